What follows belongs to an exercise in optimizing a design on an open flow for small area, a short achievable clock period and few clock cycles; a production flow would make more cautious choices.
Function was checked by simulation only, so behaviour that the tests miss may differ from the original.
Runs are listed by start time; runs that overlapped did not see each other's results, and the first one shown may already differ from the original design.
Not every run is shown, and edits may drop behaviour that the tests do not exercise.
Power and IR drop assume default switching activity.

`design.v`:
```
package gis_pkg;
   localparam int MAX_KEPT   = 64;
   localparam int COORD_BITS = 12;
   localparam int POS_W  = COORD_BITS;
   localparam int SIZE_W = COORD_BITS + 1;
   localparam int EDGE_W = SIZE_W + 1;
   localparam int SPAN_W = EDGE_W;
   localparam int AREA_W = 2 * SIZE_W;
   localparam int INNER_W = 2 * SPAN_W;
   localparam int UNI_W  = INNER_W + 1;
   localparam int Q_BITS = 8;
   localparam int CNT_W  = $clog2(MAX_KEPT + 1);
   localparam int ADDR_W = (MAX_KEPT > 1) ? $clog2(MAX_KEPT) : 1;
   localparam int THR_W = 9;
   localparam int LIM_W = 13;
   localparam int RHS_W = THR_W + UNI_W - 1;
   localparam int ASP_W = LIM_W + SIZE_W;
   localparam int CSR_ADDR_W = 1;
   localparam int CSR_DATA_W = LIM_W;
   localparam logic [CSR_ADDR_W-1:0] CSR_OVERLAP_THR  = 1'd0;
   localparam logic [CSR_ADDR_W-1:0] CSR_ASPECT_LIMIT = 1'd1;
   localparam logic [THR_W-1:0] THR_RESET = 9'd128;
   localparam logic [LIM_W-1:0] LIM_RESET = 13'd8;
   localparam logic [1:0] VERDICT_KEPT    = 2'd0;
   localparam logic [1:0] VERDICT_OVERLAP = 2'd1;
   localparam logic [1:0] VERDICT_ASPECT  = 2'd2;
   localparam logic [1:0] VERDICT_FULL    = 2'd3;
   localparam logic [CNT_W-1:0] MAX_KEPT_C = CNT_W'(MAX_KEPT);
   typedef struct packed {
      logic [POS_W-1:0]  box_left;
      logic [POS_W-1:0]  box_top;
      logic [SIZE_W-1:0] box_width;
      logic [SIZE_W-1:0] box_height;
      logic              starts_set;
   } req_type;
   typedef struct packed {
      logic             accepted;
      logic [1:0]       verdict;
      logic [CNT_W-1:0] accepted_total;
   } rsp_type;
   typedef struct packed {
      logic [POS_W-1:0]  left;
      logic [POS_W-1:0]  top;
      logic [SIZE_W-1:0] width;
      logic [SIZE_W-1:0] height;
   } entry_type;
   typedef struct packed {
      logic clear;
      logic issue;
   } ovl_ctrl_type;
   typedef struct packed {
      logic busy;
      logic hit;
   } ovl_stat_type;
endpackage
module gis_ram #(
   parameter int WIDTH  = 8,
   parameter int DEPTH  = 64,
   parameter int ADDR_W = (DEPTH > 1) ? $clog2(DEPTH) : 1
) (
   input  logic              clock,
   input  logic              wr_en,
   input  logic [ADDR_W-1:0] wr_addr,
   input  logic [WIDTH-1:0]  wr_data,
   input  logic              rd_en,
   input  logic [ADDR_W-1:0] rd_addr,
   output logic [WIDTH-1:0]  rd_data
);
   logic [WIDTH-1:0] mem_ff [DEPTH];
   logic [WIDTH-1:0] rd_data_ff;
   always_ff @(posedge clock) begin
      if (wr_en) begin
         mem_ff[wr_addr] <= wr_data;
      end
      if (rd_en) begin
         rd_data_ff <= mem_ff[rd_addr];
      end
   end
   assign rd_data = rd_data_ff;
endmodule
import gis_pkg::*;
module gis_overlap (
   input  logic                     clock,
   input  logic                     reset,
   input  gis_pkg::ovl_ctrl_type    ctrl,
   input  gis_pkg::entry_type       box,
   input  logic [gis_pkg::THR_W-1:0] thr,
   input  gis_pkg::entry_type       rd_data,
   output gis_pkg::ovl_stat_type    stat
);
   function automatic logic [SPAN_W-1:0] span_len(
      input logic [POS_W-1:0]  a0,
      input logic [SIZE_W-1:0] aw,
      input logic [POS_W-1:0]  b0,
      input logic [SIZE_W-1:0] bw
   );
      logic [EDGE_W-1:0] a_lo, b_lo, a_hi, b_hi, lo, hi;
      logic [EDGE_W:0]   diff;
      a_lo = {{(EDGE_W-POS_W){1'b0}}, a0};
      b_lo = {{(EDGE_W-POS_W){1'b0}}, b0};
      a_hi = a_lo + {{(EDGE_W-SIZE_W){1'b0}}, aw};
      b_hi = b_lo + {{(EDGE_W-SIZE_W){1'b0}}, bw};
      lo   = (a_lo > b_lo) ? a_lo : b_lo;
      hi   = (a_hi < b_hi) ? a_hi : b_hi;
      diff = {1'b0, hi} + {{EDGE_W{1'b0}}, 1'b1} - {1'b0, lo};
      span_len = (hi >= lo) ? diff[SPAN_W-1:0] : '0;
   endfunction
   logic                      v_rd_ff, v1_ff, v2_ff, v3_ff, v4_ff;
   logic [AREA_W-1:0]         box_area_ff;
   logic [SPAN_W-1:0]         s1_iw_ff, s1_ih_ff;
   logic [SIZE_W-1:0]         s1_sw_ff, s1_sh_ff;
   logic [INNER_W-1:0]        s2_inner_ff;
   logic [AREA_W-1:0]         s2_sarea_ff;
   logic [INNER_W-1:0]        s3_inner_ff;
   logic signed [UNI_W-1:0]   s3_uni_ff;
   logic signed [UNI_W-1:0]   uni_in;
   logic [INNER_W-1:0]        s4_inner_ff;
   logic [RHS_W-1:0]          s4_rhs_ff;
   logic                      s4_pos_ff, s4_zero_ff;
   logic [RHS_W-1:0]          lhs;
   logic                      over;
   logic                      hit_ff;
   always_ff @(posedge clock) begin
      if (reset) begin
         v_rd_ff <= 1'b0;
         v1_ff   <= 1'b0;
         v2_ff   <= 1'b0;
         v3_ff   <= 1'b0;
         v4_ff   <= 1'b0;
      end else begin
         v_rd_ff <= ctrl.issue;
         v1_ff   <= v_rd_ff;
         v2_ff   <= v1_ff;
         v3_ff   <= v2_ff;
         v4_ff   <= v3_ff;
      end
   end
   assign uni_in = $signed({{(UNI_W-AREA_W){1'b0}}, box_area_ff})
                 + $signed({{(UNI_W-AREA_W){1'b0}}, s2_sarea_ff})
                 - $signed({1'b0, s2_inner_ff});
   always_ff @(posedge clock) begin
      box_area_ff <= AREA_W'(box.width) * AREA_W'(box.height);
      s1_iw_ff    <= span_len(box.left, box.width, rd_data.left, rd_data.width);
      s1_ih_ff    <= span_len(box.top, box.height, rd_data.top, rd_data.height);
      s1_sw_ff    <= rd_data.width;
      s1_sh_ff    <= rd_data.height;
      s2_inner_ff <= INNER_W'(s1_iw_ff) * INNER_W'(s1_ih_ff);
      s2_sarea_ff <= AREA_W'(s1_sw_ff) * AREA_W'(s1_sh_ff);
      s3_inner_ff <= s2_inner_ff;
      s3_uni_ff   <= uni_in;
      s4_inner_ff <= s3_inner_ff;
      s4_pos_ff   <= !s3_uni_ff[UNI_W-1] && (s3_uni_ff != '0);
      s4_zero_ff  <= (s3_uni_ff == '0);
      s4_rhs_ff   <= {{(RHS_W-THR_W){1'b0}}, thr}
                   * {{(RHS_W-UNI_W+1){1'b0}}, s3_uni_ff[UNI_W-2:0]};
   end
   assign lhs  = {{(RHS_W-INNER_W-Q_BITS){1'b0}}, s4_inner_ff, {Q_BITS{1'b0}}};
   assign over = (s4_pos_ff && (lhs > s4_rhs_ff)) || (s4_zero_ff && (s4_inner_ff != '0));
   always_ff @(posedge clock) begin
      if (reset || ctrl.clear) begin
         hit_ff <= 1'b0;
      end else if (v4_ff && over) begin
         hit_ff <= 1'b1;
      end
   end
   assign stat.busy = v_rd_ff | v1_ff | v2_ff | v3_ff | v4_ff;
   assign stat.hit  = hit_ff;
endmodule
import gis_pkg::*;
module greedy_iou_box_suppressor_top (
   input  logic                           clock,
   input  logic                           reset,
   input  logic                           req_valid,
   output logic                           req_ready,
   input  logic [50:0]                    req_data,
   output logic                           rsp_valid,
   input  logic                           rsp_ready,
   output logic [9:0]                     rsp_data,
   input  logic                           csr_we,
   input  logic [gis_pkg::CSR_ADDR_W-1:0] csr_addr,
   input  logic [gis_pkg::CSR_DATA_W-1:0] csr_wdata
);
   gis_pkg::req_type          req_s;
   assign req_s = req_data;
   localparam logic [1:0] S_IDLE   = 2'd0;
   localparam logic [1:0] S_SCAN   = 2'd1;
   localparam logic [1:0] S_DRAIN  = 2'd2;
   localparam logic [1:0] S_DECIDE = 2'd3;
   logic [1:0]       state_ff, state_in;
   logic [CNT_W-1:0] count_ff, count_in;
   logic [CNT_W-1:0] idx_ff, idx_in;
   gis_pkg::entry_type        box_ff;
   logic             first_ff;
   logic [THR_W-1:0] thr_ff;
   logic [LIM_W-1:0] lim_ff;
   logic [ASP_W-1:0] lim_h_ff, lim_w_ff;
   logic             rsp_valid_ff, rsp_valid_in;
   gis_pkg::rsp_type          rsp_ff, rsp_in;
   logic             accept, commit, aspect_bad;
   logic [CNT_W-1:0] eff_count;
   logic [1:0]       verdict_c;
   gis_pkg::ovl_ctrl_type     ovl_ctrl;
   gis_pkg::ovl_stat_type     ovl_stat;
   gis_pkg::entry_type        rd_data;
   gis_pkg::entry_type        req_box;
   assign req_ready = (state_ff == S_IDLE);
   assign accept    = req_valid && req_ready;
   assign commit    = (state_ff == S_DECIDE) && (!rsp_valid_ff || rsp_ready);
   assign req_box.left   = req_s.box_left;
   assign req_box.top    = req_s.box_top;
   assign req_box.width  = req_s.box_width;
   assign req_box.height = req_s.box_height;
   assign ovl_ctrl.clear = accept;
   assign ovl_ctrl.issue = (state_ff == S_SCAN) && (idx_ff != count_ff);
   always_ff @(posedge clock) begin
      if (reset) begin
         thr_ff <= THR_RESET;
         lim_ff <= LIM_RESET;
      end else if (csr_we) begin
         unique case (csr_addr)
            CSR_OVERLAP_THR:  thr_ff <= csr_wdata[THR_W-1:0];
            CSR_ASPECT_LIMIT: lim_ff <= csr_wdata[LIM_W-1:0];
            default: ;
         endcase
      end
   end
   always_ff @(posedge clock) begin
      lim_h_ff <= ASP_W'(lim_ff) * ASP_W'(box_ff.height);
      lim_w_ff <= ASP_W'(lim_ff) * ASP_W'(box_ff.width);
   end
   assign aspect_bad = ({{(ASP_W-SIZE_W){1'b0}}, box_ff.width} >= lim_h_ff)
                    || ({{(ASP_W-SIZE_W){1'b0}}, box_ff.height} >= lim_w_ff);
   assign eff_count = first_ff ? '0 : count_ff;
   always_comb begin
      if (first_ff) begin
         verdict_c = VERDICT_KEPT;
      end else if (ovl_stat.hit) begin
         verdict_c = VERDICT_OVERLAP;
      end else if (aspect_bad) begin
         verdict_c = VERDICT_ASPECT;
      end else begin
         verdict_c = VERDICT_KEPT;
      end
      if ((verdict_c == VERDICT_KEPT) && (eff_count >= MAX_KEPT_C)) begin
         verdict_c = VERDICT_FULL;
      end
   end
   always_comb begin
      state_in     = state_ff;
      idx_in       = idx_ff;
      count_in     = count_ff;
      rsp_valid_in = rsp_valid_ff;
      rsp_in       = rsp_ff;
      if (rsp_ready) begin
         rsp_valid_in = 1'b0;
      end
      unique case (state_ff)
         S_IDLE: begin
            idx_in = '0;
            if (accept) begin
               state_in = req_s.starts_set ? S_DECIDE : S_SCAN;
            end
         end
         S_SCAN: begin
            if (idx_ff == count_ff) begin
               state_in = S_DRAIN;
            end else begin
               idx_in = idx_ff + CNT_W'(1);
            end
         end
         S_DRAIN: begin
            if (!ovl_stat.busy) begin
               state_in = S_DECIDE;
            end
         end
         S_DECIDE: begin
            if (commit) begin
               count_in = (verdict_c == VERDICT_KEPT) ? eff_count + CNT_W'(1) : eff_count;
               rsp_valid_in          = 1'b1;
               rsp_in.accepted       = (verdict_c == VERDICT_KEPT);
               rsp_in.verdict        = verdict_c;
               rsp_in.accepted_total = count_in;
               state_in              = S_IDLE;
            end
         end
         default: state_in = S_IDLE;
      endcase
   end
   always_ff @(posedge clock) begin
      if (reset) begin
         state_ff     <= S_IDLE;
         count_ff     <= '0;
         idx_ff       <= '0;
         rsp_valid_ff <= 1'b0;
      end else begin
         state_ff     <= state_in;
         count_ff     <= count_in;
         idx_ff       <= idx_in;
         rsp_valid_ff <= rsp_valid_in;
      end
   end
   always_ff @(posedge clock) begin
      rsp_ff <= rsp_in;
      if (accept) begin
         box_ff   <= req_box;
         first_ff <= req_s.starts_set;
      end
   end
   gis_ram #(
      .WIDTH  (2 * gis_pkg::POS_W + 2 * gis_pkg::SIZE_W),
      .DEPTH  (MAX_KEPT),
      .ADDR_W (ADDR_W)
   ) u_store (
      .clock   (clock),
      .wr_en   (commit && (verdict_c == VERDICT_KEPT)),
      .wr_addr (eff_count[ADDR_W-1:0]),
      .wr_data (box_ff),
      .rd_en   (ovl_ctrl.issue),
      .rd_addr (idx_ff[ADDR_W-1:0]),
      .rd_data (rd_data)
   );
   gis_overlap u_overlap (
      .clock   (clock),
      .reset   (reset),
      .ctrl    (ovl_ctrl),
      .box     (box_ff),
      .thr     (thr_ff),
      .rd_data (rd_data),
      .stat    (ovl_stat)
   );
   assign rsp_valid = rsp_valid_ff;
   assign rsp_data  = rsp_ff;
endmodule
```
`run.sh`:
```
#!/bin/bash
# synth_recipe.tcl (not shown) runs the flow's synth.tcl, then flattens the netlist and writes it again
# the make line also repeats each setting of config.mk as NAME=value (left out here)
make -C /OpenROAD-flow-scripts/flow DESIGN_CONFIG=/design/flow/config.mk WORK_HOME=/design/flow/orfs CLKGATE_MAP_FILE= SYNTH_SCRIPT=/design/flow/synth_recipe.tcl finish
```
`config.mk`:
```
export PLATFORM = sky130hd
export DESIGN_NAME = greedy_iou_box_suppressor_top
export DESIGN_NICKNAME = greedy_iou_box_suppressor_top
export VERILOG_FILES = /design/flow/design.v
export SDC_FILE = /design/flow/constraint.sdc
export NUM_CORES = 4
export LEC_CHECK = 0
export CAP_MARGIN = 20
export CORE_MARGIN = 2
export CORE_UTILIZATION = 40
export SLEW_MARGIN = 20
```
`constraint.sdc`:
```
create_clock -name core_clock -period 10.0 [get_ports {clock}]
set_input_delay 2.0000 -clock core_clock [delete_from_list [all_inputs] [get_ports {clock}]]
set_output_delay 2.0000 -clock core_clock [all_outputs]
set_load 0.01 [all_outputs]
```
==> results by group, run 1 <==
Yosys
  • Syn Inst Count: 10800
  • Post-Synthesis Cell Area: approximately 180000 um2
  • Syn nets: 12400
  • Flops & latches, synth: 3666
  • YS warnings: 3
  • Top cells by count, synth: 3311 x edfxtp_1, 1209 x inv_1, 1050 x mux4_2
  • Yosys top cell area share: 55.8%
  • Synth top area cells: edfxtp_1 56%, mux4_2 13%, fa_1 9.3%
  • Unique masters post-synth: between 80 and 90
  • Avg Cell Area, Syn: 16.5 um2
  • Post-synth top flop: edfxtp_1
  • Ys async rst share: 0%
  • Most common cell in the netlist: edfxtp_1
  • Sequential share of the synthesized area: 59.8%
  • Cell accounting for the most synthesized area: edfxtp_1
  • EDFF count, synth: 3311

Global route
  • Total track usage: 22.3%
  • First-pass GRT wire length: 726 mm
  • Vias in the first global route: 99800
  • Overflow after GRT: 0
  • Antenna violations before repair: 57
  • Largest net degree at the start of global routing: 137

Floorplan
  • Die W: 671 um
  • Initial Utilization: 40.1%
  • Die ar.: 451000 um2
  • Die H: 671 um
  • Count of boundary I/O pins: just over 80
  • CORE AREA: approximately 440000 um2
  • Row cnt: 245

Detailed routing
  • WL/cell: 29.4 um
  • Starting DRT DRC Count: 11300
  • # DRC: 0
  • Routed vias: 97300
  • Drt pass-1 iters: 7
  • Drt total wl: 508 mm
  • Final antenna-violating net count: 0
  • Drt via density: 5.63

Worst setup path
  • CP Max Fanout: 5
  • Worst path required time: between 10 and 15 ns
  • CP Capture Type: flip-flop
  • Critical path's largest stage delay: a little under 0.6 ns
  • Worst setup path class: reg2reg
  • Slowest cell on the critical path: o41ai_1
  • Crit start category: flip-flop
  • CP arrival: 9.02 ns
  • CP most frequent cell: ha_1
  • R2r setup slk: 1.76 ns

Clocking
  • Root Buffer: clkbuf_16
  • # clock sinks: 3666
  • CTS Hold Bufs: 0
  • H-Tree Depth: 5
  • Reg clk slew, reported paths: 0.06 ns
  • Post-CTS sizing: 0
  • Skew-Pair Late Insertion Delay: just under 1 ns
  • CTS tree: done
  • Clock Path Buffers: 4
  • Post-CTS setup buffer count: 0
  • TritonCTS Buffers: 370

Power and ir drop
  • Clk pwr share: about 22%
  • Sw Ratio: between 30 and 40%
  • Peak VDD IR: 0.634 mV
  • Total power: 62.2 mW
  • Internal: 38.6 mW
  • Sw Pwr: 23.5 mW
  • Leak Pwr: 70.8 nW
  • Pwr per Cell Area: 311 nW/um2
  • Combinational share of power: 46.5%
  • Sequential share of power: 31.2%

Layout
  • Final Util: 45.0%
  • Fraction of layout cells with a size suffix above 1: 17.3%
  • P&R area growth vs syn: 12.2%
  • Nets: 12600
  • Non-filler cells, final: roughly 17000
  • Final instance area: around 200000 um2

Timing
  • Final worst path period share: 82.4%
  • Rel. slew slack: 17.8%
  • Hold_ws: 0.327 ns
  • RSZ-0062 raised after global routing: false
  • Final hold vios: 0
  • Final worst slack: 1.76 ns
  • Fmax: ~0.12 GHz
  • Final slew viol count: 0
  • Fin crit period: 8.24 ns
  • Setup Skew: 0.0882 ns
  • Setup Viol. Count Final: 0
  • Setup TNS: 0 ns
  • Worst slew pin tran: around 1.2 ns

Run status
  • Status: finished clean

Job
  • Max_cap viols: 0

Placed design
  • Routability cong.: 0.872
  • Cell Count Post-Placement: ~17000
  • Post-Place Worst Slack: between 1.5 and 2 ns
  • Placed cell area: 188000 um2
  • Dpl hpwl: 311 mm
  • PortBufs: 81

Hold path
  • HP Class: reg2reg
-- worst paths after layout --
check	startpoint	end	depth (start not counted)
hold reg to reg	u_overlap.s3_inner_ff[0]	u_overlap.s4_inner_ff[0]	0
setup / recovery	u_store.rd_data_ff[38]	u_overlap.s1_iw_ff[13]	35
setup reg to reg	u_store.rd_data_ff[38]	u_overlap.s1_iw_ff[13]	35
hold / removal	u_overlap.s3_inner_ff[0]	u_overlap.s4_inner_ff[0]	0
-- power by group through the flow --
stage	Clock [mW]	Combinational (mW)	Sequential, mW
floorplan	0	21.6	19.2
global placement	0	28.6	19.7
detailed placement	0	29.0	19.7
CTS	14.0	29.2	19.4
global route	14.6	32.6	19.4
finish	13.8	28.9	19.4
-- worst max-delay path: cells and delay by family, from the launching register on --
| family | cells | cell delay, ns |
|---|---|---|
| AO/OA/AOI/OAI | 16 | 3.83 |
| XOR/XNOR | 2 | 0.37 |
| adder cells (fa/ha/maj) | 7 | 2.36 |
| buffers and inverters | 2 | 0.12 |
| flip-flops | 1 | 0.45 |
| multiplexers | 1 | 0.37 |
| AND/OR/NAND/NOR | 7 | 0.56 |
-- cell families (layout without fill, tap and decap cells) --
kind of cell,after synthesis,count (layout),share of synthesized area (%)
AO/OA/AOI/OAI,679,679,2.50
XOR/XNOR,261,261,1.28
adder cells (fa/ha/maj),1522,1522,14.2
buffers and inverters,1679,2233,3.54
flip-flops,3666,3666,59.8
multiplexers,1108,1108,13.6
other,0,34,0
AND/OR/NAND/NOR,1868,1868,5.10
-- flip-flops by register name (all words and copies together), names as in the netlist, 26 cells and up --
name	flops
box_ff	50
lim_h_ff	26
lim_w_ff	26
u_overlap.box_area_ff	26
u_overlap.s2_inner_ff	28
u_overlap.s2_sarea_ff	26
u_overlap.s3_inner_ff	28
u_overlap.s3_uni_ff	29
u_overlap.s4_inner_ff	28
u_overlap.s4_rhs_ff	37
u_store.mem_ff	3200
u_store.rd_data_ff	50
-- area by class of cell --
class | count | area [um2]
diodes | 34 | 85.1
clock buffers | 447 | 9650
clock inverters | 236 | 2380
fillers | 38300 | 245000
inverters | 1210 | 4540
multi-input cells | 5438 | 65800
flip-flops and latches | 3666 | 107000
well taps | 5928 | 7420
repair buffers | 340 | 3410
-- per-layer routing --
layer | up-vias | routed length [um] | track usage [%]
met5 | - | 55 | 0
met4 | 8 | 20100 | 7.94
met3 | 795 | 41900 | 3.36
met2 | 4354 | 240000 | 35.9
met1 | 51900 | 206000 | 31.0
li1 | 40200 | - | -
-- cell usage in the layout (no fill, tap or decap), types with 43 or more instances in the layout --
master	instances
a21o_1	104
a21oi_1	218
and2_1	522
buf_12	45
buf_4	207
clkbuf_1	69
clkbuf_16	372
clkdlybuf4s50_1	80
clkinv_1	84
clkinv_2	66
dfxtp_1	348
edfxtp_1	3311
fa_1	826
ha_1	695
inv_1	1208
mux2i_1	43
mux4_2	1050
nand2_1	747
nand3_1	48
nor2_1	203
nor2_4	65
nor2b_1	54
nor3_1	58
o21ai_0	116
xnor2_1	180
xor2_1	81
Testbench counts, summed over its fixed seeds: cycles 112,091.
==> run 2: changes to the inputs <==
==> design.v (replaced) <==
package gis_pkg;
   localparam int MAX_KEPT = 64;
   localparam int CAP    = 11;
   localparam int NSLOT  = MAX_KEPT + CAP;
   localparam int SLOT_W = $clog2(NSLOT);
   localparam int QD     = 3;
   localparam int FK     = 5;
   localparam int CNT_W = $clog2(MAX_KEPT + 1);
   localparam int THR_W = 9;
   localparam int LIM_W = 13;
   localparam logic [THR_W-1:0] THR_RESET = 9'd128;
   localparam logic [LIM_W-1:0] LIM_RESET = 13'd8;
   localparam logic [1:0] VERDICT_KEPT    = 2'd0;
   localparam logic [1:0] VERDICT_OVERLAP = 2'd1;
   localparam logic [1:0] VERDICT_ASPECT  = 2'd2;
   localparam logic [1:0] VERDICT_FULL    = 2'd3;
   typedef struct packed {
      logic [11:0] l;
      logic [13:0] r;
      logic [11:0] t;
      logic [13:0] b;
   } edge_type;
endpackage
module gis_ram #(
   parameter int WIDTH = 9,
   parameter int DEPTH = 8,
   parameter int AW    = (DEPTH > 1) ? $clog2(DEPTH) : 1
) (
   input  logic             clock,
   input  logic             reset,
   input  logic             push,
   input  logic [WIDTH-1:0] wdata,
   input  logic             pop,
   output logic             nonempty,
   output logic [WIDTH-1:0] rdata
);
   logic [WIDTH-1:0] mem_ff [DEPTH];
   logic [AW-1:0]    wp_ff, rp_ff;
   logic [AW:0]      cnt_ff;
   always_ff @(posedge clock) begin
      if (reset) begin
         wp_ff  <= '0;
         rp_ff  <= '0;
         cnt_ff <= '0;
      end else begin
         if (push) wp_ff <= (wp_ff == AW'(DEPTH - 1)) ? '0 : wp_ff + AW'(1);
         if (pop)  rp_ff <= (rp_ff == AW'(DEPTH - 1)) ? '0 : rp_ff + AW'(1);
         cnt_ff <= cnt_ff + (AW+1)'(push) - (AW+1)'(pop);
      end
   end
   always_ff @(posedge clock) begin
      if (push) mem_ff[wp_ff] <= wdata;
   end
   assign nonempty = (cnt_ff != '0);
   assign rdata    = mem_ff[rp_ff];
endmodule
module gis_cnt #(
   parameter int N = 8,
   parameter int K = 5
) (
   input  logic [N-1:0] v,
   output logic [K-1:0] ge
);
   localparam int L = (N > 1) ? $clog2(N) : 1;
   localparam int P = 1 << L;
   logic [K*(2*P-1)-1:0] node;
   for (genvar i = 0; i < P; i++) begin : g_leaf
      if (i < N) begin : g_in
         assign node[K*(P-1+i) +: K] = K'(v[i]);
      end else begin : g_pad
         assign node[K*(P-1+i) +: K] = '0;
      end
   end
   for (genvar n = 0; n < P - 1; n++) begin : g_node
      logic [K-1:0] a, b, c;
      assign a = node[K*(2*n+1) +: K];
      assign b = node[K*(2*n+2) +: K];
      always_comb begin
         for (int k = 0; k < K; k++) begin
            c[k] = a[k] | b[k];
            for (int j = 0; j < k; j++) begin
               c[k] = c[k] | (a[j] & b[k-1-j]);
            end
         end
      end
      assign node[K*n +: K] = c;
   end
   assign ge = node[K-1:0];
endmodule
module gis_add #(
   parameter int W = 8
) (
   input  logic [W-1:0] a,
   input  logic [W-1:0] b,
   input  logic         ci,
   output logic [W-1:0] s
);
   localparam int L = (W > 1) ? $clog2(W) : 1;
   logic [L:0][W-1:0] g, p;
   for (genvar i = 0; i < W; i++) begin : g_in
      if (i == 0) begin : g_ci
         assign g[0][i] = (a[i] & b[i]) | ((a[i] ^ b[i]) & ci);
      end else begin : g_nc
         assign g[0][i] = a[i] & b[i];
      end
      assign p[0][i] = a[i] ^ b[i];
   end
   for (genvar l = 0; l < L; l++) begin : g_lvl
      for (genvar i = 0; i < W; i++) begin : g_bit
         if (i >= (1 << l)) begin : g_op
            assign g[l+1][i] = g[l][i] | (p[l][i] & g[l][i-(1<<l)]);
            assign p[l+1][i] = p[l][i] & p[l][i-(1<<l)];
         end else begin : g_pass
            assign g[l+1][i] = g[l][i];
            assign p[l+1][i] = p[l][i];
         end
      end
   end
   for (genvar i = 0; i < W; i++) begin : g_sum
      if (i == 0) begin : g_s0
         assign s[i] = p[0][i] ^ ci;
      end else begin : g_si
         assign s[i] = p[0][i] ^ g[L][i-1];
      end
   end
endmodule
import gis_pkg::*;
module gis_mul #(
   parameter int AW = 14,
   parameter int BW = 7
) (
   input  logic [AW-1:0]    a,
   input  logic [BW-1:0]    b,
   output logic [AW+BW-1:0] p
);
   localparam int PW = AW + BW;
   function automatic logic [2*PW-1:0] csa(input logic [PW-1:0] x, input logic [PW-1:0] y,
                                           input logic [PW-1:0] z);
      csa = {x ^ y ^ z, ((x & y) | (x & z) | (y & z)) << 1};
   endfunction
   logic [PW-1:0] pp [BW];
   logic [PW-1:0] s0, s1, s2, s3, s4, s5, c0, c1, c2, c3, c4, c5, u, v;
   for (genvar j = 0; j < BW; j++) begin : g_pp
      assign pp[j] = PW'(a & {AW{b[j]}}) << j;
   end
   if (BW == 6) begin : g_6
      assign {s0, c0} = csa(pp[0], pp[1], pp[2]);
      assign {s1, c1} = csa(pp[3], pp[4], pp[5]);
      assign {s2, c2} = csa(s0, c0, s1);
      assign {u, v}   = csa(s2, c2, c1);
   end else if (BW == 7) begin : g_7
      assign {s0, c0} = csa(pp[0], pp[1], pp[2]);
      assign {s1, c1} = csa(pp[3], pp[4], pp[5]);
      assign {s2, c2} = csa(s0, c0, s1);
      assign {s3, c3} = csa(s2, c2, c1);
      assign {u, v}   = csa(s3, c3, pp[6]);
   end else begin : g_9
      assign {s0, c0} = csa(pp[0], pp[1], pp[2]);
      assign {s1, c1} = csa(pp[3], pp[4], pp[5]);
      assign {s2, c2} = csa(pp[6], pp[7], pp[8]);
      assign {s3, c3} = csa(s0, c0, s1);
      assign {s4, c4} = csa(c1, s2, c2);
      assign {s5, c5} = csa(s3, c3, s4);
      assign {u, v}   = csa(s5, c5, c4);
   end
   gis_add #(.W(PW)) u_add (.a(u), .b(v), .ci(1'b0), .s(p));
endmodule
module gis_pair (
   input  logic                      clock,
   input  gis_pkg::edge_type         s2_b,
   input  gis_pkg::edge_type         kbox,
   input  logic [19:0]               s4_ab_lo,
   input  logic [18:0]               s4_ab_hi,
   input  logic [gis_pkg::THR_W-1:0] thr,
   output logic                      hit
);
   function automatic logic [57:0] csa29(input logic [28:0] x, input logic [28:0] y,
                                         input logic [28:0] z);
      csa29 = {x ^ y ^ z, ((x & y) | (x & z) | (y & z)) << 1};
   endfunction
   function automatic logic [75:0] csa38(input logic [37:0] x, input logic [37:0] y,
                                         input logic [37:0] z);
      csa38 = {x ^ y ^ z, ((x & y) | (x & z) | (y & z)) << 1};
   endfunction
   gis_pkg::edge_type s2_k;
   logic           s3_pos;
   logic [13:0]    s3_iw, s3_ih;
   logic [12:0]    s3_kw, s3_kh;
   logic           s4_pos;
   logic [20:0]    s4_in_lo, s4_in_hi;
   logic [19:0]    s4_ak_lo;
   logic [18:0]    s4_ak_hi;
   logic           s5_pos;
   logic [26:0]    s5_inner;
   logic [28:0]    s5_uni;
   logic           s6_pos, s6_upos, s6_uzero;
   logic [26:0]    s6_inner;
   logic [22:0]    s6_q_lo, s6_q_hi;
   logic           s7_hit;
   logic [13:0]    hi_x, lo_x, hi_y, lo_y;
   logic [20:0]    in_lo, in_hi;
   logic [19:0]    ak_lo;
   logic [18:0]    ak_hi;
   logic [22:0]    q_lo, q_hi;
   logic [27:0]    inner_full;
   logic [28:0]    uni_full;
   logic [28:0]    ua0, ua1, ub0, ub1, uc0, uc1, ud0, ud1;
   logic [37:0]    da, db;
   logic [13:0]    iw, ih, kw, kh;
   logic [37:0]    dsum;
   assign hi_x = (s2_b.r < s2_k.r) ? s2_b.r : s2_k.r;
   assign lo_x = (s2_b.l > s2_k.l) ? {2'b0, s2_b.l} : {2'b0, s2_k.l};
   assign hi_y = (s2_b.b < s2_k.b) ? s2_b.b : s2_k.b;
   assign lo_y = (s2_b.t > s2_k.t) ? {2'b0, s2_b.t} : {2'b0, s2_k.t};
   gis_mul #(.AW(14), .BW(7)) u_in_lo (.a(s3_iw), .b(s3_ih[6:0]),  .p(in_lo));
   gis_mul #(.AW(14), .BW(7)) u_in_hi (.a(s3_iw), .b(s3_ih[13:7]), .p(in_hi));
   gis_mul #(.AW(13), .BW(7)) u_ak_lo (.a(s3_kw), .b(s3_kh[6:0]),  .p(ak_lo));
   gis_mul #(.AW(13), .BW(6)) u_ak_hi (.a(s3_kw), .b(s3_kh[12:7]), .p(ak_hi));
   gis_add #(.W(28)) u_inner (.a({7'b0, s4_in_lo}), .b({s4_in_hi, 7'b0}), .ci(1'b0), .s(inner_full));
   assign {ua0, ua1} = csa29({9'b0, s4_ab_lo}, {3'b0, s4_ab_hi, 7'b0}, {9'b0, s4_ak_lo});
   assign {ub0, ub1} = csa29({3'b0, s4_ak_hi, 7'b0}, ~{8'b0, s4_in_lo}, ~{1'b0, s4_in_hi, 7'b0});
   assign {uc0, uc1} = csa29(ua0, ua1 | 29'd1, ub0);
   assign {ud0, ud1} = csa29(uc0, uc1, ub1 | 29'd1);
   gis_add #(.W(29)) u_uni (.a(ud0), .b(ud1), .ci(1'b0), .s(uni_full));
   gis_add #(.W(14)) u_iw (.a(hi_x), .b(~lo_x), .ci(1'b1), .s(iw));
   gis_add #(.W(14)) u_ih (.a(hi_y), .b(~lo_y), .ci(1'b1), .s(ih));
   gis_add #(.W(14)) u_kw (.a(s2_k.r), .b(~{2'b0, s2_k.l}), .ci(1'b0), .s(kw));
   gis_add #(.W(14)) u_kh (.a(s2_k.b), .b(~{2'b0, s2_k.t}), .ci(1'b0), .s(kh));
   gis_add #(.W(38)) u_dsum (.a(da), .b(db), .ci(1'b1), .s(dsum));
   gis_mul #(.AW(14), .BW(9)) u_q_lo (.a(s5_uni[13:0]),  .b(thr), .p(q_lo));
   gis_mul #(.AW(14), .BW(9)) u_q_hi (.a(s5_uni[27:14]), .b(thr), .p(q_hi));
   assign {da, db} = csa38({3'b0, s6_inner, 8'b0}, ~{15'b0, s6_q_lo}, ~{1'b0, s6_q_hi, 14'b0});
   always_ff @(posedge clock) begin
      s2_k <= kbox;
      s3_pos <= (s2_b.l < s2_k.r) && (s2_k.l < s2_b.r) && (s2_b.t < s2_k.b) && (s2_k.t < s2_b.b);
      s3_iw  <= iw;
      s3_ih  <= ih;
      s3_kw  <= kw[12:0];
      s3_kh  <= kh[12:0];
      s4_pos   <= s3_pos;
      s4_in_lo <= in_lo;
      s4_in_hi <= in_hi;
      s4_ak_lo <= ak_lo;
      s4_ak_hi <= ak_hi;
      s5_pos   <= s4_pos;
      s5_inner <= inner_full[26:0];
      s5_uni   <= uni_full;
      s6_pos   <= s5_pos;
      s6_inner <= s5_inner;
      s6_upos  <= !s5_uni[28] && (s5_uni != '0);
      s6_uzero <= (s5_uni == '0);
      s6_q_lo  <= q_lo;
      s6_q_hi  <= q_hi;
      s7_hit <= s6_pos && ((s6_upos && !dsum[37])
                           || (s6_uzero && (s6_inner != '0)));
   end
   assign hit = s7_hit;
endmodule
module gis_overlap #(
   parameter int SBW = 1
) (
   input  logic                      clock,
   input  logic                      reset,
   input  logic                      in_v,
   input  logic [SBW-1:0]            in_sb,
   input  gis_pkg::edge_type         box,
   input  gis_pkg::edge_type         kbox0,
   input  gis_pkg::edge_type         kbox1,
   input  logic [gis_pkg::THR_W-1:0] thr,
   input  logic [gis_pkg::LIM_W-1:0] lim,
   output logic [SBW-1:0]            pre_sb,
   output logic                      out_v,
   output logic [SBW-1:0]            out_sb,
   output logic                      hit0,
   output logic                      hit1,
   output logic                      aspect_bad
);
   logic           s2_v, s3_v, s4_v, s5_v, s6_v, s7_v;
   logic [SBW-1:0] s2_sb, s3_sb, s4_sb, s5_sb, s6_sb, s7_sb;
   gis_pkg::edge_type s2_b;
   logic [12:0]    s3_bw, s3_bh;
   logic [19:0]    s4_ab_lo, s4_lh_lo, s4_lw_lo;
   logic [18:0]    s4_ab_hi, s4_lh_hi, s4_lw_hi;
   logic [12:0]    s4_bw, s4_bh;
   logic           s5_asp, s6_asp, s7_asp;
   logic [19:0]    ab_lo, lh_lo, lw_lo;
   logic [18:0]    ab_hi, lh_hi, lw_hi;
   logic [26:0]    lim_h, lim_w;
   always_ff @(posedge clock) begin
      if (reset) begin
         s2_v <= 1'b0;
         s3_v <= 1'b0;
         s4_v <= 1'b0;
         s5_v <= 1'b0;
         s6_v <= 1'b0;
         s7_v <= 1'b0;
      end else begin
         s2_v <= in_v;
         s3_v <= s2_v;
         s4_v <= s3_v;
         s5_v <= s4_v;
         s6_v <= s5_v;
         s7_v <= s6_v;
      end
   end
   gis_mul #(.AW(13), .BW(7)) u_ab_lo (.a(s3_bw), .b(s3_bh[6:0]),  .p(ab_lo));
   gis_mul #(.AW(13), .BW(6)) u_ab_hi (.a(s3_bw), .b(s3_bh[12:7]), .p(ab_hi));
   gis_mul #(.AW(13), .BW(7)) u_lh_lo (.a(lim),   .b(s3_bh[6:0]),  .p(lh_lo));
   gis_mul #(.AW(13), .BW(6)) u_lh_hi (.a(lim),   .b(s3_bh[12:7]), .p(lh_hi));
   gis_mul #(.AW(13), .BW(7)) u_lw_lo (.a(lim),   .b(s3_bw[6:0]),  .p(lw_lo));
   gis_mul #(.AW(13), .BW(6)) u_lw_hi (.a(lim),   .b(s3_bw[12:7]), .p(lw_hi));
   logic [13:0]    bw, bh;
   gis_add #(.W(27)) u_lim_h (.a({7'b0, s4_lh_lo}), .b({1'b0, s4_lh_hi, 7'b0}), .ci(1'b0), .s(lim_h));
   gis_add #(.W(27)) u_lim_w (.a({7'b0, s4_lw_lo}), .b({1'b0, s4_lw_hi, 7'b0}), .ci(1'b0), .s(lim_w));
   gis_add #(.W(14)) u_bw (.a(s2_b.r), .b(~{2'b0, s2_b.l}), .ci(1'b0), .s(bw));
   gis_add #(.W(14)) u_bh (.a(s2_b.b), .b(~{2'b0, s2_b.t}), .ci(1'b0), .s(bh));
   always_ff @(posedge clock) begin
      s2_sb <= in_sb;
      s2_b  <= box;
      s3_sb <= s2_sb;
      s3_bw <= bw[12:0];
      s3_bh <= bh[12:0];
      s4_sb    <= s3_sb;
      s4_ab_lo <= ab_lo;
      s4_ab_hi <= ab_hi;
      s4_lh_lo <= lh_lo;
      s4_lh_hi <= lh_hi;
      s4_lw_lo <= lw_lo;
      s4_lw_hi <= lw_hi;
      s4_bw    <= s3_bw;
      s4_bh    <= s3_bh;
      s5_sb  <= s4_sb;
      s5_asp <= ({14'b0, s4_bw} >= lim_h) || ({14'b0, s4_bh} >= lim_w);
      s6_sb  <= s5_sb;
      s6_asp <= s5_asp;
      s7_sb  <= s6_sb;
      s7_asp <= s6_asp;
   end
   gis_pair u_pair0 (
      .clock    (clock),
      .s2_b     (s2_b),
      .kbox     (kbox0),
      .s4_ab_lo (s4_ab_lo),
      .s4_ab_hi (s4_ab_hi),
      .thr      (thr),
      .hit      (hit0)
   );
   gis_pair u_pair1 (
      .clock    (clock),
      .s2_b     (s2_b),
      .kbox     (kbox1),
      .s4_ab_lo (s4_ab_lo),
      .s4_ab_hi (s4_ab_hi),
      .thr      (thr),
      .hit      (hit1)
   );
   assign pre_sb     = s6_sb;
   assign out_v      = s7_v;
   assign out_sb     = s7_sb;
   assign aspect_bad = s7_asp;
endmodule
import gis_pkg::*;
module greedy_iou_box_suppressor_top (
   input  logic        clock,
   input  logic        reset,
   input  logic        req_valid,
   output logic        req_ready,
   input  logic [50:0] req_data,
   output logic        rsp_valid,
   input  logic        rsp_ready,
   output logic [9:0]  rsp_data,
   input  logic        csr_we,
   input  logic [0:0]  csr_addr,
   input  logic [12:0] csr_wdata
);
   localparam int NS  = gis_pkg::NSLOT;
   localparam int SW  = gis_pkg::SLOT_W;
   localparam int OW  = $clog2(gis_pkg::CAP + 1);
   localparam int QW  = $clog2(gis_pkg::QD + 1);
   localparam int SBW = 4 + 3 * SW;
   function automatic logic ge16(input logic [15:0] a, input logic [15:0] b);
      logic [15:0] g0, e0;
      logic [7:0]  g1, e1;
      logic [3:0]  g2, e2;
      logic [1:0]  g3, e3;
      g0 = a & ~b;
      e0 = ~(a ^ b);
      for (int i = 0; i < 8; i++) begin
         g1[i] = g0[2*i+1] | (e0[2*i+1] & g0[2*i]);
         e1[i] = e0[2*i+1] & e0[2*i];
      end
      for (int i = 0; i < 4; i++) begin
         g2[i] = g1[2*i+1] | (e1[2*i+1] & g1[2*i]);
         e2[i] = e1[2*i+1] & e1[2*i];
      end
      for (int i = 0; i < 2; i++) begin
         g3[i] = g2[2*i+1] | (e2[2*i+1] & g2[2*i]);
         e3[i] = e2[2*i+1] & e2[2*i];
      end
      ge16 = g3[1] | (e3[1] & g3[0]) | (e3[1] & e3[0]);
   endfunction
   logic [THR_W-1:0] thr_ff;
   logic [LIM_W-1:0] lim_ff;
   always_ff @(posedge clock) begin
      if (reset) begin
         thr_ff <= THR_RESET;
         lim_ff <= LIM_RESET;
      end else if (csr_we) begin
         if (csr_addr == 1'b0) thr_ff <= csr_wdata[THR_W-1:0];
         else                  lim_ff <= csr_wdata[LIM_W-1:0];
      end
   end
   logic        ready_ff, in_v_ff;
   logic [50:0] in_d_ff;
   logic        accept;
   assign accept = req_valid && ready_ff;
   always_ff @(posedge clock) begin
      in_d_ff <= req_data;
      if (reset) in_v_ff <= 1'b0;
      else       in_v_ff <= accept;
   end
   logic [51:0] in_box;
   assign in_box = {in_d_ff[50:39], {2'b0, in_d_ff[50:39]} + {1'b0, in_d_ff[26:14]} + 14'd1,
                    in_d_ff[38:27], {2'b0, in_d_ff[38:27]} + {1'b0, in_d_ff[13:1]} + 14'd1};
   logic [51:0]   q_box_ff [QD];
   logic          q_s_ff   [QD];
   logic [QW-1:0] q_cnt_ff, q_cnt_in;
   logic          load, sload;
   assign q_cnt_in = q_cnt_ff + QW'(in_v_ff) - QW'(sload);
   always_ff @(posedge clock) begin
      for (int i = 0; i < QD; i++) begin
         if (sload) begin
            if (in_v_ff && (QW'(i) == q_cnt_ff - QW'(1))) begin
               q_box_ff[i] <= in_box;
               q_s_ff[i]   <= in_d_ff[0];
            end else if (i < QD - 1) begin
               q_box_ff[i] <= q_box_ff[i+1];
               q_s_ff[i]   <= q_s_ff[i+1];
            end
         end else if (in_v_ff && (QW'(i) == q_cnt_ff)) begin
            q_box_ff[i] <= in_box;
            q_s_ff[i]   <= in_d_ff[0];
         end
      end
   end
   always_ff @(posedge clock) begin
      if (reset) begin
         q_cnt_ff <= '0;
         ready_ff <= 1'b0;
      end else begin
         q_cnt_ff <= q_cnt_in;
         ready_ff <= ({1'b0, q_cnt_in} + (QW+1)'(accept)) < (QW+1)'(QD);
      end
   end
   assign req_ready = ready_ff;
   logic [51:0]       slot_ff [NS];
   logic [NS-1:0]     used_ff, kept_ff, used_in, kept_in;
   logic [NS-1:0]     alloc_ff, alloc_in, avail;
   logic [NS-1:0]     near, near_eff;
   logic [SW-1:0]     alloc_idx;
   gis_pkg::edge_type qh;
   assign qh = q_box_ff[0];
   for (genvar s = 0; s < NS; s++) begin : g_near
      assign near[s] = used_ff[s]
                    && ge16({2'b0, slot_ff[s][39:26]} >> FK, {4'b0, qh.l} >> FK)
                    && ge16({2'b0, qh.r} >> FK, {4'b0, slot_ff[s][51:40]} >> FK)
                    && ge16({2'b0, slot_ff[s][13:0]} >> FK, {4'b0, qh.t} >> FK)
                    && ge16({2'b0, qh.b} >> FK, {4'b0, slot_ff[s][25:14]} >> FK);
   end
   assign near_eff = q_s_ff[0] ? '0 : near;
   assign avail    = ~used_ff & ~alloc_ff;
   assign alloc_in = sload ? avail & (~avail + NS'(1)) : alloc_ff;
   always_comb begin
      alloc_idx = '0;
      for (int s = 0; s < NS; s++) begin
         if (alloc_ff[s]) alloc_idx = alloc_idx | SW'(s);
      end
   end
   always_ff @(posedge clock) begin
      for (int s = 0; s < NS; s++) begin
         if (sload && alloc_ff[s]) slot_ff[s] <= q_box_ff[0];
      end
   end
   logic              s_v_ff, s_s_ff;
   gis_pkg::edge_type s_box_ff;
   logic [SW-1:0]     s_x_ff;
   logic [NS-1:0]     s_mask_ff;
   always_ff @(posedge clock) begin
      if (reset)                 s_v_ff <= 1'b0;
      else if (!s_v_ff || load) s_v_ff <= sload;
      if (sload) begin
         s_box_ff  <= q_box_ff[0];
         s_s_ff    <= q_s_ff[0];
         s_x_ff    <= alloc_idx;
         s_mask_ff <= near_eff;
      end
   end
   logic              i_v_ff, i_any_ff, i_two_ff, i_multi_ff;
   gis_pkg::edge_type i_box_ff;
   logic              i_s_ff;
   logic [SW-1:0]     i_x_ff;
   logic [NS-1:0]     i_mask_ff;
   logic [NS-1:0]     low_hot, high_hot, m_rev, rest;
   logic [SW-1:0]     idx_a, idx_b;
   logic [2:0]        near_cnt;
   logic [4:0]        mask_cnt;
   logic              i_free, owed_ok_ff;
   logic [OW-1:0]     owed_ff, owed_in;
   logic              taken;
   always_comb begin
      low_hot = i_mask_ff & (~i_mask_ff + NS'(1));
      for (int s = 0; s < NS; s++) m_rev[s] = i_mask_ff[NS-1-s];
      m_rev = m_rev & (~m_rev + NS'(1));
      for (int s = 0; s < NS; s++) high_hot[s] = m_rev[NS-1-s];
      rest  = i_mask_ff & ~low_hot & ~high_hot;
      idx_a = '0;
      idx_b = '0;
      for (int s = 0; s < NS; s++) begin
         if (low_hot[s])  idx_a = idx_a | SW'(s);
         if (high_hot[s]) idx_b = idx_b | SW'(s);
      end
   end
   gis_cnt #(.N(NS), .K(3)) u_near_cnt (.v(s_mask_ff), .ge(near_cnt));
   gis_cnt #(.N(NS), .K(5)) u_mask_cnt (.v(i_mask_ff), .ge(mask_cnt));
   assign i_free  = !i_v_ff || !i_multi_ff;
   assign load    = i_free && s_v_ff;
   assign sload   = (!s_v_ff || load) && (q_cnt_ff != '0) && owed_ok_ff;
   assign owed_in = owed_ff + OW'(sload) - OW'(taken);
   always_ff @(posedge clock) begin
      if (reset) begin
         i_v_ff     <= 1'b0;
         owed_ff    <= '0;
         owed_ok_ff <= 1'b0;
      end else begin
         if (i_free) i_v_ff <= load;
         owed_ff    <= owed_in;
         owed_ok_ff <= (owed_in != OW'(CAP));
      end
   end
   always_ff @(posedge clock) begin
      if (load) begin
         i_box_ff   <= s_box_ff;
         i_s_ff     <= s_s_ff;
         i_x_ff     <= s_x_ff;
         i_mask_ff  <= s_mask_ff;
         i_any_ff   <= near_cnt[0];
         i_two_ff   <= near_cnt[1];
         i_multi_ff <= near_cnt[2];
      end else begin
         i_mask_ff  <= rest;
         i_any_ff   <= mask_cnt[2];
         i_two_ff   <= mask_cnt[3];
         i_multi_ff <= mask_cnt[4];
      end
   end
   logic              t1_v_ff, t1_nn_a_ff, t1_nn_b_ff, t1_last_ff, t1_s_ff;
   logic [SW-1:0]     t1_p_a_ff, t1_p_b_ff, t1_x_ff;
   gis_pkg::edge_type t1_box_ff;
   always_ff @(posedge clock) begin
      if (reset) t1_v_ff <= 1'b0;
      else       t1_v_ff <= i_v_ff;
      t1_nn_a_ff <= i_any_ff;
      t1_nn_b_ff <= i_two_ff;
      t1_last_ff <= !i_multi_ff;
      t1_s_ff    <= i_s_ff;
      t1_p_a_ff  <= idx_a;
      t1_p_b_ff  <= idx_b;
      t1_x_ff    <= i_x_ff;
      t1_box_ff  <= i_box_ff;
   end
   logic           r_v;
   logic [SBW-1:0] r_sb, p_sb;
   logic           r_hit_a, r_hit_b, r_asp;
   logic           r_nn_a, r_nn_b, r_last, r_s;
   logic [SW-1:0]  r_p_a, r_p_b, r_x;
   logic           p_nn_a, p_nn_b, p_last, p_s;
   logic [SW-1:0]  p_p_a, p_p_b, p_x;
   gis_overlap #(.SBW(SBW)) u_overlap (
      .clock      (clock),
      .reset      (reset),
      .in_v       (t1_v_ff),
      .in_sb      ({t1_nn_a_ff, t1_nn_b_ff, t1_last_ff, t1_s_ff, t1_p_a_ff, t1_p_b_ff, t1_x_ff}),
      .box        (t1_box_ff),
      .kbox0      (slot_ff[t1_p_a_ff]),
      .kbox1      (slot_ff[t1_p_b_ff]),
      .thr        (thr_ff),
      .lim        (lim_ff),
      .pre_sb     (p_sb),
      .out_v      (r_v),
      .out_sb     (r_sb),
      .hit0       (r_hit_a),
      .hit1       (r_hit_b),
      .aspect_bad (r_asp)
   );
   assign {r_nn_a, r_nn_b, r_last, r_s, r_p_a, r_p_b, r_x} = r_sb;
   assign {p_nn_a, p_nn_b, p_last, p_s, p_p_a, p_p_b, p_x} = p_sb;
   logic             acc_ff, acc, kgate_a_ff, kgate_a_in, kgate_b_ff, kgate_b_in;
   logic [CNT_W-1:0] n_ff, n_in;
   logic             fin, store;
   logic [1:0]       verdict;
   assign acc = acc_ff || (r_nn_a && r_hit_a && kgate_a_ff) || (r_nn_b && r_hit_b && kgate_b_ff);
   assign fin = r_v && r_last;
   always_comb begin
      if (r_s) begin
         verdict = VERDICT_KEPT;
      end else if (acc) begin
         verdict = VERDICT_OVERLAP;
      end else if (r_asp) begin
         verdict = VERDICT_ASPECT;
      end else if (n_ff == CNT_W'(MAX_KEPT)) begin
         verdict = VERDICT_FULL;
      end else begin
         verdict = VERDICT_KEPT;
      end
      store = (verdict == VERDICT_KEPT);
      n_in  = r_s ? CNT_W'(1) : (store ? n_ff + CNT_W'(1) : n_ff);
   end
   always_comb begin
      if (fin && (r_x == p_p_a))  kgate_a_in = store;
      else if (fin && r_s)        kgate_a_in = 1'b0;
      else                        kgate_a_in = kept_ff[p_p_a];
      if (fin && (r_x == p_p_b))  kgate_b_in = store;
      else if (fin && r_s)        kgate_b_in = 1'b0;
      else                        kgate_b_in = kept_ff[p_p_b];
   end
   always_comb begin
      used_in = used_ff;
      kept_in = kept_ff;
      for (int s = 0; s < NS; s++) begin
         if (fin && r_s && kept_ff[s]) begin
            used_in[s] = 1'b0;
            kept_in[s] = 1'b0;
         end
         if (fin && (r_x == SW'(s))) begin
            used_in[s] = store;
            kept_in[s] = store;
         end
         if (sload && alloc_ff[s]) begin
            used_in[s] = 1'b1;
         end
      end
   end
   always_ff @(posedge clock) begin
      kgate_a_ff <= kgate_a_in;
      kgate_b_ff <= kgate_b_in;
      if (reset) begin
         acc_ff   <= 1'b0;
         n_ff     <= '0;
         used_ff  <= '0;
         kept_ff  <= '0;
         alloc_ff <= NS'(1);
      end else begin
         if (r_v) acc_ff <= acc && !r_last;
         if (fin) n_ff <= n_in;
         used_ff  <= used_in;
         kept_ff  <= kept_in;
         alloc_ff <= alloc_in;
      end
   end
   logic       rsp_v_ff;
   logic [8:0] rsp_ff;
   logic       f_ne, f_push, f_pop, out_load;
   logic [8:0] f_data;
   assign taken    = rsp_v_ff && rsp_ready;
   assign out_load = !rsp_v_ff || rsp_ready;
   assign f_pop    = out_load && f_ne;
   assign f_push   = fin && (f_ne || !out_load);
   gis_ram #(.WIDTH(9), .DEPTH(CAP)) u_fifo (
      .clock    (clock),
      .reset    (reset),
      .push     (f_push),
      .wdata    ({verdict, 7'(n_in)}),
      .pop      (f_pop),
      .nonempty (f_ne),
      .rdata    (f_data)
   );
   always_ff @(posedge clock) begin
      if (reset) begin
         rsp_v_ff <= 1'b0;
      end else if (out_load) begin
         rsp_v_ff <= f_ne || fin;
      end
      if (out_load) begin
         rsp_ff <= f_ne ? f_data : {verdict, 7'(n_in)};
      end
   end
   assign rsp_valid = rsp_v_ff;
   assign rsp_data  = {rsp_ff[8:7] == VERDICT_KEPT, rsp_ff};
endmodule
--- a/config.mk
+++ b/config.mk
@@ -8,4 +8,6 @@
 export CAP_MARGIN = 20
 export CORE_MARGIN = 2
-export CORE_UTILIZATION = 40
+export CORE_UTILIZATION = 18
+export PLACE_DENSITY = 0.22
+export SETUP_SLACK_MARGIN = 4
 export SLEW_MARGIN = 20
==> run 2 against run 1 <==
Effect of this change: now fails the layout checks on antenna rules, capacitance limit, slew limit; non-clock buffer count grew 1205; die area rose to 4.3 times the previous value; flip-flop and latch count up 2201; critical path depth shrank 24; clock skew is 0.054 ns higher; critical path type unchanged; largest power group unchanged; highest routed layer unchanged.
==> results by group, run 2 <==
Floorplan
  • Die ar.: 1920000 um2 (was 451000 um2)
  • Die H: 1.39 mm (was 671 um)
  • Row cnt: 508 (was 245)
  • Die W: 1.39 mm (was 671 um)
  • Count of boundary I/O pins: 82 (unchanged)
  • Initial Utilization: 18.0% (was 40.1%)
  • CORE AREA: 1910000 um2 (was 444000 um2)

Global route
  • Antenna violations before repair: 721 (was 57)
  • Total track usage: 31.3% (was 22.3%)
  • First-pass GRT wire length: 3800 mm (was 726 mm)
  • Largest net degree at the start of global routing: 122 (was 137)
  • Overflow after GRT: 0 (unchanged)
  • Vias in the first global route: 289000 (was 99800)

Timing
  • Final hold vios: 0 (unchanged)
  • Setup Skew: 0.142 ns (was 0.0882 ns)
  • Setup Viol. Count Final: 0 (unchanged)
  • Worst slew pin tran: 1.57 ns (was 1.23 ns)
  • Final slew viol count: 39 (was 0)
  • Final worst slack: 3.49 ns (was 1.76 ns)
  • Fin crit period: 6.51 ns (was 8.24 ns)
  • Rel. slew slack: -4.83% (was 17.8%)
  • Final worst path period share: 65.1% (was 82.4%)
  • Setup TNS: 0 ns (unchanged)
  • Fmax: 0.154 GHz (was 0.121 GHz)
  • RSZ-0062 raised after global routing: true (was false)

Layout
  • Commonest non-fill, non-tap cell in the layout: edfxtp_1 (unchanged)
  • Fraction of layout cells with a size suffix above 1: 10.7% (was 17.3%)
  • Nets: 35800 (was 12600)
  • Final Util: 21.9% (was 45.0%)
  • Largest register FFs: 3900 (was 3200)
  • Top Registers: slot_ff x3900, q_box_ff x156, u_fifo.mem_ff x99 (was u_store.mem_ff x3200, box_ff x50, u_store.rd_data_ff x50)
  • P&R area growth vs syn: 21.7% (was 12.2%)
  • Final instance area: 419000 um2 (was 200000 um2)
  • Commonest non-fill, non-tap cells in the layout: 4362 x edfxtp_1, 3257 x ha_1, 3165 x inv_1, 1596 x nand2_1, 1417 x a22oi_1 (was 3311 x edfxtp_1, 1208 x inv_1, 1050 x mux4_2, 826 x fa_1, 747 x nand2_1)
  • Top reg by flops: slot_ff (was u_store.mem_ff)

Detailed routing
  • Drt via density: 5.46 (was 5.63)
  • M1 wire length: 1330 mm (was 206 mm)
  • Drt total wl: 3120 mm (was 508 mm)
  • # DRC: 0 (unchanged)
  • Routed vias: 319000 (was 97300)
  • Drt pass-1 iters: 9 (was 7)
  • Wire length on met3: 285 mm (was 41.9 mm)
  • Starting DRT DRC Count: 49700 (was 11300)
  • Met2 WL: 1310 mm (was 240 mm)
  • Highest Signal Layer: met5 (unchanged)
  • Final antenna-violating net count: 15 (was 0)
  • WL/cell: 53.4 um (was 29.4 um)

Yosys
  • Post-Synthesis Cell Area: 344000 um2 (was 178000 um2)
  • EDFF count, synth: 4362 (was 3311)
  • Post-synth top flop: edfxtp_1 (unchanged)
  • Yosys top cell area share: 38.1% (was 55.8%)
  • Flops & latches, synth: 5867 (was 3666)
  • Sequential share of the synthesized area: 46.8% (was 59.8%)
  • Synth top area cells: edfxtp_1 38%, ha_1 12%, dfxtp_1 8.8% (was edfxtp_1 56%, mux4_2 13%, fa_1 9.3%)
  • Most common cell in the netlist: edfxtp_1 (unchanged)
  • Avg Cell Area, Syn: 11.4 um2 (was 16.5 um2)
  • Cell accounting for the most synthesized area: edfxtp_1 (unchanged)
  • Unique masters post-synth: 86 (was 85)
  • YS warnings: 20 (was 3)
  • Syn nets: 34800 (was 12400)
  • Syn Inst Count: 30200 (was 10800)
  • Top cells by count, synth: 4362 x edfxtp_1, 3257 x ha_1, 3180 x inv_1 (was 3311 x edfxtp_1, 1209 x inv_1, 1050 x mux4_2)
  • Ys async rst share: 0% (unchanged)

Power and ir drop
  • Combinational share of power: 63.4% (was 46.5%)
  • Internal: 88.5 mW (was 38.6 mW)
  • Leak Pwr: 160 nW (was 70.8 nW)
  • Clk pwr share: 16.9% (was 22.3%)
  • Sw Ratio: 52.5% (was 37.8%)
  • Sw Pwr: 97.8 mW (was 23.5 mW)
  • Pwr per Cell Area: 445 nW/um2 (was 311 nW/um2)
  • Sequential share of power: 19.7% (was 31.2%)
  • Peak VDD IR: 0.923 mV (was 0.634 mV)

Placed design
  • Post-Place Worst Slack: 3.61 ns (was 1.90 ns)
  • PortBufs: 81 (unchanged)
  • Placed cell area: 388000 um2 (was 188000 um2)
  • Routability cong.: 0.974 (was 0.872)
  • Dpl hpwl: 2260 mm (was 311 mm)

Worst setup path
  • CP arrival: 7.52 ns (was 9.02 ns)
  • Critical path's largest stage delay: 0.86 ns (was 0.58 ns)
  • CP Cell Sequence: nand3_1 > nor2_4 > buf_4 > buf_6 > buf_4 > buf_4 > a22o_1 > a221oi_1 > nand4_1 > nor4_1 > a2bb2oi_4
  • CP bufs+invs: 4 (was 2)
  • CP Capture Type: flip-flop (unchanged)
  • CP Max Fanout: 19 (was 5)
  • Worst setup path class: reg2reg (unchanged)
  • CP most frequent cell: buf_4 (was ha_1)
  • Worst path required time: 11.01 ns (was 10.78 ns)
  • Slowest cell on the critical path: a2bb2oi_4 (was o41ai_1)
  • Top Family by Delay on Critical Path: buffers and inverters (was compound AO/OA/AOI/OAI gates)
  • Crit start category: flip-flop (unchanged)

Clocking
  • Clock Path Buffers: 5 (was 4)
  • # clock sinks: 5867 (was 3666)
  • CTS Hold Bufs: 0 (unchanged)
  • Root Buffer: clkbuf_16 (unchanged)
  • TritonCTS Buffers: 823 (was 370)
  • CTS tree: done (unchanged)
  • Reg clk slew, reported paths: 0.07 ns (was 0.06 ns)
  • Skew-Pair Late Insertion Delay: 1.33 ns (was 0.99 ns)
  • H-Tree Depth: 6 (was 5)

Hold path
  • HP Class: reg2reg (unchanged)

Job
  • Max_cap viols: 2 (was 0)

Run status
  • Status: complete, but fails checks (was finished clean)
  • Layout check failures: antenna rules, capacitance limit, slew limit
## run 2: cell types whose count changed after synthesis, sizes merged, moves of 845 or more
cell | before | now
a22oi | 1 | 1422
clkbuf | 389 | 1234
dfxtp | 355 | 1505
inv | 1209 | 3180
a22o | 1 | 1262
a221oi | 5 | 1271
edfxtp | 3311 | 4362
ha | 695 | 3257
nand2 | 747 | 1603
mux4 | 1050 | 62
## run 2: area by class of cell
cell class                 instances  area [um2]
clock inverter                   475        5260
fill                          204000     1490000
antenna                         1047        2620
sequential                      5867      161000
inverter                        3181       12000
tap                            25500       31900
multi-input combinational      19800      169000
clock buffer                    1060       22300
timing repair buffer            1545       14200
## run 2: cell families after synthesis
group,after synthesis,share of synthesized area [%]
multiplexers,159,0.693
AND/OR/NAND/NOR,6953,10.5
flip-flops,5867,46.8
adder cells (fa/ha/maj),4615,19.6
buffers and inverters,4554,4.97
AO/OA/AOI/OAI,7554,16.1
XOR/XNOR,486,1.24
## run 2: routing by layer
metal,vias up,GRT usage [%]
met5,-,0.246
met4,143,18.4
met3,8082,9.09
met2,26900,45.5
met1,168000,40.9
li1,116000,-
## run 2: path summary, 6_finish.rpt
kind	cells past startpoint	slack (ns)	endpoint	start
worst max-delay path	11	3.49	u_overlap.u_pair1.s2_k[17]	t1_p_b_ff[1]
worst min-delay path	0	0.29	u_overlap.s4_sb[14]	u_overlap.s3_sb[14]
worst max register to register	11	3.49	u_overlap.u_pair1.s2_k[17]	t1_p_b_ff[1]
worst min register to register	0	0.29	u_overlap.s4_sb[14]	u_overlap.s3_sb[14]
## run 2: power by group through the flow
| stage | registers, mW | clock network (mW) | logic [mW] |
|---|---|---|---|
| after floorplan | 34.9 | 0 | 62.4 |
| after global placement | 37.6 | 0 | 118 |
| after detailed placement | 37.4 | 0 | 118 |
| after CTS | 36.9 | 32.1 | 119 |
| after global routing | 37.2 | 32.9 | 129 |
| final | 36.8 | 31.4 | 118 |
## run 2: worst reg2reg max path: stages, from the launching register on
cell	delay, ns
dfxtp_2	0.78
nand3_1	0.80
nor2_4	0.32
buf_4	0.45
buf_6	0.64
buf_4	0.84
buf_4	0.72
a22o_1	0.38
a221oi_1	0.08
nand4_1	0.17
nor4_1	0.14
a2bb2oi_4	0.86
## run 2: per-stage QoR
step	power, mW	cells	hold WS [ns]
after floorplan	97.3	30200	0.310
after global placement	156	55800	0.311
after detailed placement	155	55800	0.312
after CTS	188	57400	0.282
after global routing	199	57800	0.289
final	186	58400	0.286
## run 2: timing repair
action | in CTS | in global routing
pin swaps | 2 | 6
resized for setup | 31 | 93
setup buffers | 5 | 11
hold endpoints to repair | 0 | 0
setup endpoints to repair | 22 | 46
Testbench counts for the RTL of run 2, summed over its fixed seeds: cycles 6,669.
==> run 3: changes to the inputs <==
--- a/design.v
+++ b/design.v
@@ -346,13 +346,5 @@
       .hit      (hit0)
    );
-   gis_pair u_pair1 (
-      .clock    (clock),
-      .s2_b     (s2_b),
-      .kbox     (kbox1),
-      .s4_ab_lo (s4_ab_lo),
-      .s4_ab_hi (s4_ab_hi),
-      .thr      (thr),
-      .hit      (hit1)
-   );
+   assign hit1 = 1'b0;
    assign pre_sb     = s6_sb;
    assign out_v      = s7_v;
@@ -501,8 +493,8 @@
    logic [SW-1:0]     i_x_ff;
    logic [NS-1:0]     i_mask_ff;
-   logic [NS-1:0]     low_hot, high_hot, m_rev, rest;
+   logic [NS-1:0]     low_hot, rest;
    logic [SW-1:0]     idx_a, idx_b;
-   logic [2:0]        near_cnt;
-   logic [4:0]        mask_cnt;
+   logic [1:0]        near_cnt;
+   logic [2:0]        mask_cnt;
    logic              i_free, owed_ok_ff;
    logic [OW-1:0]     owed_ff, owed_in;
@@ -510,17 +502,13 @@
    always_comb begin
       low_hot = i_mask_ff & (~i_mask_ff + NS'(1));
-      for (int s = 0; s < NS; s++) m_rev[s] = i_mask_ff[NS-1-s];
-      m_rev = m_rev & (~m_rev + NS'(1));
-      for (int s = 0; s < NS; s++) high_hot[s] = m_rev[NS-1-s];
-      rest  = i_mask_ff & ~low_hot & ~high_hot;
-      idx_a = '0;
-      idx_b = '0;
+      rest    = i_mask_ff & ~low_hot;
+      idx_a   = '0;
       for (int s = 0; s < NS; s++) begin
-         if (low_hot[s])  idx_a = idx_a | SW'(s);
-         if (high_hot[s]) idx_b = idx_b | SW'(s);
+         if (low_hot[s]) idx_a = idx_a | SW'(s);
       end
+      idx_b = '0;
    end
-   gis_cnt #(.N(NS), .K(3)) u_near_cnt (.v(s_mask_ff), .ge(near_cnt));
-   gis_cnt #(.N(NS), .K(5)) u_mask_cnt (.v(i_mask_ff), .ge(mask_cnt));
+   gis_cnt #(.N(NS), .K(2)) u_near_cnt (.v(s_mask_ff), .ge(near_cnt));
+   gis_cnt #(.N(NS), .K(3)) u_mask_cnt (.v(i_mask_ff), .ge(mask_cnt));
    assign i_free  = !i_v_ff || !i_multi_ff;
    assign load    = i_free && s_v_ff;
@@ -545,11 +533,11 @@
          i_mask_ff  <= s_mask_ff;
          i_any_ff   <= near_cnt[0];
-         i_two_ff   <= near_cnt[1];
-         i_multi_ff <= near_cnt[2];
+         i_two_ff   <= 1'b0;
+         i_multi_ff <= near_cnt[1];
       end else begin
          i_mask_ff  <= rest;
-         i_any_ff   <= mask_cnt[2];
-         i_two_ff   <= mask_cnt[3];
-         i_multi_ff <= mask_cnt[4];
+         i_any_ff   <= mask_cnt[1];
+         i_two_ff   <= 1'b0;
+         i_multi_ff <= mask_cnt[2];
       end
    end
@@ -583,5 +571,5 @@
       .box        (t1_box_ff),
       .kbox0      (slot_ff[t1_p_a_ff]),
-      .kbox1      (slot_ff[t1_p_b_ff]),
+      .kbox1      ('0),
       .thr        (thr_ff),
       .lim        (lim_ff),
--- a/config.mk
+++ b/config.mk
@@ -6,8 +6,8 @@
 export NUM_CORES = 4
 export LEC_CHECK = 0
-export CAP_MARGIN = 20
+export CAP_MARGIN = 35
 export CORE_MARGIN = 2
 export CORE_UTILIZATION = 18
 export PLACE_DENSITY = 0.22
 export SETUP_SLACK_MARGIN = 4
-export SLEW_MARGIN = 20
+export SLEW_MARGIN = 30
==> run 3 against run 2 <==
Effect of this change: the run now finishes clean; hold slack better by 0.020 ns; power decreased by 30%; die area down 17%; clock-buffer cell count is 34 higher; cell area is 17% lower; clock skew fell by 0.034 ns; first-iteration DRC count shrank 49%; non-clock buffer count decreased by 307; core utilization grew 0.055 points; critical path type unchanged; largest cell class is now sequential cells; largest power group unchanged; highest routed layer unchanged.
==> results by group, run 3 <==
Yosys
  • Post-synthesis xor/xnor area fraction: 1.01% (was 1.24%)
  • Syn nets: 26500 (was 34800)
  • Post-synthesis compound-gate area fraction: 12.7% (was 16.1%)
  • YS warnings: 20 (unchanged)
  • Synth top area cells: edfxtp_1 46%, ha_1 12%, dfxtp_1 8.0% (was edfxtp_1 38%, ha_1 12%, dfxtp_1 8.8%)
  • Cell accounting for the most synthesized area: edfxtp_1 (unchanged)
  • Most common cell in the netlist: edfxtp_1 (unchanged)
  • Multiplexer share of the synthesized area: 0.600% (was 0.693%)
  • EDFF count, synth: 4362 (unchanged)
  • Post-Synthesis Cell Area: 284000 um2 (was 344000 um2)
  • Syn Inst Count: 22800 (was 30200)
  • Sequential share of the synthesized area: 54.1% (was 46.8%)
  • Combinational family with the most area after synthesis: adder cells (unchanged)
  • Yosys top cell area share: 46.2% (was 38.1%)
  • Simple-gate share of the synthesized area: 9.16% (was 10.5%)
  • Avg Cell Area, Syn: 12.5 um2 (was 11.4 um2)
  • Unique masters post-synth: 93 (was 86)
  • Adder-cell share of the synthesized area: 18.2% (was 19.6%)
  • Top cells by count, synth: 4362 x edfxtp_1, 2810 x ha_1, 2324 x inv_1 (was 4362 x edfxtp_1, 3257 x ha_1, 3180 x inv_1)
  • Ys async rst share: 0% (unchanged)
  • Post-synth top flop: edfxtp_1 (unchanged)
  • Flops & latches, synth: 5493 (was 5867)

Detailed routing
  • Drt total wl: 2050 mm (was 3120 mm)
  • Drt via density: 4.65 (was 5.46)
  • Starting DRT DRC Count: 25300 (was 49700)
  • Drt pass-1 iters: 6 (was 9)
  • # DRC: 0 (unchanged)
  • WL/cell: 45.0 um (was 53.4 um)
  • Final antenna-violating net count: 0 (was 15)
  • Routed vias: 212000 (was 319000)

Floorplan
  • Die ar.: 1590000 um2 (was 1920000 um2)
  • CORE AREA: 1570000 um2 (was 1910000 um2)
  • Row cnt: 461 (was 508)
  • Die W: 1.26 mm (was 1.39 mm)
  • Count of boundary I/O pins: 82 (unchanged)
  • Die H: 1.26 mm (was 1.39 mm)
  • Initial Utilization: 18.0% (about the same)

Placed design
  • PortBufs: 81 (unchanged)
  • Dpl hpwl: 1500 mm (was 2260 mm)
  • Routability cong.: 0.887 (was 0.974)

Layout
  • Fraction of layout cells with a size suffix above 1: 11.4% (was 10.7%)
  • Sequential cell area: 154000 um2 (was 161000 um2)
  • Top reg by flops: slot_ff (unchanged)
  • Largest register FFs: 3900 (unchanged)
  • Top Registers: slot_ff x3900, q_box_ff x156, u_fifo.mem_ff x99 (unchanged)
  • Commonest non-fill, non-tap cell in the layout: edfxtp_1 (unchanged)
  • Layout fillers: 167000 (was 204000)
  • Nets: 27600 (was 35800)
  • P&R area growth vs syn: 21.9% (was 21.7%)
  • Commonest non-fill, non-tap cells in the layout: 4362 x edfxtp_1, 2810 x ha_1, 2304 x inv_1, 1265 x nand2_1, 1116 x dfxtp_1 (was 4362 x edfxtp_1, 3257 x ha_1, 3165 x inv_1, 1596 x nand2_1, 1417 x a22oi_1)
  • Area of the multi-input gates: 121000 um2 (was 169000 um2)

Power and ir drop
  • Sw Ratio: 47.4% (was 52.5%)
  • Internal: 68.4 mW (was 88.5 mW)
  • Pwr per Cell Area: 376 nW/um2 (was 445 nW/um2)
  • Peak VDD IR: 0.560 mV (was 0.923 mV)
  • Leak Pwr: 131 nW (was 160 nW)
  • Sw Pwr: 61.6 mW (was 97.8 mW)
  • Combinational share of power: 53.8% (was 63.4%)
  • Clk pwr share: 21.7% (was 16.9%)
  • Sequential share of power: 24.6% (was 19.7%)
  • Total power: 130 mW (was 186 mW)

Run status
  • Status: finished clean (was complete, but fails checks)

Clocking
  • Reg clk slew, reported paths: 0.06 ns (was 0.07 ns)
  • Clock Path Buffers: 5 (unchanged)
  • Root Buffer: clkbuf_16 (unchanged)
  • H-Tree Depth: 6 (unchanged)
  • # clock sinks: 5493 (was 5867)
  • Skew-Pair Late Insertion Delay: 1.25 ns (was 1.33 ns)
  • TritonCTS Buffers: 772 (was 823)
  • CTS tree: done (unchanged)

Global route
  • Antenna violations before repair: 492 (was 721)
  • Total track usage: 25.1% (was 31.3%)
  • Vias in the first global route: 206000 (was 289000)
  • Overflow after GRT: 0 (unchanged)
  • First-pass GRT wire length: 2550 mm (was 3800 mm)
  • Largest net degree at the start of global routing: 124 (was 122)

Worst setup path
  • Worst setup path class: reg2reg (unchanged)
  • Crit start category: flip-flop (unchanged)
  • CP arrival: 6.58 ns (was 7.52 ns)
  • R2r setup slk: 4.33 ns (was 3.49 ns)
  • CP Capture Type: flip-flop (unchanged)
  • CP Max Fanout: 18 (was 19)
  • Worst path required time: 10.91 ns (was 11.01 ns)

Timing
  • Final worst path period share: 56.7% (was 65.1%)
  • Final slew viol count: 0 (was 39)
  • Setup Skew: 0.108 ns (was 0.142 ns)
  • Hold_ws: 0.307 ns (was 0.286 ns)
  • Fmax: 0.176 GHz (was 0.154 GHz)
  • Fin crit period: 5.67 ns (was 6.51 ns)
  • Setup Viol. Count Final: 0 (unchanged)
  • Rel. slew slack: 12.0% (was -4.83%)
  • Final hold vios: 0 (unchanged)
  • Setup TNS: 0 ns (unchanged)
  • Worst slew pin tran: 1.32 ns (was 1.57 ns)
  • RSZ-0062 raised after global routing: false (was true)

Job
  • Max_cap viols: 0 (was 2)

Hold path
  • HP Class: reg2reg (unchanged)
[run 3: cell types whose count changed after synthesis, sizes merged, moves of 374 or more]
| cell | delta |
|---|---|
| ha | -447 |
| a22o | -606 |
| clkbuf | -488 |
| a22oi | -765 |
| dfxtp | -374 |
| inv | -854 |
| fa | -491 |
| nor2 | -510 |
| a221oi | -646 |
[run 3: layout make-up]
class	instances	share of cell area, %
sequential	5493	44.4
multi-input combinational	14100	34.9
tap	20800	7.53
clock buffer	1094	6.30
timing repair buffer	1238	3.36
inverter	2326	2.54
clock inverter	325	0.850
antenna	182	0.132
[run 3: path summary, 6_finish.rpt]
kind / start / to / depth (start not counted)
worst min-delay path: i_box_ff[22] / t1_box_ff[22] / 0
worst min register to register: i_box_ff[22] / t1_box_ff[22] / 0
worst max-delay path: t1_p_a_ff[6] / u_overlap.u_pair0.s2_k[4] / 12
worst max register to register: t1_p_a_ff[6] / u_overlap.u_pair0.s2_k[4] / 12
[run 3: logic make-up (layout without fill, tap and decap cells)]
group | count (synthesis) | count (layout)
AO/OA/AOI/OAI | 5052 | 5052
XOR/XNOR | 328 | 328
adder cells (fa/ha/maj) | 3640 | 3640
buffers and inverters | 3181 | 4983
flip-flops | 5493 | 5493
multiplexers | 118 | 118
other | 0 | 182
AND/OR/NAND/NOR | 4973 | 4973
[run 3: per-stage QoR]
stage	cell area (um2)	setup WS, ns	std cells	utilization, %
finish	346000	4.33	45600	22.0
global route	346000	4.01	45500	22.0
CTS	345000	4.23	45400	21.9
detailed placement	320000	3.95	44000	20.4
global placement	318000	3.33	43900	20.2
floorplan	284000	5.05	22800	-
[run 3: worst max-delay path: stages, from the launching register on]
cell and delay, ns:
dfxtp_1 0.57, nor2_1 0.15, nand2_4 0.64, buf_4 0.61, nor2_4 0.08, buf_4 0.36, buf_12 0.31, buf_4 0.34
a22o_1 0.28, a221oi_1 0.34, nand4_1 0.15, nor3_2 0.73, a31oi_2 0.51
[run 3: power by group through the flow]
stage	logic [mW]	registers [mW]	clock network, mW
finish	69.9	31.9	28.1
global route	76.9	32.1	29.6
CTS	71.2	32.0	29.0
detailed placement	70.7	32.5	0
global placement	70.6	32.7	0
floorplan	37.5	31.6	0
[run 3: per-layer routing]
layer  vias up  wire length, um  global-route usage [%]
li1      87200                -                       -
met1    115000           971000                    36.4
met2      8197           929000                    40.2
met3      1437           105000                    2.82
met4        26            45700                    4.73
met5         -              170                       0
[run 3: timing repair]
action                                  CTS  global route
setup buffers                             0             1
resized for setup                         1             1
pin swaps                                 0             1
endpoints found under the setup margin    2             2
hold buffers                              0             0
Testbench counts for the RTL of run 3, summed over its fixed seeds: cycles 9,486.

re-timing with driven ports:
No port has a modelled driver above. Below, the same layouts with a new extraction and two added sets of constraints. Step 1 assumes that a clkbuf_16 drives the clock port and a buf_2 every other input. Step 2, shift: input delay + t, output delay - t, t = (earliest + latest rising clock arrival at the registers) / 2. This alone moves slack from input paths to output paths. Slacks: no drivers / after step 1 / after step 2; pairs: no drivers / after step 1.
run	t (ns)	slack for setup (ns)	worst setup path after step 2	clock arrival spread, ns	worst data-port slew with drivers (ns)
run 1	1.050	1.759 / 1.759 / 1.759	register to register	0.102 / 0.101	0.30
run 2	1.456	3.489 / 3.489 / 3.489	register to register	0.148 / 0.149	0.26
run 3	1.374	4.330 / 4.330 / 4.330	register to register	0.119 / 0.119	0.34
